Background: an optimization exercise with open tools, aiming at a short achievable clock period and few clock cycles per item. Do not read the settings as production practice.
At most, simulation tests tie the RTL to the original design; equivalence was not proved.
Runs are listed by start time; runs that overlapped did not see each other's results, and the first one shown may already differ from the original design.
Some runs may be left out. An edit can pass the tests and still lose a function that they never use.
No functional check of the RTL was part of runs 2 and 7.
Power figures rest on the tool's default switching activity, not on a simulated workload.

File: run.sh
#!/bin/bash
# synth_recipe.tcl (not shown) runs the flow's synth.tcl, then flattens the netlist and writes it again
# the make line also repeats each setting of config.mk as NAME=value (left out here)
make -C /OpenROAD-flow-scripts/flow DESIGN_CONFIG=/design/flow/config.mk WORK_HOME=/design/flow/orfs CLKGATE_MAP_FILE= SYNTH_SCRIPT=/design/flow/synth_recipe.tcl finish
File: config.mk
export PLATFORM = sky130hd
export DESIGN_NAME = semaphore_table_with_wait_queues_unit
export DESIGN_NICKNAME = semaphore_table_with_wait_queues_unit
export VERILOG_FILES = /design/flow/design.v
export SDC_FILE = /design/flow/constraint.sdc
export NUM_CORES = 4
export LEC_CHECK = 0
export ABC_CLOCK_PERIOD_IN_PS = 1800
export CAP_MARGIN = 20
export CORE_MARGIN = 2
export CORE_UTILIZATION = 40
export SETUP_SLACK_MARGIN = 3.0
export SLEW_MARGIN = 20
export TNS_END_PERCENT = 100
File: constraint.sdc
create_clock -name core_clock -period 5.0 [get_ports {clock}]
set_input_delay 1.0000 -clock core_clock [delete_from_list [all_inputs] [get_ports {clock}]]
set_output_delay 1.0000 -clock core_clock [all_outputs]
set_load 0.01 [all_outputs]
File: design.v
package stwq_pkg;
   localparam logic [1:0] REQ_CREATE = 2'd0;
   localparam logic [1:0] REQ_WAIT   = 2'd1;
   localparam logic [1:0] REQ_POST   = 2'd2;
   localparam logic [1:0] ST_OK         = 2'd0;
   localparam logic [1:0] ST_NO_ENTRY   = 2'd1;
   localparam logic [1:0] ST_QUEUE_FULL = 2'd2;
endpackage
import stwq_pkg::*;
module semaphore_table_with_wait_queues_unit
#(
   parameter int NUM_SEMAPHORES = 8,
   parameter int QUEUE_DEPTH    = 8,
   parameter int CALLER_ID_BITS = 8
) (
   input  logic        clock,
   input  logic        reset,
   input  logic        req_tvalid,
   output logic        req_tready,
   input  logic [87:0] req_tdata,    
   input  logic [1:0]  req_tuser,    
   output logic        rsp_tvalid,
   input  logic        rsp_tready,
   output logic [15:0] rsp_tdata,    
   output logic [1:0]  rsp_tuser     
);
   localparam int NS = 8;    
   localparam int QD = 8;    
   localparam int FD = 8;    
   logic        a_valid;
   logic [1:0]  a_type;
   logic [63:0] a_key;
   logic [15:0] a_start;
   logic [7:0]  a_caller;
   logic [NS-1:0] used_ff;
   logic [63:0]   key_ff [NS];
   logic        acc;
   logic        rdy_ff;
   assign acc = req_tvalid & rdy_ff;
   always_ff @(posedge clock) begin
      a_valid  <= acc & ~reset;
      a_type   <= req_tuser;
      a_key    <= req_tdata[63:0];
      a_start  <= req_tdata[79:64];
      a_caller <= req_tdata[87:80];
   end
   logic [NS-1:0] a_free;      
   logic          a_full;
   logic          a_create;
   logic [NS-1:0] a_match;
   assign a_free   = ~used_ff & (used_ff + NS'(1));
   assign a_full   = &used_ff;
   assign a_create = a_valid & (a_type == REQ_CREATE);
   always_comb begin
      for (int i = 0; i < NS; i++) begin
         a_match[i] = used_ff[i] & (key_ff[i] == a_key);
      end
   end
   always_ff @(posedge clock) begin
      if (reset) begin
         used_ff <= '0;
      end else if (a_create) begin
         used_ff <= used_ff | a_free;
      end
   end
   always_ff @(posedge clock) begin
      for (int i = 0; i < NS; i++) begin
         if (a_create & a_free[i]) begin
            key_ff[i] <= a_key;
         end
      end
   end
   logic          b_valid;
   logic          b_create, b_wait, b_post, b_noentry;
   logic [NS-1:0] b_match, b_free;
   logic [15:0]   b_start;
   logic [7:0]    b_caller;
   always_ff @(posedge clock) begin
      b_valid   <= a_valid & ~reset;
      b_create  <= a_type == REQ_CREATE;
      b_wait    <= a_type == REQ_WAIT;
      b_post    <= a_type == REQ_POST;
      b_noentry <= (a_type == REQ_CREATE) & a_full;
      b_match   <= a_match;
      b_free    <= a_free;
      b_start   <= a_start;
      b_caller  <= a_caller;
   end
   logic [NS-1:0] b_first, b_sel;
   assign b_first = b_match & ~(b_match - NS'(1));
   assign b_sel   = ~b_valid ? '0 :
                    b_create ? (b_free & {NS{~b_noentry}}) :
                    (b_wait | b_post) ? b_first : '0;
   logic          c_valid;
   logic          c_create, c_wait, c_post, c_noentry;
   logic [NS-1:0] c_sel;
   logic [15:0]   c_start;
   logic [7:0]    c_caller;
   always_ff @(posedge clock) begin
      c_valid   <= b_valid & ~reset;
      c_create  <= b_create;
      c_wait    <= b_wait;
      c_post    <= b_post;
      c_noentry <= b_noentry;
      c_sel     <= b_sel;
      c_start   <= b_start;
      c_caller  <= b_caller;
   end
   logic [15:0] cnt_ff  [NS];
   logic        zero_ff [NS];
   logic        max_ff  [NS];
   logic [2:0]  head_ff [NS];
   logic [2:0]  tail_ff [NS];
   logic [3:0]  fill_ff [NS];
   logic [7:0]  q_ff    [NS][QD];
   logic [NS-1:0] e_init, e_dec, e_inc, e_push, e_pop, e_qfull;
   logic [7:0]    e_wid [NS];
   always_comb begin
      for (int i = 0; i < NS; i++) begin
         e_init[i]  = c_sel[i] & c_create;
         e_dec[i]   = c_sel[i] & c_wait & ~zero_ff[i];
         e_push[i]  = c_sel[i] & c_wait & zero_ff[i] & ~fill_ff[i][3];
         e_qfull[i] = c_sel[i] & c_wait & zero_ff[i] & fill_ff[i][3];
         e_pop[i]   = c_sel[i] & c_post & (fill_ff[i] != 4'd0);
         e_inc[i]   = c_sel[i] & c_post & (fill_ff[i] == 4'd0) & ~max_ff[i];
         e_wid[i]   = e_pop[i] ? q_ff[i][head_ff[i]] : 8'd0;
      end
   end
   always_ff @(posedge clock) begin
      for (int i = 0; i < NS; i++) begin
         if (e_init[i]) begin
            cnt_ff[i]  <= c_start;
            zero_ff[i] <= c_start == 16'd0;
            max_ff[i]  <= c_start == 16'hFFFF;
            head_ff[i] <= 3'd0;
            tail_ff[i] <= 3'd0;
            fill_ff[i] <= 4'd0;
         end else begin
            if (e_dec[i]) begin
               cnt_ff[i]  <= cnt_ff[i] - 16'd1;
               zero_ff[i] <= cnt_ff[i] == 16'd1;
               max_ff[i]  <= 1'b0;
            end else if (e_inc[i]) begin
               cnt_ff[i]  <= cnt_ff[i] + 16'd1;
               zero_ff[i] <= 1'b0;
               max_ff[i]  <= cnt_ff[i] == 16'hFFFE;
            end
            if (e_push[i]) begin
               tail_ff[i] <= tail_ff[i] + 3'd1;
               fill_ff[i] <= fill_ff[i] + 4'd1;
            end else if (e_pop[i]) begin
               head_ff[i] <= head_ff[i] + 3'd1;
               fill_ff[i] <= fill_ff[i] - 4'd1;
            end
         end
         for (int k = 0; k < QD; k++) begin
            if (e_push[i] && tail_ff[i] == 3'(k)) begin
               q_ff[i][k] <= c_caller;
            end
         end
      end
   end
   logic [7:0]  c_wid;
   logic [17:0] c_rsp;    
   always_comb begin
      c_wid = 8'd0;
      for (int i = 0; i < NS; i++) begin
         c_wid = c_wid | e_wid[i];
      end
      c_rsp = {c_noentry ? ST_NO_ENTRY : (|e_qfull) ? ST_QUEUE_FULL : ST_OK,
               6'd0, c_wid, |e_pop, |e_push};
   end
   logic        d_valid;
   logic [17:0] d_rsp;
   always_ff @(posedge clock) begin
      d_valid <= c_valid & ~reset;
      d_rsp   <= c_rsp;
   end
   logic        out_valid;
   logic [17:0] out_rsp;
   logic [17:0] fifo_ff [FD];
   logic [2:0]  wr_ptr, rd_ptr;
   logic [3:0]  fifo_cnt;
   logic        fifo_empty;
   logic        out_free, pop_out, fifo_pop, fifo_push;
   assign fifo_empty = fifo_cnt == 4'd0;
   assign out_free   = ~out_valid | rsp_tready;
   assign pop_out    = out_valid & rsp_tready;
   assign fifo_pop   = out_free & ~fifo_empty;
   assign fifo_push  = d_valid & ~(out_free & fifo_empty);
   always_ff @(posedge clock) begin
      if (reset) begin
         out_valid <= 1'b0;
         wr_ptr    <= '0;
         rd_ptr    <= '0;
         fifo_cnt  <= '0;
      end else begin
         if (out_free) begin
            out_valid <= ~fifo_empty | d_valid;
         end
         if (fifo_push) begin
            wr_ptr <= wr_ptr + 3'd1;
         end
         if (fifo_pop) begin
            rd_ptr <= rd_ptr + 3'd1;
         end
         fifo_cnt <= fifo_cnt + 4'(fifo_push) - 4'(fifo_pop);
      end
   end
   always_ff @(posedge clock) begin
      if (out_free) begin
         out_rsp <= fifo_empty ? d_rsp : fifo_ff[rd_ptr];
      end
      if (fifo_push) begin
         fifo_ff[wr_ptr] <= d_rsp;
      end
   end
   logic [3:0] outst_ff, outst_in;
   assign outst_in = outst_ff + 4'(acc) - 4'(pop_out);
   always_ff @(posedge clock) begin
      if (reset) begin
         outst_ff <= '0;
         rdy_ff   <= 1'b1;
      end else begin
         outst_ff <= outst_in;
         rdy_ff   <= outst_in < 4'(FD);
      end
   end
   assign req_tready = rdy_ff;
   assign rsp_tvalid = out_valid;
   assign rsp_tdata  = out_rsp[15:0];
   assign rsp_tuser  = out_rsp[17:16];
endmodule
==> flow_summary.ini, run 1 <==
[status]
status = timing/DRC/antenna clean

[clocking]
clock_tree.htree_level_count = 4
clk_latency_ps = 810
number_of_buffers_between_clock_root_and_the_deepest_sink = 3
cts_stage_hold_buffer_count = 0
clock-root-buffer = clkbuf_16
tritoncts.num_buffers = 163
cts_tree = built
clkTransAtPathRegs_ps = 70
numClockSinks = 1569

[logic_synthesis]
async_reset_ff_share_pct = 0
synth_edf_count = 1276
post_synth_inst_count = 4847
post_synth.cell_area_avg_um2 = 13.6
yosysUniqueCellTypes = 85
yosys_warnings = 10
synth.yosys.seq_area_share_pct = 66.8
ys_seq_elements = 1569
mappedNetlistArea_um2 = 66100
synth_top_flop_cell = edfxtp_1

[pwr]
power.share.clock_pct = 42.6
power_switching_share_pct = 22.9
power.internal_mw = 22.2
leakagePower_nw = 28.3
portion_of_total_power_attributed_to_combinational_logic_pct = 6.9
net_load_switching_power_mw = 6.60
power_frac_seq_pct = 50.5
power.total_mw = 28.8
vdd_drop_max_v = 0.000375
power_density_nw_per_um2 = 344

[sta]
final_slew_violations = 0
period_share_pct = 52.4
holdWs_ps = 319
finalCriticalPeriod_ps = 2620
clock.fmax_ghz = 0.381
worstMarginPinSlew_ps = 876
setup_tns_ps = 0
number_of_endpoints_with_negative_hold_slack_in_the_final_report = 0
setup-violations-final = 0
grt_setup_unrepaired = yes
maxSlewHeadroom_pct = 41.6
clock_skew_ps = 31.4

[global_route]
met1_usage_pct = 28.7
grt_start_max_net_pins = 65
antenna_found_initial = 2
grt.met3_usage_pct = 3.35
first_pass_grt_wire_length_um = 274000
grt_use_met2_pct = 35.8
grt-busiest-layer = met2
grt_util_all_layers_pct = 21.5
first_global_vias = 42019
overflow = 0

[floorplanning]
ioPinCount = 114
die-area_um2 = 169000
die_height_um = 410
floorplan.initialDensity_pct = 40.2
die_width_um = 410
placementRows = 149
core_area_um2 = 165000

[detailed_routing]
antenna_left = 0
first_iter_violations = 4719
drt_first_pass_iters = 6
drt-wirelength-per-cell_um = 24.4
drc = 0
num_vias = 43483
detail_route.wirelength_um = 189000
vias_per_cell = 5.61

[setup_path]
timing.critical_path.to_type = flop
critical_path_arrival_ps = 3290
critPathMaxFanout = 5
worst-endpoint-required_ps = 5660
critical_path.startpoint_type = flop
path_class = flop to flop

[run]
maxCapViolations = 0

[placed_design]
gp_congestion = 0.896
port_buffers = 107
place_area_um2 = 70000
dp_hpwl_um = 112000

[final_layout]
design.final.nets = 5674
multi_input_combinational_cell_area_um2 = 23700
highest_count_cells_in_the_layout_ignoring_fill_and_taps = 1,276 x edfxtp_1, 351 x buf_4, 299 x xnor2_1, 227 x nand2_1, 213 x xor2_1
postLayoutCoreUtil_pct = 50.8
n_antenna_cell = 0
sequential_area_um2 = 44500
post_route_cells_drive_above_1_share_pct = 27.4
commonest_non_fill_non_tap_cell_in_the_layout = edfxtp_1
fill_cells = 13620
layout.cell_area.non_filler_um2 = 83600
layout-area-overhead-vs-synth_pct = 26.5

[hold_path]
worstHoldPathType = flop to flop
flip-flops by register name (all words and copies together), names as in the netlist, 12 cells and up, named ones only:
register,flops
key_ff,512
head_ff,24
q_ff,512
b_start,16
a_start,16
a_key,64
d_rsp,12
c_start,16
tail_ff,24
fifo_ff,96
cnt_ff,128
out_rsp,12
fill_ff,32
critical path, stage by stage (launching register included):
cell      delay (ps)
dfxtp_4          380
inv_2             70
ha_4             180
a222oi_1         460
nand2_1          120
a222oi_1         740
o22ai_1          120
or4_1            420
through the flow:
step | cells | worst slack (ps)
finish | 7746 | 2380
floorplan | 4852 | 2150
global placement | 7001 | 1470
detailed placement | 7001 | 1410
CTS | 7617 | 2500
global route | 7746 | 2250
final timing paths:
check | cells after the start | start | to | slack (ps)
hold reg to reg | 0 | b_start[15]$_DFF_P_ | c_start[15]$_DFF_P_ | 320
setup reg to reg | 7 | head_ff[6][0]$_SDFFE_PP0P_ | d_rsp[5]$_DFF_P_ | 2380
setup / recovery | 7 | head_ff[6][0]$_SDFFE_PP0P_ | d_rsp[5]$_DFF_P_ | 2380
hold / removal | 0 | b_start[15]$_DFF_P_ | c_start[15]$_DFF_P_ | 320
layer usage:
layer	up-vias	wire (µm)
met4	0	6450
li1	19579	-
met1	21875	79100
met3	356	12000
met5	-	0
met2	1673	91200
layout make-up:
| class | instances | area share, % |
|---|---|---|
| Inverter | 173 | 0.860 |
| Clock inverter | 82 | 0.956 |
| Tap cell | 2189 | 3.27 |
| Timing Repair Buffer | 666 | 7.85 |
| Sequential cell | 1569 | 53.2 |
| Clock buffer | 225 | 5.53 |
| Multi-Input combinational cell | 2842 | 28.4 |
cells by family (layout without fill, tap and decap cells):
logic type,after synthesis,count (layout),share of synthesized area (%)
multiplexers,74,74,1.62
XOR/XNOR,525,525,6.96
adder cells (fa/ha/maj),165,165,3.24
AND/OR/NAND/NOR,1255,1259,10.0
flip-flops,1569,1569,66.8
other,1,6,0.00567
buffers and inverters,446,1146,2.64
AO/OA/AOI/OAI,812,813,8.67
power groups by stage:
stage | sequential (mW) | clock (mW) | combinational, mW
floorplan | 14.7 | 0 | 0.915
global placement | 14.8 | 0 | 1.54
detailed placement | 14.8 | 0 | 1.56
CTS | 14.5 | 12.4 | 1.83
global route | 14.5 | 13.0 | 2.13
finish | 14.5 | 12.3 | 1.98
what timing repair did:
action | 4_1_cts | 5_1_grt
gates resized for setup | 833 | 384
endpoints found under the setup margin | 1384 | 892
pin swaps | 243 | 194
setup buffers | 299 | 115
gates cloned | 10 | 14
synth_stat cells (80+ instances only):
cell type	number	area share, %
nor2_1	233	1.3
ha_1	155	2.9
clkbuf_1	239	1.4
o21ai_0	140	1.1
a22oi_1	85	0.97
nor3_1	91	0.69
dfxtp_1	293	8.9
xnor2_1	311	4.1
a21oi_1	157	1.2
nand4_1	115	1.1
nor4_1	110	1.0
and3_1	90	0.85
nand2_1	245	1.4
nand3_1	114	0.86
inv_1	172	0.98
edfxtp_1	1276	58
xor2_1	214	2.8
a222oi_1	80	1.2
Testbench counts, summed over its fixed seeds: cycles 12,040, items 12,000.
==> inputs of run 2 (changes only) <==
--- a/design.v
+++ b/design.v
@@ -88,21 +88,19 @@
    end
-   logic [NS-1:0] b_first, b_sel;
+   logic [NS-1:0] b_first;
    assign b_first = b_match & ~(b_match - NS'(1));
-   assign b_sel   = ~b_valid ? '0 :
-                    b_create ? (b_free & {NS{~b_noentry}}) :
-                    (b_wait | b_post) ? b_first : '0;
-   logic          c_valid;
-   logic          c_create, c_wait, c_post, c_noentry;
-   logic [NS-1:0] c_sel;
+   logic          c_valid, c_noentry;
+   logic [NS-1:0] c_wsel, c_psel, c_isel;    
    logic [15:0]   c_start;
+   logic          c_start_zero, c_start_max;
    logic [7:0]    c_caller;
    always_ff @(posedge clock) begin
-      c_valid   <= b_valid & ~reset;
-      c_create  <= b_create;
-      c_wait    <= b_wait;
-      c_post    <= b_post;
-      c_noentry <= b_noentry;
-      c_sel     <= b_sel;
-      c_start   <= b_start;
-      c_caller  <= b_caller;
+      c_valid      <= b_valid & ~reset;
+      c_noentry    <= b_noentry;
+      c_wsel       <= b_first & {NS{b_valid & b_wait}};
+      c_psel       <= b_first & {NS{b_valid & b_post}};
+      c_isel       <= b_free & {NS{b_valid & b_create & ~b_noentry}};
+      c_start      <= b_start;
+      c_start_zero <= b_start == 16'd0;
+      c_start_max  <= b_start == 16'hFFFF;
+      c_caller     <= b_caller;
    end
@@ -111,48 +109,49 @@
    logic        max_ff  [NS];
-   logic [2:0]  head_ff [NS];
-   logic [2:0]  tail_ff [NS];
-   logic [3:0]  fill_ff [NS];
+   logic [QD-1:0] fill_ff [NS];
+   logic [QD-1:0] head_ff [NS];
+   logic [QD-1:0] tail_ff [NS];
    logic [7:0]  q_ff    [NS][QD];
-   logic [NS-1:0] e_init, e_dec, e_inc, e_push, e_pop, e_qfull;
-   logic [7:0]    e_wid [NS];
+   logic [NS-1:0] e_dec, e_inc, e_push, e_pop, e_qfull;
+   logic [7:0]    e_hv [NS];     
    always_comb begin
       for (int i = 0; i < NS; i++) begin
-         e_init[i]  = c_sel[i] & c_create;
-         e_dec[i]   = c_sel[i] & c_wait & ~zero_ff[i];
-         e_push[i]  = c_sel[i] & c_wait & zero_ff[i] & ~fill_ff[i][3];
-         e_qfull[i] = c_sel[i] & c_wait & zero_ff[i] & fill_ff[i][3];
-         e_pop[i]   = c_sel[i] & c_post & (fill_ff[i] != 4'd0);
-         e_inc[i]   = c_sel[i] & c_post & (fill_ff[i] == 4'd0) & ~max_ff[i];
-         e_wid[i]   = e_pop[i] ? q_ff[i][head_ff[i]] : 8'd0;
-      end
-   end
-   always_ff @(posedge clock) begin
-      for (int i = 0; i < NS; i++) begin
-         if (e_init[i]) begin
+         e_dec[i]   = c_wsel[i] & ~zero_ff[i];
+         e_push[i]  = c_wsel[i] & zero_ff[i] & ~fill_ff[i][QD-1];
+         e_qfull[i] = c_wsel[i] & zero_ff[i] & fill_ff[i][QD-1];
+         e_pop[i]   = c_psel[i] & fill_ff[i][0];
+         e_inc[i]   = c_psel[i] & ~fill_ff[i][0] & ~max_ff[i];
+         e_hv[i]    = 8'd0;
+         for (int k = 0; k < QD; k++) begin
+            e_hv[i] = e_hv[i] | (q_ff[i][k] & {8{head_ff[i][k]}});
+         end
+      end
+   end
+   always_ff @(posedge clock) begin
+      for (int i = 0; i < NS; i++) begin
+         if (c_isel[i]) begin
             cnt_ff[i]  <= c_start;
-            zero_ff[i] <= c_start == 16'd0;
-            max_ff[i]  <= c_start == 16'hFFFF;
-            head_ff[i] <= 3'd0;
-            tail_ff[i] <= 3'd0;
-            fill_ff[i] <= 4'd0;
-         end else begin
-            if (e_dec[i]) begin
-               cnt_ff[i]  <= cnt_ff[i] - 16'd1;
-               zero_ff[i] <= cnt_ff[i] == 16'd1;
-               max_ff[i]  <= 1'b0;
-            end else if (e_inc[i]) begin
-               cnt_ff[i]  <= cnt_ff[i] + 16'd1;
-               zero_ff[i] <= 1'b0;
-               max_ff[i]  <= cnt_ff[i] == 16'hFFFE;
-            end
-            if (e_push[i]) begin
-               tail_ff[i] <= tail_ff[i] + 3'd1;
-               fill_ff[i] <= fill_ff[i] + 4'd1;
-            end else if (e_pop[i]) begin
-               head_ff[i] <= head_ff[i] + 3'd1;
-               fill_ff[i] <= fill_ff[i] - 4'd1;
-            end
+            zero_ff[i] <= c_start_zero;
+            max_ff[i]  <= c_start_max;
+         end else if (e_dec[i]) begin
+            cnt_ff[i]  <= cnt_ff[i] - 16'd1;
+            zero_ff[i] <= cnt_ff[i] == 16'd1;
+            max_ff[i]  <= 1'b0;
+         end else if (e_inc[i]) begin
+            cnt_ff[i]  <= cnt_ff[i] + 16'd1;
+            zero_ff[i] <= 1'b0;
+            max_ff[i]  <= cnt_ff[i] == 16'hFFFE;
+         end
+         if (c_isel[i]) begin
+            fill_ff[i] <= '0;
+            head_ff[i] <= QD'(1);
+            tail_ff[i] <= QD'(1);
+         end else if (e_push[i]) begin
+            fill_ff[i] <= {fill_ff[i][QD-2:0], 1'b1};
+            tail_ff[i] <= {tail_ff[i][QD-2:0], tail_ff[i][QD-1]};
+         end else if (e_pop[i]) begin
+            fill_ff[i] <= {1'b0, fill_ff[i][QD-1:1]};
+            head_ff[i] <= {head_ff[i][QD-2:0], head_ff[i][QD-1]};
          end
          for (int k = 0; k < QD; k++) begin
-            if (e_push[i] && tail_ff[i] == 3'(k)) begin
+            if (e_push[i] & tail_ff[i][k]) begin
                q_ff[i][k] <= c_caller;
@@ -162,21 +161,33 @@
    end
-   logic [7:0]  c_wid;
-   logic [17:0] c_rsp;    
+   logic          d_valid, d_noentry, d_qfull, d_block, d_wake;
+   logic [NS-1:0] d_pop;
+   logic [7:0]    d_hv [NS];
+   always_ff @(posedge clock) begin
+      d_valid   <= c_valid & ~reset;
+      d_noentry <= c_noentry;
+      d_qfull   <= |e_qfull;
+      d_block   <= |e_push;
+      d_wake    <= |e_pop;
+      d_pop     <= e_pop;
+      for (int i = 0; i < NS; i++) begin
+         d_hv[i] <= e_hv[i];
+      end
+   end
+   logic [7:0] d_wid;
    always_comb begin
-      c_wid = 8'd0;
-      for (int i = 0; i < NS; i++) begin
-         c_wid = c_wid | e_wid[i];
-      end
-      c_rsp = {c_noentry ? ST_NO_ENTRY : (|e_qfull) ? ST_QUEUE_FULL : ST_OK,
-               6'd0, c_wid, |e_pop, |e_push};
-   end
-   logic        d_valid;
-   logic [17:0] d_rsp;
-   always_ff @(posedge clock) begin
-      d_valid <= c_valid & ~reset;
-      d_rsp   <= c_rsp;
+      d_wid = 8'd0;
+      for (int i = 0; i < NS; i++) begin
+         d_wid = d_wid | (d_hv[i] & {8{d_pop[i]}});
+      end
+   end
+   logic        e_valid;
+   logic [11:0] e_rsp;    
+   always_ff @(posedge clock) begin
+      e_valid <= d_valid & ~reset;
+      e_rsp   <= {d_noentry ? ST_NO_ENTRY : d_qfull ? ST_QUEUE_FULL : ST_OK,
+                  d_wid, d_wake, d_block};
    end
    logic        out_valid;
-   logic [17:0] out_rsp;
-   logic [17:0] fifo_ff [FD];
+   logic [11:0] out_rsp;
+   logic [11:0] fifo_ff [FD];
    logic [2:0]  wr_ptr, rd_ptr;
@@ -189,3 +200,3 @@
    assign fifo_pop   = out_free & ~fifo_empty;
-   assign fifo_push  = d_valid & ~(out_free & fifo_empty);
+   assign fifo_push  = e_valid & ~(out_free & fifo_empty);
    always_ff @(posedge clock) begin
@@ -198,3 +209,3 @@
          if (out_free) begin
-            out_valid <= ~fifo_empty | d_valid;
+            out_valid <= ~fifo_empty | e_valid;
          end
@@ -211,6 +222,6 @@
       if (out_free) begin
-         out_rsp <= fifo_empty ? d_rsp : fifo_ff[rd_ptr];
+         out_rsp <= fifo_empty ? e_rsp : fifo_ff[rd_ptr];
       end
       if (fifo_push) begin
-         fifo_ff[wr_ptr] <= d_rsp;
+         fifo_ff[wr_ptr] <= e_rsp;
       end
@@ -230,4 +241,4 @@
    assign rsp_tvalid = out_valid;
-   assign rsp_tdata  = out_rsp[15:0];
-   assign rsp_tuser  = out_rsp[17:16];
+   assign rsp_tdata  = {6'd0, out_rsp[9:0]};
+   assign rsp_tuser  = out_rsp[11:10];
 endmodule
--- a/config.mk
+++ b/config.mk
@@ -10,3 +10,4 @@
 export CORE_MARGIN = 2
-export CORE_UTILIZATION = 40
+export CORE_UTILIZATION = 65
+export PLACE_DENSITY = 0.7
 export SETUP_SLACK_MARGIN = 3.0
==> flow_summary.ini, run 2 <==
[final_layout]
post_route_cells_drive_above_1_share_pct = 18.8
fill_cells = 6377
highest_count_cells_in_the_layout_ignoring_fill_and_taps = 1,276 x edfxtp_1, 524 x nand2_1, 429 x dfxtp_1, 319 x a22oi_1, 294 x buf_4
layout.cell_area.non_filler_um2 = 81500
layout-area-overhead-vs-synth_pct = 18.3
design.final.nets = 5631
commonest_non_fill_non_tap_cell_in_the_layout = edfxtp_1
postLayoutCoreUtil_pct = 77.5
largest_registers = key_ff (512), q_ff (512), cnt_ff (128)

[pwr]
portion_of_total_power_attributed_to_combinational_logic_pct = 5.4
power.internal_mw = 23.8
net_load_switching_power_mw = 6.74
power.total_mw = 30.5
vdd_drop_max_v = 0.000357
leakagePower_nw = 27.8
power.share.clock_pct = 41.6
power_frac_seq_pct = 53.0
power_switching_share_pct = 22.1
power_density_nw_per_um2 = 375

[floorplanning]
die_width_um = 330
ioPinCount = 114
die-area_um2 = 109000
die_height_um = 330
core_area_um2 = 105000
placementRows = 119
floorplan.initialDensity_pct = 65.5

[setup_path]
critPathMaxFanout = 1
critical_path.startpoint_type = flop
critical_path_arrival_ps = 1330
worstSetupPathDepth = 1
critPathSlowestCell = edfxtp_1
path_buf_inv = 1
worst_path_dominant_cell_family = flip-flops
cp-startpoint = out_rsp[2]$_DFFE_PP_
worst-endpoint-required_ps = 4000
path_class = flop to primary output
critical_path.reg2reg.startpoint = cnt_ff[4][0]$_DFFE_PP_
timing.critical_path.to_type = primary output
crit_path_cell_trace = buf_2
worst-r2r-cell-count = 6
critical_path_max_stage_delay_ps = 400

[placed_design]
dp_hpwl_um = 112000
port_buffers = 107
gp_congestion = 0.926
preCtsSetupSlack_ps = 1420
place_area_um2 = 71600

[logic_synthesis]
yosys_warnings = 11
synthTopCellsByArea = edfxtp_1 56%, dfxtp_1 14%, xnor2_1 3.8%
synth_edf_count = 1276
post_synth.cell_area_avg_um2 = 13.5
proportion_of_synthesized_area_in_mux_cells_pct = 1.57
main_combinational_cell_family_by_area_after_synthesis = simple AND/OR/NAND/NOR gates
synth_top_area_share_pct = 55.6
yosys-top-cells-count = 1,276 x edfxtp_1, 535 x nand2_1, 497 x dfxtp_1
async_reset_ff_share_pct = 0
synth_top_flop_cell = edfxtp_1
synth-compound-area-share_pct = 8.64
yosys.area_share.xor_xnor_pct = 6.24
synth.yosys.seq_area_share_pct = 70.1
ys_seq_elements = 1773
synth_largest_area_cell = edfxtp_1
synth_simple_gate_area_share_pct = 10.0
yosysUniqueCellTypes = 88
post_synth_inst_count = 5099
mappedNetlistArea_um2 = 68900
yosysMostFrequentCell = edfxtp_1
synth_fa_ha_area_share_pct = 0.839

[clocking]
clock_tree.htree_level_count = 4
tritoncts.num_buffers = 171
clk_latency_ps = 790
clock-root-buffer = clkbuf_16
clkTransAtPathRegs_ps = 60
number_of_buffers_between_clock_root_and_the_deepest_sink = 3
numClockSinks = 1773
cts_tree = built

[hold_path]
hp-start = a_start[9]$_DFF_P_
worstHoldPathType = flop to flop
timing.hold.worst_path_depth = 0

[detailed_routing]
drc = 0
antenna_left = 0
num_vias = 44633
first_iter_violations = 5323
vias_per_cell = 6.35
drt_first_pass_iters = 6
drt-wirelength-per-cell_um = 25.7
detail_route.wirelength_um = 181000

[sta]
final_slew_violations = 0
setup-violations-final = 0
clock_skew_ps = 35.9
period_share_pct = 46.6
clock.fmax_ghz = 0.429
worstMarginPinSlew_ps = 878
maxSlewHeadroom_pct = 41.5
grt_setup_unrepaired = yes
number_of_endpoints_with_negative_hold_slack_in_the_final_report = 0
post-route-worst-setup-slack_ps = 2670
finalCriticalPeriod_ps = 2330
setup_tns_ps = 0

[global_route]
grt_util_all_layers_pct = 32.7
overflow = 0
first_global_vias = 41959
first_pass_grt_wire_length_um = 263000
grt_start_max_net_pins = 65
antenna_found_initial = 6

[run]
maxCapViolations = 0

[status]
status = timing/DRC/antenna clean
==> run 2: changes by cell type after synthesis, sizes merged, moves of 23 or more <==
| cell | change |
|---|---|
| dfxtp | +204 |
| a211oi | -32 |
| a222oi | -73 |
| a311oi | +23 |
| nand4 | +65 |
| nor2 | -66 |
| or4 | -24 |
| nor3 | -26 |
| a221oi | -28 |
| and3 | -66 |
| a22oi | +236 |
| ha | -112 |
| nand2 | +290 |
==> run 2: worst paths after layout <==
check                            end  slack, ps
max                     rsp_tdata[2]       2670
min               b_start[9]$_DFF_P_        320
max reg2reg  cnt_ff[4][11]$_DFFE_PP_       2820
min reg2reg       b_start[9]$_DFF_P_        320
==> run 2: metrics by stage <==
step | hold slack, ps | std cells
2_1_floorplan | 310 | 5104
3_3_place_gp | 310 | 6434
3_5_place_dp | 312 | 6435
4_1_cts | 324 | 6875
5_1_grt | 329 | 7032
6_report | 317 | 7033
==> run 2: area by class of cell <==
class	count	area, µm²	area share, %
Sequential cell	1773	48400	59.4
Multi-Input combinational cell	2865	20600	25.2
Clock buffer	254	4870	5.97
Timing Repair Buffer	482	4400	5.40
Tap cell	1391	1740	2.14
Inverter	199	803	0.986
Clock inverter	68	689	0.846
Antenna cell	1	2.50	0.00307
==> run 2: power groups by stage <==
| stage | combinational, mW | clock [mW] | sequential (mW) |
|---|---|---|---|
| 2_1_floorplan | 0.867 | 0 | 16.4 |
| 3_3_place_gp | 1.38 | 0 | 16.5 |
| 3_5_place_dp | 1.40 | 0 | 16.5 |
| 4_1_cts | 1.51 | 12.8 | 16.2 |
| 5_1_grt | 1.79 | 13.4 | 16.2 |
| 6_report | 1.65 | 12.7 | 16.2 |
==> run 2: kinds of logic (layout without fill, tap and decap cells) <==
family	after synthesis	count (layout)
AOI/OAI and AO/OA	864	864
xor gates and xnor gates	491	491
adders and majority gates	45	45
buffers and inverters	468	1003
DFF	1773	1773
muxes	75	75
other	1	7
and+or+nand+nor	1382	1384
==> run 2: repair_timing <==
action | in CTS | in global routing
endpoints found under the hold margin | 0 | 0
cloned | 5 | 3
resized for setup | 317 | 237
setup buffers | 113 | 154
hold buffers | 0 | 0
pin swaps | 56 | 93
setup endpoints to repair | 1020 | 588
==> run 2: metal layers <==
layer	wire length (µm)	track usage (%)
met5	38	0
met4	5710	10.8
met3	17600	5.89
met2	84400	50.6
met1	73200	47.4
==> inputs of run 3 (changes only) <==
--- a/design.v
+++ b/design.v
@@ -115,2 +115,4 @@
    logic [7:0]    e_hv [NS];     
+   logic [15:0]   e_lo0 [NS];    
+   logic [15:0]   e_lo1 [NS];    
    always_comb begin
@@ -122,2 +124,8 @@
          e_inc[i]   = c_psel[i] & ~fill_ff[i][0] & ~max_ff[i];
+         e_lo0[i][0] = 1'b1;
+         e_lo1[i][0] = 1'b1;
+         for (int k = 1; k < 16; k++) begin
+            e_lo0[i][k] = e_lo0[i][k-1] & ~cnt_ff[i][k-1];
+            e_lo1[i][k] = e_lo1[i][k-1] & cnt_ff[i][k-1];
+         end
          e_hv[i]    = 8'd0;
@@ -134,10 +142,11 @@
             max_ff[i]  <= c_start_max;
-         end else if (e_dec[i]) begin
-            cnt_ff[i]  <= cnt_ff[i] - 16'd1;
-            zero_ff[i] <= cnt_ff[i] == 16'd1;
-            max_ff[i]  <= 1'b0;
-         end else if (e_inc[i]) begin
-            cnt_ff[i]  <= cnt_ff[i] + 16'd1;
-            zero_ff[i] <= 1'b0;
-            max_ff[i]  <= cnt_ff[i] == 16'hFFFE;
+         end else begin
+            cnt_ff[i]  <= cnt_ff[i] ^ ((e_lo0[i] & {16{e_dec[i]}}) | (e_lo1[i] & {16{e_inc[i]}}));
+            if (e_dec[i]) begin
+               zero_ff[i] <= cnt_ff[i] == 16'd1;
+               max_ff[i]  <= 1'b0;
+            end else if (e_inc[i]) begin
+               zero_ff[i] <= 1'b0;
+               max_ff[i]  <= cnt_ff[i] == 16'hFFFE;
+            end
          end
@@ -192,7 +201,7 @@
    logic [11:0] fifo_ff [FD];
-   logic [2:0]  wr_ptr, rd_ptr;
-   logic [3:0]  fifo_cnt;
+   logic [FD-1:0] wr_ptr, rd_ptr, fcnt_ff;
+   logic [11:0] fifo_head;
    logic        fifo_empty;
    logic        out_free, pop_out, fifo_pop, fifo_push;
-   assign fifo_empty = fifo_cnt == 4'd0;
+   assign fifo_empty = ~fcnt_ff[0];
    assign out_free   = ~out_valid | rsp_tready;
@@ -201,2 +210,8 @@
    assign fifo_push  = e_valid & ~(out_free & fifo_empty);
+   always_comb begin
+      fifo_head = '0;
+      for (int k = 0; k < FD; k++) begin
+         fifo_head = fifo_head | (fifo_ff[k] & {12{rd_ptr[k]}});
+      end
+   end
    always_ff @(posedge clock) begin
@@ -204,5 +219,6 @@
          out_valid <= 1'b0;
-         wr_ptr    <= '0;
-         rd_ptr    <= '0;
-         fifo_cnt  <= '0;
+         out_rsp   <= '0;
+         wr_ptr    <= FD'(1);
+         rd_ptr    <= FD'(1);
+         fcnt_ff   <= '0;
       end else begin
@@ -210,22 +226,25 @@
             out_valid <= ~fifo_empty | e_valid;
+            out_rsp   <= fifo_empty ? e_rsp : fifo_head;
          end
          if (fifo_push) begin
-            wr_ptr <= wr_ptr + 3'd1;
+            wr_ptr <= {wr_ptr[FD-2:0], wr_ptr[FD-1]};
          end
          if (fifo_pop) begin
-            rd_ptr <= rd_ptr + 3'd1;
-         end
-         fifo_cnt <= fifo_cnt + 4'(fifo_push) - 4'(fifo_pop);
-      end
-   end
-   always_ff @(posedge clock) begin
-      if (out_free) begin
-         out_rsp <= fifo_empty ? e_rsp : fifo_ff[rd_ptr];
-      end
-      if (fifo_push) begin
-         fifo_ff[wr_ptr] <= e_rsp;
-      end
-   end
-   logic [3:0] outst_ff, outst_in;
-   assign outst_in = outst_ff + 4'(acc) - 4'(pop_out);
+            rd_ptr <= {rd_ptr[FD-2:0], rd_ptr[FD-1]};
+         end
+         if (fifo_push & ~fifo_pop) begin
+            fcnt_ff <= {fcnt_ff[FD-2:0], 1'b1};
+         end else if (fifo_pop & ~fifo_push) begin
+            fcnt_ff <= {1'b0, fcnt_ff[FD-1:1]};
+         end
+      end
+   end
+   always_ff @(posedge clock) begin
+      for (int k = 0; k < FD; k++) begin
+         if (fifo_push & wr_ptr[k]) begin
+            fifo_ff[k] <= e_rsp;
+         end
+      end
+   end
+   logic [FD-1:0] outst_ff;
    always_ff @(posedge clock) begin
@@ -234,5 +253,8 @@
          rdy_ff   <= 1'b1;
-      end else begin
-         outst_ff <= outst_in;
-         rdy_ff   <= outst_in < 4'(FD);
+      end else if (acc & ~pop_out) begin
+         outst_ff <= {outst_ff[FD-2:0], 1'b1};
+         rdy_ff   <= ~outst_ff[FD-2];
+      end else if (pop_out & ~acc) begin
+         outst_ff <= {1'b0, outst_ff[FD-1:1]};
+         rdy_ff   <= 1'b1;
       end
--- a/config.mk
+++ b/config.mk
@@ -7,3 +7,3 @@
 export LEC_CHECK = 0
-export ABC_CLOCK_PERIOD_IN_PS = 1800
+export ABC_CLOCK_PERIOD_IN_PS = 1000
 export CAP_MARGIN = 20
==> flow_summary.ini, run 3 <==
[detailed_routing]
drt_first_pass_iters = 8
antenna_left = 0
drc = 0
first_iter_violations = 4754
met1Wirelength_um = 71700
met2_wire_length_um = 77300
vias_per_cell = 6.25
routed-wl-met3_um = 15300
num_vias = 42391
drt-wirelength-per-cell_um = 24.9
detail_route.wirelength_um = 169000
dr.max_layer_used = met4

[pwr]
power_switching_share_pct = 20.7
net_load_switching_power_mw = 6.22
power.share.clock_pct = 44.1
leakagePower_nw = 26.1
portion_of_total_power_attributed_to_combinational_logic_pct = 2.8
power_frac_seq_pct = 53.0
power.internal_mw = 23.8
power_density_nw_per_um2 = 391
vdd_drop_max_v = 0.000353

[logic_synthesis]
post_synth.cell_area_avg_um2 = 13.1
synth_edf_count = 1136
synth.yosys.seq_area_share_pct = 70.4
yosysUniqueCellTypes = 71
synth_top_area_share_pct = 50.9
yosys-top-cells-count = 1,136 x edfxtp_1, 652 x dfxtp_1, 580 x nand2_1
yosys_warnings = 14
synth_largest_area_cell = edfxtp_1
post_synth_inst_count = 5122
synth_top_flop_cell = edfxtp_1
ys_seq_elements = 1788
synthTopCellsByArea = edfxtp_1 51%, dfxtp_1 19%, xnor2_1 4.8%
async_reset_ff_share_pct = 0
yosysMostFrequentCell = edfxtp_1
mappedNetlistArea_um2 = 67000

[floorplanning]
placementRows = 117
die_width_um = 325
die-area_um2 = 106000
core_area_um2 = 102000
die_height_um = 325
floorplan.initialDensity_pct = 65.6
ioPinCount = 114

[placed_design]
gp_congestion = 0.929
dp_hpwl_um = 108000
preCtsSetupSlack_ps = 1570
dp_cells = 6411
port_buffers = 107
place_area_um2 = 69600

[final_layout]
post_route_cells_drive_above_1_share_pct = 11.5
sequential_area_um2 = 47300
fill_cells = 6567
layout.cell_area.non_filler_um2 = 76900
commonest_non_fill_non_tap_cell_in_the_layout = edfxtp_1
highest_count_cells_in_the_layout_ignoring_fill_and_taps = 1,136 x edfxtp_1, 591 x dfxtp_1, 576 x nand2_1, 367 x xnor2_1, 323 x a22oi_1
largest_registers = key_ff (512), q_ff (512), cnt_ff (128)
design.final.nets = 5361
finish.cell_count_without_fillers = 6787
multi_input_combinational_cell_area_um2 = 18600
layout-area-overhead-vs-synth_pct = 14.8

[hold_path]
worstHoldPathType = flop to flop

[setup_path]
worst-endpoint-required_ps = 4000
critical_path_arrival_ps = 1230
path_buf_inv = 1
critPathSlowestCell = dfxtp_2
critical_path.startpoint_type = flop
timing.critical_path.to_type = primary output
critical_path_max_stage_delay_ps = 350
crit_path_cell_trace = buf_6
critPathMaxFanout = 3
path_class = flop to primary output
worst_path_dominant_cell_family = flip-flops

[sta]
final_slew_violations = 0
clock.fmax_ghz = 0.449
post-route-worst-setup-slack_ps = 2770
setup-violations-final = 0
worstMarginPinSlew_ps = 949
grt_setup_unrepaired = yes
maxSlewHeadroom_pct = 36.7
period_share_pct = 44.6
finalCriticalPeriod_ps = 2230
number_of_endpoints_with_negative_hold_slack_in_the_final_report = 0
setup_tns_ps = 0
clock_skew_ps = 31.7

[clocking]
tritoncts.num_buffers = 173
number_of_buffers_between_clock_root_and_the_deepest_sink = 3
cts_tree = built
clock-root-buffer = clkbuf_16
clk_latency_ps = 790
numClockSinks = 1788
clock_tree.htree_level_count = 4
clkTransAtPathRegs_ps = 60
cts_stage_hold_buffer_count = 0

[run]
maxCapViolations = 0

[global_route]
grt_start_max_net_pins = 65
grt_util_all_layers_pct = 31.6
first_global_vias = 39931
overflow = 0
antenna_found_initial = 2
first_pass_grt_wire_length_um = 251000

[status]
status = timing/DRC/antenna clean
[run 3: layer usage]
layer,global-route usage (%),vias to the layer above
li1,-,19175
met5,0,-
met1,46.3,20938
met2,48.3,1956
met4,9.71,0
met3,6.22,322
[run 3: final cells by class]
| cell class | instances | share of cell area [%] |
|---|---|---|
| Antenna cell | 1 | 0.00326 |
| Sequential cell | 1788 | 61.5 |
| Multi-Input combinational cell | 2853 | 24.1 |
| Timing Repair Buffer | 257 | 3.40 |
| Inverter | 192 | 1.01 |
| Tap cell | 1368 | 2.23 |
| Clock inverter | 57 | 0.785 |
| Clock buffer | 271 | 6.90 |
[run 3: kinds of logic after synthesis]
| group | Yosys count | share of synthesized area [%] |
|---|---|---|
| and+or+nand+nor | 1356 | 9.92 |
| buffers and inverters | 488 | 2.78 |
| adders and majority gates | 2 | 0.0374 |
| AOI/OAI and AO/OA | 940 | 9.57 |
| xor gates and xnor gates | 505 | 6.61 |
| muxes | 42 | 0.643 |
| other | 1 | 0.00560 |
| DFF | 1788 | 70.4 |
[run 3: per-stage QoR]
| stage | utilization, % | hold WS (ps) | total power, mW |
|---|---|---|---|
| floorplan | - | 310 | 16.6 |
| global placement | 68.2 | 310 | 17.0 |
| detailed placement | 68.2 | 312 | 17.0 |
| CTS | 74.6 | 325 | 30.1 |
| global route | 75.3 | 324 | 30.8 |
| finish | 75.3 | 322 | 30.1 |
[run 3: final timing paths]
check	slack, ps	from	endpoint	cells after the start
worst max-delay path	2770	out_valid$_SDFFE_PP0N_	rsp_tvalid	1
worst max register to register	2970	zero_ff[1]$_DFFE_PP_	d_block$_DFF_P_	5
worst min-delay path	320	a_start[0]$_DFF_P_	b_start[0]$_DFF_P_	0
worst min register to register	320	a_start[0]$_DFF_P_	b_start[0]$_DFF_P_	0
[run 3: power by group through the flow]
stage / Sequential, mW / Combinational (mW) / Clock, mW
after floorplan: 16.2 / 0.415 / 0
after global placement: 16.3 / 0.765 / 0
after detailed placement: 16.3 / 0.775 / 0
after CTS: 16.0 / 0.799 / 13.4
after global routing: 16.0 / 0.898 / 14.0
final: 15.9 / 0.852 / 13.3
[run 3: timing repair]
item / CTS / global route
gates resized for setup: 203 / 114
setup buffers: 12 / 30
setup endpoints to repair: 617 / 566
gates cloned: 3 / 2
pin swaps: 11 / 23
Testbench counts for the RTL of run 3, summed over its fixed seeds: cycles 12,048, items 12,000.
==> inputs of run 4 (changes only) <==
--- a/config.mk
+++ b/config.mk
@@ -10,4 +10,4 @@
 export CORE_MARGIN = 2
-export CORE_UTILIZATION = 65
-export PLACE_DENSITY = 0.7
+export CORE_UTILIZATION = 80
+export PLACE_DENSITY = 0.86
 export SETUP_SLACK_MARGIN = 3.0
==> flow_summary.ini, run 4 <==
[logic_synthesis]
synth_top_area_share_pct = 50.9
synth_largest_area_cell = edfxtp_1
yosys_warnings = 14
post_synth.cell_area_avg_um2 = 13.1
yosysUniqueCellTypes = 71
synth_top_flop_cell = edfxtp_1
yosysMostFrequentCell = edfxtp_1
mappedNetlistArea_um2 = 67000
post_synth_inst_count = 5122
async_reset_ff_share_pct = 0
synth.yosys.seq_area_share_pct = 70.4
synth_edf_count = 1136
synthTopCellsByArea = edfxtp_1 51%, dfxtp_1 19%, xnor2_1 4.8%
yosys-top-cells-count = 1,136 x edfxtp_1, 652 x dfxtp_1, 580 x nand2_1
ys_seq_elements = 1788

[sta]
clock.fmax_ghz = 0.447
clock_skew_ps = 34.9
period_share_pct = 44.8
finalCriticalPeriod_ps = 2240
number_of_endpoints_with_negative_hold_slack_in_the_final_report = 0
grt_setup_unrepaired = yes
setup-violations-final = 0
maxSlewHeadroom_pct = 27.5
final_slew_violations = 0
setup_tns_ps = 0
holdWs_ps = 307
worstMarginPinSlew_ps = 1090

[pwr]
power_frac_seq_pct = 53.6
net_load_switching_power_mw = 6.45
power_switching_share_pct = 21.7
portion_of_total_power_attributed_to_combinational_logic_pct = 3.1
power_density_nw_per_um2 = 390
vdd_drop_max_v = 0.000486
leakagePower_nw = 26.0
power.internal_mw = 23.3
power.share.clock_pct = 43.3

[floorplanning]
core_area_um2 = 83300
floorplan.initialDensity_pct = 80.4
ioPinCount = 114
die_width_um = 293
die_height_um = 293
placementRows = 106
die-area_um2 = 86000

[status]
status = timing/DRC/antenna clean

[setup_path]
critical_path_max_stage_delay_ps = 350
timing.critical_path.to_type = primary output
critical_path.startpoint_type = flop
crit_path_cell_trace = buf_6
worst-r2r-cell-count = 6
path_class = flop to primary output
ff2ff_setup_slack_ps = 2840
critPathMaxFanout = 2
path_buf_inv = 1
worst-endpoint-required_ps = 4000
critical_path_arrival_ps = 1240
critPathSlowestCell = dfxtp_2
critical_path.reg2reg.startpoint = cnt_ff[7][0]$_DFF_P_
worst_path_dominant_cell_family = flip-flops
r2r_end = cnt_ff[7][15]$_DFF_P_

[detailed_routing]
vias_per_cell = 7.30
antenna_left = 0
num_vias = 47385
drt-wirelength-per-cell_um = 31.0
drt_first_pass_iters = 9
drc = 0
first_iter_violations = 8149
detail_route.wirelength_um = 201000

[placed_design]
dp_hpwl_um = 108000
gp_congestion = 0.981
port_buffers = 107
dp_cells = 6109
place_area_um2 = 69100

[final_layout]
post_route_cells_drive_above_1_share_pct = 11.7
commonest_non_fill_non_tap_cell_in_the_layout = edfxtp_1
finish.cell_count_without_fillers = 6491
postLayoutCoreUtil_pct = 91.7
layout-area-overhead-vs-synth_pct = 14.1
design.final.nets = 5367
layout.cell_area.non_filler_um2 = 76400
fill_cells = 2770
largest_registers = key_ff (512), q_ff (512), cnt_ff (128)
highest_count_cells_in_the_layout_ignoring_fill_and_taps = 1,136 x edfxtp_1, 586 x dfxtp_1, 573 x nand2_1, 361 x xnor2_1, 323 x a22oi_1

[global_route]
overflow = 0
grt_use_met2_pct = 69.6
first_pass_grt_wire_length_um = 283000
grt-busiest-layer = met2
met1_usage_pct = 58.1
grt_start_max_net_pins = 65
grt_util_all_layers_pct = 44.6
antenna_found_initial = 12
first_global_vias = 45381
grt.met3_usage_pct = 11.9

[clocking]
clock-root-buffer = clkbuf_16
cts_stage_hold_buffer_count = 0
clkTransAtPathRegs_ps = 70
number_of_buffers_between_clock_root_and_the_deepest_sink = 3
clk_latency_ps = 800
cts_tree = built
numClockSinks = 1788
tritoncts.num_buffers = 163
clock_tree.htree_level_count = 4

[run]
maxCapViolations = 0

[hold_path]
worstHoldPathType = flop to flop
hp-start = a_caller[6]$_DFF_P_
hold_end = b_caller[6]$_DFF_P_
timing.hold.worst_path_depth = 0
[run 4: final cells by class]
class / instances / area, µm² / area share, %
timing repair inverter: 1 / 5.00 / 0.00655
tap: 1080 / 1350 / 1.77
clock inverter: 72 / 783 / 1.03
timing repair buffer: 271 / 2900 / 3.79
sequential: 1788 / 47300 / 61.9
multi-input combinational: 2854 / 18600 / 24.4
inverter: 192 / 767 / 1.00
antenna: 4 / 10.0 / 0.0131
clock buffer: 229 / 4650 / 6.08
[run 4: cell families (layout without fill, tap and decap cells)]
group	Yosys count	in the layout	synth area share (%)
mux	42	42	0.643
simple gates	1356	1359	9.92
buf+inv	488	765	2.78
fa+ha+maj	2	2	0.0374
flops	1788	1788	70.4
compound gates	940	940	9.57
xor+xnor	505	505	6.61
other cells	1	10	0.00560
[run 4: routing by layer]
metal	vias up	routed length [µm]
met1	22415	64300
li1	19154	-
met2	4782	92400
met3	1028	30500
met5	-	33
met4	6	13700
[run 4: timing repair]
| item | CTS | global route |
|---|---|---|
| endpoints found under the setup margin | 672 | 522 |
| gates resized for setup | 214 | 142 |
| cloned | 6 | 3 |
| setup buffers | 18 | 50 |
| pin swaps | 17 | 29 |
[run 4: worst max-delay path by stage]
stage | from | cells past startpoint | end | slack, ps
after global placement | rsp_tready | 9 | fcnt_ff[0]$_SDFFE_PP0P_ | 1500
final | out_rsp[5]$_SDFFE_PP0N_ | 1 | rsp_tdata[5] | 2760
after detailed placement | rsp_tready | 9 | fcnt_ff[3]$_SDFFE_PP0P_ | 1430
after CTS | out_rsp[5]$_SDFFE_PP0N_ | 1 | rsp_tdata[5] | 2740
after floorplan | used_ff[1]$_SDFFE_PP0P_ | 4 | key_ff[7][0]$_DFFE_PP_ | 2170
after global routing | a_key[63]$_DFF_P_ | 6 | b_match[7]$_DFF_P_ | 2700
[run 4: power by group through the flow]
| stage | Sequential [mW] | Clock [mW] | Combinational (mW) |
|---|---|---|---|
| after CTS | 16.0 | 12.7 | 0.789 |
| final | 16.0 | 12.9 | 0.921 |
| after floorplan | 16.2 | 0 | 0.415 |
| after global placement | 16.3 | 0 | 0.726 |
| after global routing | 16.0 | 13.3 | 0.935 |
| after detailed placement | 16.3 | 0 | 0.752 |
[run 4: per-stage QoR]
step,power [mW],worst slack [ps]
floorplan,16.6,2170
global placement,17.0,1500
detailed placement,17.0,1430
CTS,29.4,2740
global route,30.2,2700
finish,29.8,2760
==> inputs of run 5 (changes only) <==
--- a/config.mk
+++ b/config.mk
@@ -10,4 +10,6 @@
 export CORE_MARGIN = 2
-export CORE_UTILIZATION = 80
-export PLACE_DENSITY = 0.86
+export CORE_UTILIZATION = 65
+export CTS_CLUSTER_DIAMETER = 100
+export CTS_CLUSTER_SIZE = 30
+export PLACE_DENSITY = 0.7
 export SETUP_SLACK_MARGIN = 3.0
==> flow_summary.ini, run 5 <==
[pwr]
power_frac_seq_pct = 66.8
power.internal_mw = 18.8
leakagePower_nw = 24.2
power.share.clock_pct = 29.7
portion_of_total_power_attributed_to_combinational_logic_pct = 3.6
power_switching_share_pct = 21.1
vdd_drop_max_v = 0.000389
net_load_switching_power_mw = 5.03
power_density_nw_per_um2 = 327

[global_route]
first_global_vias = 38189
grt_start_max_net_pins = 65
first_pass_grt_wire_length_um = 244000
antenna_found_initial = 7
overflow = 0
grt_util_all_layers_pct = 30.7

[logic_synthesis]
yosys.area_share.xor_xnor_pct = 6.61
post_synth_inst_count = 5122
synth_top_area_share_pct = 50.9
yosys_warnings = 14
synth_top_flop_cell = edfxtp_1
synthTopCellsByArea = edfxtp_1 51%, dfxtp_1 19%, xnor2_1 4.8%
yosysUniqueCellTypes = 71
synth_fa_ha_area_share_pct = 0.0374
async_reset_ff_share_pct = 0
synth-compound-area-share_pct = 9.57
synth_largest_area_cell = edfxtp_1
synth_edf_count = 1136
proportion_of_synthesized_area_in_mux_cells_pct = 0.643
post_synth.cell_area_avg_um2 = 13.1
mappedNetlistArea_um2 = 67000
synth.yosys.seq_area_share_pct = 70.4
main_combinational_cell_family_by_area_after_synthesis = simple AND/OR/NAND/NOR gates
yosysMostFrequentCell = edfxtp_1
ys_seq_elements = 1788
synth_simple_gate_area_share_pct = 9.92
yosys-top-cells-count = 1,136 x edfxtp_1, 652 x dfxtp_1, 580 x nand2_1

[setup_path]
timing.critical_path.to_type = primary output
path_class = flop to primary output
critPathSlowestCell = dfxtp_2
worst-endpoint-required_ps = 4000
critical_path.startpoint_type = flop
path_buf_inv = 1
worst_path_dominant_cell_family = flip-flops
critPathMaxFanout = 3
critical_path_arrival_ps = 1170
crit_path_cell_trace = buf_6
critical_path_max_stage_delay_ps = 370

[final_layout]
fill_cells = 7041
n_antenna_cell = 0
layout-area-overhead-vs-synth_pct = 8.91
largest_registers = key_ff (512), q_ff (512), cnt_ff (128)
design.final.nets = 5251
highest_count_cells_in_the_layout_ignoring_fill_and_taps = 1,136 x edfxtp_1, 588 x dfxtp_1, 575 x nand2_1, 368 x xnor2_1, 323 x a22oi_1
finish.cell_count_without_fillers = 6579
commonest_non_fill_non_tap_cell_in_the_layout = edfxtp_1
post_route_cells_drive_above_1_share_pct = 8.10
postLayoutCoreUtil_pct = 71.5

[placed_design]
preCtsSetupSlack_ps = 1570
port_buffers = 107
dp_cells = 6411
gp_congestion = 0.929
dp_hpwl_um = 108000

[detailed_routing]
antenna_left = 0
drc = 0
drt_first_pass_iters = 6
detail_route.wirelength_um = 164000
first_iter_violations = 5371
vias_per_cell = 6.27
drt-wirelength-per-cell_um = 25.0
num_vias = 41236

[clocking]
clkTransAtPathRegs_ps = 120
cts_stage_hold_buffer_count = 0
clock-root-buffer = clkbuf_16
clock_tree.htree_level_count = 3
cts_tree = built
tritoncts.num_buffers = 69
clk_latency_ps = 700
numClockSinks = 1788
number_of_buffers_between_clock_root_and_the_deepest_sink = 3

[sta]
setup_tns_ps = 0
post-route-worst-setup-slack_ps = 2830
grt_setup_unrepaired = yes
setup-violations-final = 0
worstMarginPinSlew_ps = 955
period_share_pct = 43.5
clock_skew_ps = 29.1
maxSlewHeadroom_pct = 36.4
final_slew_violations = 0
finalCriticalPeriod_ps = 2170
number_of_endpoints_with_negative_hold_slack_in_the_final_report = 0
clock.fmax_ghz = 0.460

[status]
status = timing/DRC/antenna clean

[floorplanning]
die_width_um = 325
placementRows = 117
floorplan.initialDensity_pct = 65.6
die-area_um2 = 106000
ioPinCount = 114
die_height_um = 325
core_area_um2 = 102000

[hold_path]
worstHoldPathType = flop to flop

[run]
maxCapViolations = 0
run 5: changes by cell type in the layout (fill, tap and decap cells not counted), sizes merged, moves of 3 or more:
cell | previous run | this run
buf | 175 | 157
inv | 185 | 188
clkinvlp | 16 | 6
bufinv | 13 | 0
clkbuf | 232 | 121
diode | 4 | 0
clkinv | 51 | 6
run 5: power groups by stage:
stage | Sequential (mW) | Combinational [mW] | Clock, mW
after floorplan | 16.2 | 0.415 | 0
after global placement | 16.3 | 0.765 | 0
after detailed placement | 16.3 | 0.775 | 0
after CTS | 15.9 | 0.802 | 7.16
after global routing | 15.9 | 0.895 | 7.65
final | 15.9 | 0.847 | 7.07
run 5: cells by family (layout without fill, tap and decap cells):
kind of cell / after synthesis / after routing
multiplexers: 42 / 42
XOR/XNOR: 505 / 505
buffers and inverters: 488 / 570
flip-flops: 1788 / 1788
AO/OA/AOI/OAI: 940 / 940
other: 1 / 6
adder cells (fa/ha/maj): 2 / 2
AND/OR/NAND/NOR: 1356 / 1358
run 5: layout make-up:
type / instances / area (µm²) / area share [%]
Tap cell: 1368 / 1710 / 2.35
Clock buffer: 119 / 1920 / 2.64
Clock inverter: 8 / 110 / 0.151
Sequential cell: 1788 / 47300 / 64.9
Inverter: 192 / 758 / 1.04
Timing Repair Buffer: 251 / 2560 / 3.51
Multi-Input combinational cell: 2853 / 18600 / 25.4
run 5: metal layers:
layer | global-route usage (%) | part of all wire (%)
met3 | 4.83 | 8.9
met1 | 46.2 | 43
met2 | 47.1 | 46
met4 | 7.88 | 2.6
met5 | 0 | 0.035
run 5: stage by stage:
step           hold WS (ps)  cell area [µm²]  power, mW
2_1_floorplan           310            67100       16.6
6_report                327            72900       23.8
5_1_grt                 339            72900       24.5
4_1_cts                 333            72300       23.9
3_3_place_gp            310            69500       17.0
3_5_place_dp            312            69600       17.0
run 5: what timing repair did:
| item | in CTS | in global routing |
|---|---|---|
| setup buffers | 16 | 21 |
| endpoints found under the setup margin | 619 | 437 |
| resized for setup | 206 | 102 |
| cloned | 2 | 2 |
| hold endpoints to repair | 0 | 0 |
| pin swaps | 11 | 22 |
run 5: path summary, 6_finish.rpt:
kind	start	end	slack, ps	cells past startpoint
min	a_start[4]$_DFF_P_	b_start[4]$_DFF_P_	330	0
max	out_valid$_SDFFE_PP0N_	rsp_tvalid	2830	1
min reg2reg	a_start[4]$_DFF_P_	b_start[4]$_DFF_P_	330	0
max reg2reg	zero_ff[1]$_DFFE_PP_	d_block$_DFF_P_	2990	5
==> inputs of run 6 (changes only) <==
--- a/config.mk
+++ b/config.mk
@@ -11,4 +11,4 @@
 export CORE_UTILIZATION = 65
-export CTS_CLUSTER_DIAMETER = 100
-export CTS_CLUSTER_SIZE = 30
+export CTS_CLUSTER_DIAMETER = 150
+export CTS_CLUSTER_SIZE = 25
 export PLACE_DENSITY = 0.7
==> flow_summary.ini, run 6 <==
[final_layout]
commonest_non_fill_non_tap_cell_in_the_layout = edfxtp_1
layout-area-overhead-vs-synth_pct = 9.53
postLayoutCoreUtil_pct = 71.9
highest_count_cells_in_the_layout_ignoring_fill_and_taps = 1,136 x edfxtp_1, 589 x dfxtp_1, 575 x nand2_1, 368 x xnor2_1, 323 x a22oi_1
post_route_cells_drive_above_1_share_pct = 8.34
largest_registers = key_ff (512), q_ff (512), cnt_ff (128)
design.final.nets = 5267

[floorplanning]
ioPinCount = 114
die_height_um = 325
die_width_um = 325
die-area_um2 = 106000
core_area_um2 = 102000
placementRows = 117
floorplan.initialDensity_pct = 65.6

[pwr]
power_density_nw_per_um2 = 333
vdd_drop_max_v = 0.000391
power.total_mw = 24.4
leakagePower_nw = 24.4

[clocking]
clk_latency_ps = 710
numClockSinks = 1788
clkTransAtPathRegs_ps = 100
clock_tree.htree_level_count = 3
cts_tree = built
clock-root-buffer = clkbuf_16
cts_stage_hold_buffer_count = 0
tritoncts.num_buffers = 81
number_of_buffers_between_clock_root_and_the_deepest_sink = 3

[global_route]
first_pass_grt_wire_length_um = 244000
grt_start_max_net_pins = 65
grt_util_all_layers_pct = 30.8
antenna_found_initial = 4
overflow = 0
first_global_vias = 38288

[sta]
post-route-worst-setup-slack_ps = 2830
period_share_pct = 43.3
number_of_endpoints_with_negative_hold_slack_in_the_final_report = 0
final_slew_violations = 0
setup-violations-final = 0
setup_tns_ps = 0
finalCriticalPeriod_ps = 2170
clock_skew_ps = 38.6
grt_setup_unrepaired = yes
clock.fmax_ghz = 0.461
holdWs_ps = 317
worstMarginPinSlew_ps = 982
maxSlewHeadroom_pct = 34.5

[setup_path]
critPathSlowestCell = dfxtp_2
timing.critical_path.to_type = primary output
critPathMaxFanout = 2
path_buf_inv = 1
critical_path_arrival_ps = 1170
path_class = flop to primary output
worst_path_dominant_cell_family = flip-flops
crit_path_cell_trace = buf_6
critical_path_max_stage_delay_ps = 370
worst-endpoint-required_ps = 4000
critical_path.startpoint_type = flop

[logic_synthesis]
yosysUniqueCellTypes = 71
synth_top_area_share_pct = 50.9
synth_edf_count = 1136
synth-compound-area-share_pct = 9.57
main_combinational_cell_family_by_area_after_synthesis = simple AND/OR/NAND/NOR gates
post_synth_inst_count = 5122
post_synth.cell_area_avg_um2 = 13.1
yosysMostFrequentCell = edfxtp_1
async_reset_ff_share_pct = 0
synth.yosys.seq_area_share_pct = 70.4
synth_fa_ha_area_share_pct = 0.0374
mappedNetlistArea_um2 = 67000
yosys-top-cells-count = 1,136 x edfxtp_1, 652 x dfxtp_1, 580 x nand2_1
proportion_of_synthesized_area_in_mux_cells_pct = 0.643
yosys.area_share.xor_xnor_pct = 6.61
ys_seq_elements = 1788
synth_simple_gate_area_share_pct = 9.92
synth_top_flop_cell = edfxtp_1
yosys_warnings = 14
synth_largest_area_cell = edfxtp_1
synthTopCellsByArea = edfxtp_1 51%, dfxtp_1 19%, xnor2_1 4.8%

[detailed_routing]
vias_per_cell = 6.27
antenna_left = 0
first_iter_violations = 5028
num_vias = 41454
detail_route.wirelength_um = 165000
drt-wirelength-per-cell_um = 24.9
drc = 0
drt_first_pass_iters = 6

[hold_path]
worstHoldPathType = flop to flop

[status]
status = timing/DRC/antenna clean

[placed_design]
gp_congestion = 0.929
preCtsSetupSlack_ps = 1570
dp_hpwl_um = 108000
port_buffers = 107

[run]
maxCapViolations = 0
run 6: cell types whose count changed in the layout (fill, tap and decap cells not counted), moves of 2 or more:
cell,previous run,this run
buf_12,13,15
buf_16,1,3
buf_4,91,98
buf_6,40,34
clkbuf_1,49,61
clkbuf_16,71,82
dfxtp_2,41,43
dfxtp_4,23,20
run 6: layout make-up:
cell class	count	area [µm²]
diodes	1	2.50
clock buffers	142	2260
clock inverters	8	133
fillers	7025	28700
inverters	192	758
multi-input cells	2853	18600
flip-flops and latches	1788	47300
well taps	1368	1710
repair buffers	255	2620
run 6: path summary, 6_finish.rpt:
| kind | start | to | slack [ps] | cells after the start |
|---|---|---|---|---|
| worst max-delay path | out_rsp[8]$_SDFFE_PP0N_ | rsp_tdata[8] | 2830 | 1 |
| worst min-delay path | a_caller[0]$_DFF_P_ | b_caller[0]$_DFF_P_ | 320 | 0 |
| worst max register to register | zero_ff[1]$_DFFE_PP_ | d_block$_DFF_P_ | 2990 | 5 |
| worst min register to register | a_caller[0]$_DFF_P_ | b_caller[0]$_DFF_P_ | 320 | 0 |
run 6: layer usage:
layer	vias to the layer above	share of wire, %	global-route usage (%)	wire length [µm]
met5	-	0.0079	0	13
met4	2	2.8	8.04	4690
met3	235	8.8	4.73	14500
met2	1805	46	47.3	75100
met1	20530	43	46.4	70300
li1	18882	-	-	-
run 6: kinds of logic after synthesis:
family	count (synthesis)
mux	42
flops	1788
xor+xnor	505
simple gates	1356
other cells	1
fa+ha+maj	2
buf+inv	488
compound gates	940
run 6: what timing repair did:
| action | CTS | global route |
|---|---|---|
| setup endpoints to repair | 596 | 490 |
| pin swaps | 11 | 25 |
| setup buffers | 14 | 27 |
| gates resized for setup | 200 | 111 |
| gates cloned | 3 | 1 |
run 6: stage by stage:
step                instance area [µm²]  cells
floorplan                         67100   5127
global placement                  69500   6409
detailed placement                69600   6411
CTS                               72600   6578
global route                      73300   6606
finish                            73300   6607
run 6: report_power, final:
| part | total, mW | switching [mW] | internal [mW] |
|---|---|---|---|
| clock network | 7.63 | 4.47 | 3.16 |
| logic | 0.848 | 0.514 | 0.334 |
| registers | 15.9 | 0.172 | 15.8 |
| total | 24.4 | 5.16 | 19.2 |
==> inputs of run 7 (changes only) <==
--- a/design.v
+++ b/design.v
@@ -39,9 +39,7 @@
    assign acc = req_tvalid & rdy_ff;
-   always_ff @(posedge clock) begin
-      a_valid  <= acc & ~reset;
-      a_type   <= req_tuser;
-      a_key    <= req_tdata[63:0];
-      a_start  <= req_tdata[79:64];
-      a_caller <= req_tdata[87:80];
-   end
+   assign a_valid  = acc & ~reset;
+   assign a_type   = req_tuser;
+   assign a_key    = req_tdata[63:0];
+   assign a_start  = req_tdata[79:64];
+   assign a_caller = req_tdata[87:80];
    logic [NS-1:0] a_free;      
@@ -78,3 +76,3 @@
    always_ff @(posedge clock) begin
-      b_valid   <= a_valid & ~reset;
+      b_valid   <= a_valid;
       b_create  <= a_type == REQ_CREATE;
@@ -193,7 +191,5 @@
    logic [11:0] e_rsp;    
-   always_ff @(posedge clock) begin
-      e_valid <= d_valid & ~reset;
-      e_rsp   <= {d_noentry ? ST_NO_ENTRY : d_qfull ? ST_QUEUE_FULL : ST_OK,
-                  d_wid, d_wake, d_block};
-   end
+   assign e_valid = d_valid;
+   assign e_rsp   = {d_noentry ? ST_NO_ENTRY : d_qfull ? ST_QUEUE_FULL : ST_OK,
+                     d_wid, d_wake, d_block};
    logic        out_valid;
==> flow_summary.ini, run 7 <==
[status]
status = timing/DRC/antenna clean

[setup_path]
timing.critical_path.to_type = flop
path_class = primary input to flop
ff2ff_setup_slack_ps = 2590
worst-endpoint-required_ps = 5400
critical_path.startpoint_type = primary input
r2r_end = key_ff[6][62]$_DFFE_PP_
critical_path_arrival_ps = 2850
critPathMaxFanout = 10
critical_path.reg2reg.startpoint = rdy_ff$_SDFFE_PP1P_
worst-r2r-cell-count = 9

[clocking]
cts_stage_hold_buffer_count = 0
clkTransAtPathRegs_ps = 100
number_of_buffers_between_clock_root_and_the_deepest_sink = 3
clock_tree.htree_level_count = 3
clk_latency_ps = 700
clock-root-buffer = clkbuf_16
numClockSinks = 1684
cts_tree = built
tritoncts.num_buffers = 77

[floorplanning]
die_height_um = 320
placementRows = 115
die-area_um2 = 102000
floorplan.initialDensity_pct = 65.7
ioPinCount = 114
die_width_um = 320
core_area_um2 = 98600

[logic_synthesis]
post_synth_inst_count = 4993
synth_top_flop_cell = edfxtp_1
synth.yosys.seq_area_share_pct = 69.6
post_synth.cell_area_avg_um2 = 13.0
yosys_warnings = 14
yosysMostFrequentCell = edfxtp_1
ys_seq_elements = 1684
async_reset_ff_share_pct = 0
synth_largest_area_cell = edfxtp_1
mappedNetlistArea_um2 = 64800
yosys-top-cells-count = 1,136 x edfxtp_1, 582 x nand2_1, 548 x dfxtp_1
yosysUniqueCellTypes = 76
synth_top_area_share_pct = 52.7
synth_edf_count = 1136
synthTopCellsByArea = edfxtp_1 53%, dfxtp_1 17%, xnor2_1 4.6%

[sta]
setup-violations-final = 0
grt_setup_unrepaired = yes
maxSlewHeadroom_pct = 43.7
holdWs_ps = 325
worstMarginPinSlew_ps = 845
clock_skew_ps = 26.9
number_of_endpoints_with_negative_hold_slack_in_the_final_report = 0
setup_tns_ps = 0
period_share_pct = 49.0
final_slew_violations = 0
finalCriticalPeriod_ps = 2450
clock.fmax_ghz = 0.408

[final_layout]
largest_registers = key_ff (512), q_ff (512), cnt_ff (128)
finish.cell_count_without_fillers = 6568
layout-area-overhead-vs-synth_pct = 14.1
highest_count_cells_in_the_layout_ignoring_fill_and_taps = 1,136 x edfxtp_1, 578 x nand2_1, 511 x dfxtp_1, 330 x a22oi_1, 328 x xnor2_1
post_route_cells_drive_above_1_share_pct = 12.8
fill_cells = 6198
commonest_non_fill_non_tap_cell_in_the_layout = edfxtp_1
design.final.nets = 5319
layout.cell_area.non_filler_um2 = 73900

[pwr]
power_density_nw_per_um2 = 315
power_switching_share_pct = 21.4
power.internal_mw = 18.3
power_frac_seq_pct = 64.6
net_load_switching_power_mw = 4.99
leakagePower_nw = 24.8
power.share.clock_pct = 31.1
portion_of_total_power_attributed_to_combinational_logic_pct = 4.3
vdd_drop_max_v = 0.000294

[run]
maxCapViolations = 0

[placed_design]
place_area_um2 = 67300
gp_congestion = 0.941
dp_hpwl_um = 103000
port_buffers = 107
dp_cells = 6202

[global_route]
met1_usage_pct = 48.0
overflow = 0
grt_util_all_layers_pct = 33.2
first_pass_grt_wire_length_um = 252000
grt_start_max_net_pins = 65
grt.met3_usage_pct = 6.03
grt_use_met2_pct = 51.4
grt-busiest-layer = met2
antenna_found_initial = 4
first_global_vias = 39157

[hold_path]
hp-start = b_caller[7]$_DFF_P_
worstHoldPathType = flop to flop
timing.hold.worst_path_depth = 0
hold_end = c_caller[7]$_DFF_P_

[detailed_routing]
first_iter_violations = 5553
drt_first_pass_iters = 8
num_vias = 42265
vias_per_cell = 6.43
antenna_left = 0
drt-wirelength-per-cell_um = 26.5
detail_route.wirelength_um = 174000
drc = 0
[run 7: changes by cell type after synthesis, moves of 15 or more]
cell,previous run,this run
dfxtp_1,652,548
xnor2_1,370,343
a22o_1,35,20
inv_1,187,156
o21ai_1,5,114
o21ai_0,145,41
inv_2,0,19
xor2_1,135,174
[run 7: stage by stage]
stage               utilization, %  setup slack (ps)  power [mW]
global route                  75.0              2530        23.9
global placement              68.3               984        16.2
CTS                           74.0              2640        23.3
floorplan                        -              1300        15.8
finish                        75.0              2550        23.3
detailed placement            68.3               988        16.2
[run 7: worst max-delay path by stage]
stage | start | to | slack (ps)
2_1_floorplan | reset | key_ff[7][0]$_DFFE_PP_ | 1300
3_3_place_gp | req_tvalid | key_ff[6][40]$_DFFE_PP_ | 980
3_5_place_dp | req_tvalid | key_ff[6][21]$_DFFE_PP_ | 990
4_1_cts | rdy_ff$_SDFFE_PP1P_ | key_ff[6][62]$_DFFE_PP_ | 2640
5_1_grt | rdy_ff$_SDFFE_PP1P_ | key_ff[6][62]$_DFFE_PP_ | 2530
6_report | req_tvalid | key_ff[6][62]$_DFFE_PP_ | 2550
[run 7: power by group through the flow]
stage | clock network (mW) | registers, mW | logic, mW
6_report | 7.25 | 15.1 | 1.00
3_5_place_dp | 0 | 15.4 | 0.844
4_1_cts | 7.30 | 15.1 | 0.934
5_1_grt | 7.74 | 15.1 | 1.04
2_1_floorplan | 0 | 15.3 | 0.463
3_3_place_gp | 0 | 15.4 | 0.828
[run 7: per-layer routing]
layer,vias to the layer above,wire (µm)
li1,18895,-
met1,20696,69500
met2,2222,79800
met3,448,17400
met4,4,7240
met5,-,27
[run 7: cells by family (layout without fill, tap and decap cells)]
| logic type | after synthesis | in the layout | share of synthesized area [%] |
|---|---|---|---|
| AOI/OAI and AO/OA | 937 | 937 | 9.78 |
| adders and majority gates | 2 | 2 | 0.0386 |
| DFF | 1684 | 1684 | 69.6 |
| muxes | 40 | 40 | 0.634 |
| and+or+nand+nor | 1346 | 1346 | 10.2 |
| other | 1 | 9 | 0.00579 |
| buffers and inverters | 466 | 746 | 2.75 |
| xor gates and xnor gates | 517 | 517 | 6.99 |
[run 7: area by class of cell]
class	instances	area (µm²)	area share (%)
diodes	3	7.51	0.0102
clock buffers	129	2160	2.93
clock inverters	5	62.6	0.0846
inverters	177	721	0.975
multi-input cells	2848	18600	25.2
flip-flops and latches	1684	45100	61.1
well taps	1287	1610	2.18
repair buffers	435	5580	7.55
[run 7: critical path: stages]
cell     delay, ps
buf_4          110
nand2_8         90
or4_4          540
nor2_4         150
buf_6          120
nand4_1        180
nor2_4         190
buf_12         170
buf_4          140
buf_12         130
[run 7: what timing repair did]
action,CTS,global route
gates resized for setup,567,179
setup buffers,123,43
cloned,57,6
endpoints found under the setup margin,953,691
pin swaps,44,47
==> inputs of run 8 (changes only) <==
--- a/design.v
+++ b/design.v
@@ -36,5 +36,6 @@
    logic [63:0]   key_ff [NS];
-   logic        acc;
-   logic        rdy_ff;
-   assign acc = req_tvalid & rdy_ff;
+   logic          acc;
+   logic          rdy_ff;
+   logic [FD-1:0] outst_ff;
+   assign acc = req_tvalid & ~outst_ff[FD-1];
    assign a_valid  = acc & ~reset;
@@ -65,3 +66,3 @@
       for (int i = 0; i < NS; i++) begin
-         if (a_create & a_free[i]) begin
+         if (a_free[i]) begin
             key_ff[i] <= a_key;
@@ -244,3 +245,2 @@
    end
-   logic [FD-1:0] outst_ff;
    always_ff @(posedge clock) begin
==> flow_summary.ini, run 8 <==
[placed_design]
dp_hpwl_um = 109000
port_buffers = 107
gp_congestion = 1.04

[setup_path]
worst-endpoint-required_ps = 5620
critical_path_arrival_ps = 2820
critPathMaxFanout = 11
worst-r2r-cell-count = 4
crit_end = b_match[7]$_DFF_P_
critical_path.reg2reg.startpoint = key_ff[7][6]$_DFFE_PP_
timing.critical_path.to_type = flop
ff2ff_setup_slack_ps = 3010
cp-startpoint = req_tdata[37]
r2r_end = b_match[7]$_DFF_P_
critical_path.startpoint_type = primary input
path_class = primary input to flop

[sta]
grt_setup_unrepaired = yes
finalCriticalPeriod_ps = 2200
setup_tns_ps = 0
clock.fmax_ghz = 0.454
number_of_endpoints_with_negative_hold_slack_in_the_final_report = 0
setup-violations-final = 0
period_share_pct = 44.0
maxSlewHeadroom_pct = 28.5
worstMarginPinSlew_ps = 1070
final_slew_violations = 0
clock_skew_ps = 33.4

[pwr]
power.total_mw = 23.5
vdd_drop_max_v = 0.000299
leakagePower_nw = 24.2
power_density_nw_per_um2 = 327

[floorplanning]
core_area_um2 = 98600
die_width_um = 320
placementRows = 115
ioPinCount = 114
die_height_um = 320
die-area_um2 = 102000
floorplan.initialDensity_pct = 65.7

[detailed_routing]
num_vias = 40895
detail_route.wirelength_um = 168000
drt-wirelength-per-cell_um = 26.0
vias_per_cell = 6.36
antenna_left = 0
drc = 0
first_iter_violations = 5331
drt_first_pass_iters = 6

[global_route]
grt_start_max_net_pins = 66
grt_util_all_layers_pct = 32.5
first_pass_grt_wire_length_um = 246000
overflow = 0
first_global_vias = 37800
antenna_found_initial = 1

[clocking]
number_of_buffers_between_clock_root_and_the_deepest_sink = 3
clkTransAtPathRegs_ps = 100
clock-root-buffer = clkbuf_16
numClockSinks = 1684
clk_latency_ps = 710
cts_tree = built
clock_tree.htree_level_count = 3
tritoncts.num_buffers = 77

[logic_synthesis]
yosysMostFrequentCell = edfxtp_1
synth_simple_gate_area_share_pct = 10.1
yosys-top-cells-count = 1,136 x edfxtp_1, 589 x nand2_1, 548 x dfxtp_1
main_combinational_cell_family_by_area_after_synthesis = simple AND/OR/NAND/NOR gates
ys_seq_elements = 1684
synth_top_area_share_pct = 52.7
synth_edf_count = 1136
synthTopCellsByArea = edfxtp_1 53%, dfxtp_1 17%, xnor2_1 4.5%
mappedNetlistArea_um2 = 64700
post_synth_inst_count = 4989
post_synth.cell_area_avg_um2 = 13.0
synth_top_flop_cell = edfxtp_1
yosys_warnings = 14
synth_fa_ha_area_share_pct = 0.0387
synth-compound-area-share_pct = 9.73
yosysUniqueCellTypes = 69
proportion_of_synthesized_area_in_mux_cells_pct = 0.648
synth_largest_area_cell = edfxtp_1
synth.yosys.seq_area_share_pct = 69.7
yosys.area_share.xor_xnor_pct = 7.05
async_reset_ff_share_pct = 0

[final_layout]
post_route_cells_drive_above_1_share_pct = 11.8
highest_count_cells_in_the_layout_ignoring_fill_and_taps = 1,136 x edfxtp_1, 578 x nand2_1, 511 x dfxtp_1, 327 x a22oi_1, 284 x xnor2_1
n_antenna_cell = 0
largest_registers = key_ff (512), q_ff (512), cnt_ff (128)
design.final.nets = 5183
fill_cells = 6565
postLayoutCoreUtil_pct = 72.9
commonest_non_fill_non_tap_cell_in_the_layout = edfxtp_1
layout-area-overhead-vs-synth_pct = 11.1

[hold_path]
worstHoldPathType = flop to flop

[run]
maxCapViolations = 0

[status]
status = timing/DRC/antenna clean
==> run 8: changes by cell type in the layout (fill, tap and decap cells not counted), sizes merged, moves of 10 or more <==
cell and delta:
buf -124, xnor2 -14, xor2 +18, and3 +10
==> run 8: cells by family after synthesis <==
kind of cell | count (synthesis)
simple gates | 1341
mux | 41
flops | 1684
buf+inv | 468
compound gates | 931
fa+ha+maj | 2
other cells | 1
xor+xnor | 521
==> run 8: final cells by class <==
cell class	count	area (µm²)	area share (%)
Timing Repair Buffer	308	3000	4.18
Multi-Input combinational cell	2846	19200	26.6
Tap cell	1287	1610	2.24
Clock buffer	135	2190	3.04
Sequential cell	1684	45100	62.8
Clock inverter	5	66.3	0.0922
Timing Repair inverter	1	5.00	0.00696
Inverter	169	729	1.01
==> run 8: worst max-delay path, cell delays in order <==
cell and delay, ps:
clkdlybuf4s15_2 310, buf_4 320, nand2b_1 170, o2111ai_1 170
nor3_1 250, nand4_1 280, nor4_2 310
==> run 8: how the worst min path moves through the flow <==
stage	startpoint	end	slack, ps	depth (start not counted)
after global placement	b_caller[0]$_DFF_P_	c_caller[0]$_DFF_P_	310	0
after global routing	b_caller[3]$_DFF_P_	c_caller[3]$_DFF_P_	340	0
after detailed placement	b_caller[6]$_DFF_P_	c_caller[6]$_DFF_P_	310	0
final	b_caller[6]$_DFF_P_	c_caller[6]$_DFF_P_	330	0
after floorplan	b_caller[0]$_DFF_P_	c_caller[0]$_DFF_P_	310	0
after CTS	b_caller[3]$_DFF_P_	c_caller[3]$_DFF_P_	330	0
==> run 8: layer usage <==
metal  GRT usage, %  vias to the layer above  share of wire (%)
met5              0                        -                  0
met4           9.71                        0                3.3
met3           6.21                      280                 10
met2           48.4                     1941                 45
met1           48.9                    20108                 42
li1               -                    18566                  -
==> run 8: power by group <==
group | total [mW] | internal [mW] | switching (mW)
Sequential | 15.1 | 15.0 | 0.163
Clock | 7.27 | 3.04 | 4.24
Combinational | 1.08 | 0.413 | 0.664
==> run 8: through the flow <==
stage          setup slack (ps)  hold slack [ps]  std cells  instance area (µm²)
2_1_floorplan              2090              310       4994                65700
3_3_place_gp                817              314       6171                67300
3_5_place_dp               1060              313       6172                67300
4_1_cts                    2760              334       6396                71100
5_1_grt                    2810              337       6435                71900
6_report                   2800              333       6435                71900
==> run 8: repair_timing <==
action | CTS | global route
gates resized for setup | 470 | 187
gates cloned | 8 | 1
setup buffers | 76 | 38
endpoints found under the setup margin | 777 | 276
hold buffers | 0 | 0
pin swaps | 47 | 55
Testbench counts for the RTL of run 8, summed over its fixed seeds: cycles 12,032, items 12,000.

[re-timing with driven ports]
In the flow no input, the clock included, has a driving cell. The finished layouts below were timed again as built, in two steps. Step 1 (the two cells are an assumption about what drives the block):
set clk [get_ports {clock}]
set_driving_cell -lib_cell sky130_fd_sc_hd__clkbuf_16 $clk
set_driving_cell -lib_cell sky130_fd_sc_hd__buf_2 [delete_from_list [all_inputs] $clk]
Step 2 adds t to the input delays and takes it off the output delays; t is the mean of the earliest and latest rising clock arrival at the registers after step 1. Input paths then give back, and output paths get back, about the clock's delay inside the block. Three values: ideal, step 1, step 2; two values: the first two.
run | t, ns | setup slack, ns | worst register clock-pin slew, ns
run 1 | 0.879 | 2.379 / 2.379 / 2.238 | 0.07 / 0.07
run 2 | 0.847 | 2.668 / 2.596 / 2.249 | 0.07 / 0.07
run 3 | 0.841 | 2.771 / 2.702 / 2.479 | 0.07 / 0.07
run 4 | 0.847 | 2.761 / 2.689 / 2.188 | 0.08 / 0.08
run 5 | 0.760 | 2.827 / 2.754 / 2.463 | 0.12 / 0.12
run 6 | 0.762 | 2.833 / 2.760 / 2.447 | 0.11 / 0.11
run 7 | 0.746 | 2.550 / 2.556 / 1.810 | 0.11 / 0.11
run 8 | 0.770 | 2.799 / 2.756 / 2.078 | 0.11 / 0.11
After both steps setup and hold are still met in every run listed. The setup slack of run 7, which loses most, moves by +0.006 ns with the drivers and by -0.740 ns with both steps.
